This is an optimization exercise on Yosys and OpenROAD, whose aim is small area, not a production implementation.
The RTL was checked by simulation tests, not by an equivalence proof against the original design.
Order is by start time. A run may have started before the one above it ended, and the first run may already hold edits.
Not every run is shown, and edits may drop behaviour that the tests do not exercise.
Power is estimated from default activity; no workload was simulated.

<file path="flow/config.mk">
export PLATFORM = sky130hd
export DESIGN_NAME = register_file
export DESIGN_NICKNAME = register_file
export VERILOG_FILES = /design/flow/design.v
export SDC_FILE = /design/flow/constraint.sdc
export NUM_CORES = 4
export LEC_CHECK = 0
export CAP_MARGIN = 20
export CORE_MARGIN = 2
export CORE_UTILIZATION = 25
export PLACE_DENSITY = 0.35
export SETUP_SLACK_MARGIN = 0.2
export SLEW_MARGIN = 20
</file>
<file path="flow/constraint.sdc">
create_clock -name core_clock -period 8.0 [get_ports {Clock}]
set_input_delay 1.6000 -clock core_clock [delete_from_list [all_inputs] [get_ports {Clock}]]
set_output_delay 1.6000 -clock core_clock [all_outputs]
set_load 0.01 [all_outputs]
</file>
<file path="flow/design.v">
module register_file #(
  parameter bit BYPASS = 1'b1
) (
  input  logic        Clock,
  input  logic        NReset,
  input  logic        WriteEnable,
  input  logic [4:0]  WriteAddr,
  input  logic [31:0] WriteData,
  input  logic [4:0]  ReadAddrA,
  input  logic [4:0]  ReadAddrB,
  output logic [31:0] ReadDataA,
  output logic [31:0] ReadDataB,
  input  logic [4:0]  DebugAddr,
  output logic [31:0] DebugData
);
  logic [31:0] r [32];
  logic        wr;
  always_ff @(posedge Clock or negedge NReset)
    if (!NReset) for (int i = 0; i < 32; i++) r[i] <= '0;
    else if (wr) r[WriteAddr] <= WriteData;
  always_comb begin
    wr        = NReset && WriteEnable && WriteAddr != 5'd0;
    ReadDataA = !NReset || ReadAddrA == 5'd0 ? '0 :
                BYPASS && wr && ReadAddrA == WriteAddr ? WriteData : r[ReadAddrA];
    ReadDataB = !NReset || ReadAddrB == 5'd0 ? '0 :
                BYPASS && wr && ReadAddrB == WriteAddr ? WriteData : r[ReadAddrB];
    DebugData = !NReset || DebugAddr == 5'd0 ? '0 : r[DebugAddr];
  end
endmodule
</file>
<file path="flow/run.sh">
#!/bin/bash
# synth_recipe.tcl (not shown) runs the flow's synth.tcl, then flattens the netlist and writes it again
# the make line also repeats each setting of config.mk as NAME=value (left out here)
make -C /OpenROAD-flow-scripts/flow DESIGN_CONFIG=/design/flow/config.mk WORK_HOME=/design/flow/orfs CLKGATE_MAP_FILE= SYNTH_SCRIPT=/design/flow/synth_recipe.tcl finish
</file>
==> results of run 1 <==
[power groups by stage]
| stage | clock (uW) | sequential [uW] | combinational, uW |
|---|---|---|---|
| finish | 6100 | 6950 | 2240 |
| global route | 6360 | 6920 | 2290 |
| CTS | 6160 | 6840 | 2170 |
| detailed placement | 0 | 6920 | 2160 |
| global placement | 0 | 6960 | 2140 |
| floorplan | 0 | 6250 | 1120 |
[stage by stage]
| stage | power, uW | utilization, % | instance area (um2) |
|---|---|---|---|
| 2_1_floorplan | 7360 | - | 57600 |
| 3_3_place_gp | 9090 | 28.5 | 65400 |
| 3_5_place_dp | 9080 | 28.6 | 65500 |
| 4_1_cts | 15200 | 30.4 | 69800 |
| 5_1_grt | 15600 | 30.4 | 69800 |
| 6_report | 15300 | 30.5 | 70000 |
[worst max-delay path: stages]
cell	delay [ns]
sky130_fd_sc_hd__buf_2	0.57
sky130_fd_sc_hd__buf_4	0.43
sky130_fd_sc_hd__or3b_1	0.42
sky130_fd_sc_hd__nor2_4	0.07
sky130_fd_sc_hd__buf_4	0.37
sky130_fd_sc_hd__a2111oi_0	0.72
sky130_fd_sc_hd__nand3_1	0.17
sky130_fd_sc_hd__nor4_2	0.81
sky130_fd_sc_hd__o21ai_0	0.17
sky130_fd_sc_hd__buf_4	0.24
sky130_fd_sc_hd__clkdlybuf4s50_1	0.50
[cells in the mapped netlist, types with 7 or more instances]
library cell	count	area share, %
sky130_fd_sc_hd__a211oi_1	8	0.10
sky130_fd_sc_hd__nand2b_1	20	0.22
sky130_fd_sc_hd__a21oi_1	118	1.0
sky130_fd_sc_hd__o21ai_0	100	0.87
sky130_fd_sc_hd__nor2_2	25	0.27
sky130_fd_sc_hd__or2_2	13	0.14
sky130_fd_sc_hd__mux2i_1	27	0.47
sky130_fd_sc_hd__buf_2	232	2.0
sky130_fd_sc_hd__clkbuf_1	280	1.8
sky130_fd_sc_hd__inv_1	19	0.12
sky130_fd_sc_hd__o22ai_1	9	0.098
sky130_fd_sc_hd__a22oi_1	1088	14
sky130_fd_sc_hd__a2bb2oi_1	7	0.11
sky130_fd_sc_hd__nor3_1	58	0.50
sky130_fd_sc_hd__a22o_1	49	0.75
sky130_fd_sc_hd__a222oi_1	19	0.33
sky130_fd_sc_hd__and4_1	7	0.11
sky130_fd_sc_hd__and3_1	192	2.1
sky130_fd_sc_hd__a2111oi_0	59	0.90
sky130_fd_sc_hd__a221o_1	13	0.23
sky130_fd_sc_hd__nor4_1	66	0.72
sky130_fd_sc_hd__xnor2_1	7	0.11
sky130_fd_sc_hd__nor2b_1	28	0.30
sky130_fd_sc_hd__buf_4	22	0.29
sky130_fd_sc_hd__a31oi_1	14	0.15
sky130_fd_sc_hd__or3_1	12	0.13
sky130_fd_sc_hd__buf_1	20	0.13
sky130_fd_sc_hd__nand3_1	171	1.5
sky130_fd_sc_hd__o32ai_1	7	0.11
sky130_fd_sc_hd__mux2_2	989	19
sky130_fd_sc_hd__nand2_1	274	1.8
sky130_fd_sc_hd__and2_1	9	0.098
sky130_fd_sc_hd__a221oi_1	35	0.53
sky130_fd_sc_hd__nand4_1	180	2.0
sky130_fd_sc_hd__nor3b_1	10	0.13
sky130_fd_sc_hd__nand3b_1	16	0.21
sky130_fd_sc_hd__nor2_1	155	1.0
sky130_fd_sc_hd__dfrtp_1	992	43
sky130_fd_sc_hd__a32oi_1	33	0.50
sky130_fd_sc_hd__o21ai_1	7	0.061
[cell type report]
class | count | area (um2)
multi-input combinational | 3907 | 31200
antenna | 56 | 140
clock inverter | 46 | 419
timing repair buffer | 612 | 5670
fill | 23711 | 159000
inverter | 19 | 71.3
tap | 3026 | 3790
clock buffer | 191 | 3870
sequential | 992 | 24800
[metal layers]
metal	GRT usage, %	up-vias
met5	0.163	-
met4	29.5	34
met3	14.7	2045
met2	58.8	6060
met1	53.1	32927
li1	-	21946
[kinds of logic (layout without fill, tap and decap cells)]
kind of cell	Yosys count	in the layout
multiplexers	1016	1016
flip-flops	992	992
AO/OA/AOI/OAI	1607	1607
buffers and inverters	578	868
XOR/XNOR	10	10
other	0	56
AND/OR/NAND/NOR	1274	1274
[worst max path at each step]
stage / start / endpoint / slack (ns) / depth (start not counted)
after floorplan: WriteAddr[3] / ReadDataA[21] / 3.08 / 9
after global placement: ReadAddrA[0] / ReadDataA[26] / 0.04 / 11
after detailed placement: ReadAddrA[0] / ReadDataA[26] / 0.51 / 11
after CTS: ReadAddrA[0] / ReadDataA[26] / 0.49 / 11
after global routing: ReadAddrA[0] / ReadDataA[26] / 0.35 / 11
final: ReadAddrA[0] / ReadDataA[26] / 0.25 / 11
==> out/metrics.json, run 1 <==
{
  "share_of_cells_above_drive_strength_1_pct": 32.4,
  "beginning_of_the_worst_register_to_register_path": "r[9][6]",
  "maximum_count_of_clock_buffers_along_a_single_path": 3,
  "synth_area_um2": 57600,
  "nets": 5720,
  "most_used_flip_flop_cell_after_synthesis": "sky130_fd_sc_hd__dfrtp_1",
  "cp.arrival_ns": 6.15,
  "synthCells": 5477,
  "status": "complete, no violations",
  "tritoncts.num_buffers": 133,
  "switching_share_pct": 34.4,
  "placedCellCount": 8556,
  "finalMaxSlewViolations": 0,
  "via_count_of_the_first_global_routing_pass": 58312,
  "cells_on_worst_reg2reg_path": 1,
  "switching_power_uw": 5260,
  "synthAdderAreaFrac_pct": 0,
  "floorplan.initialDensity_pct": 25.1,
  "met1Wirelength_mm": 199,
  "hold_path.startpoint": "r[16][28]",
  "clock_tree.root_cell": "sky130_fd_sc_hd__clkbuf_16",
  "yosysSeqAreaShare_pct": 43.1,
  "initial_antenna_violation_count": 83,
  "ys_async_sr_fraction_pct": 100,
  "worst-endpoint-required_ns": 6.40,
  "regMostFlops": "r",
  "io_buffers": 150,
  "top_layer": "met5",
  "power.share.sequential_pct": 45.4,
  "whs_path_depth": 1,
  "worst_ir_drop_vdd_v": 0.000214,
  "detailroute.via_count": 63012,
  "cts_tree": "done",
  "crit-reg2reg-capture": "r[9][6]",
  "synth_simple_gate_area_share_pct": 11.8,
  "die_area_um2": 234000,
  "syn_nets": 5532,
  "height_of_the_die_um": 484,
  "achievable-frequency_ghz": 0.129,
  "tightest_slew_ns": 1.33,
  "fin_ws_ns": 0.251,
  "detailroute.wirelength.met2_mm": 206,
  "wl_per_cell_um": 57.3,
  "remaining_drc_errors": 0,
  "synth_enable_flop_cells": 0,
  "end_kind": "output pin",
  "postCtsSetupRepairBufs": 0,
  "worst_setup_path_start_kind": "primary input",
  "clk_pin_slew_ns": 0.06,
  "finalHoldWorstSlack_ns": 0.547,
  "layoutNonFillerInstCount": 8849,
  "fin_skew_ns": 0,
  "gp_routability_congestion": 1.02,
  "dpl.hpwl_mm": 344,
  "met3_wirelength_mm": 58.4,
  "grt-ovfl-total": 0,
  "timing.hold.worst_endpoint": "r[16][28]",
  "synth_seq_cells": 992,
  "hold_class": "flop to flop",
  "wirelength_mm": 507,
  "wire_length_of_the_first_global_routing_pass_mm": 645,
  "rsz_0062_raised_after_global_routing": "false",
  "slew_limit_headroom_pct": 11.4,
  "report.final.setup_viol": 0,
  "timing.final.crit_period_ns": 7.75,
  "drt-vias-per-instance": 7.12,
  "intPower_uw": 10000,
  "clock_tree.htree_level_count": 4,
  "yosys.cell_types.count": 81,
  "ioPinCount": 151,
  "power.share.clock_pct": 39.9,
  "max_reg_flops": 992,
  "yosys-mux-area-fraction_pct": 19.8,
  "synth_comb_area_leader": "compound AO/OA/AOI/OAI gates",
  "fin_tns_setup_ns": 0,
  "top_flop_regs": "r x992",
  "die_w_um": 484,
  "power.density_cell_area_nw_per_um2": 219,
  "number_of_rows_created_at_floorplan": 176,
  "global_route.usage.total_pct": 41.9,
  "syn-mean-instance-area_um2": 10.5,
  "final_common_cell": "sky130_fd_sc_hd__a22oi_1",
  "post_synth_xor_area_fraction_pct": 0.152,
  "area_growth_pct": 21.6,
  "fraction_of_the_mapped_netlist_area_in_compound_gates_pct": 20.6,
  "cellLeakagePower_uw": 0.0296,
  "clock_insertion_delay_worst_skew_ns": 0.82,
  "detail-route-antenna-nets": 0,
  "maximum_number_of_pins_on_one_net_before_global_route_repair": 144,
  "critPathMaxFanout": 24,
  "hold_viol": 0,
  "fp.coreArea_um2": 229000,
  "post_cts_hold_buffer_count": 0,
  "ff2ff_setup_slack_ns": 6.96,
  "clock_sinks": 992,
  "maxCapViolations": 0,
  "setup.worst_path.class": "primary input to output pin",
  "part_of_the_total_power_dissipated_in_combinational_logic_pct": 14.7,
  "ys.warnings.count": 2,
  "place_ws_ns": 0.511,
  "drt_iter0_markers": 11842,
  "ctsResizeCount": 0,
  "layout_common_cells": "1088 x sky130_fd_sc_hd__a22oi_1, 992 x sky130_fd_sc_hd__dfrtp_1, 989 x sky130_fd_sc_hd__mux2_2",
  "final.period_utilization_pct": 96.9,
  "detail_route.first_pass.iterations": 8
}
==> run 2, diff against run 1 <==
==> flow/design.v (replaced) <==
module register_file #(
  parameter bit BYPASS = 1'b1
) (
  input  logic        Clock,
  input  logic        NReset,
  input  logic        WriteEnable,
  input  logic [4:0]  WriteAddr,
  input  logic [31:0] WriteData,
  input  logic [4:0]  ReadAddrA,
  input  logic [4:0]  ReadAddrB,
  output logic [31:0] ReadDataA,
  output logic [31:0] ReadDataB,
  input  logic [4:0]  DebugAddr,
  output logic [31:0] DebugData
);
  logic [31:0] r [1:31];
  logic [31:1] valid;
  logic [31:1] wsel;
  logic        wr;
  logic        bypA, bypB;
  logic [31:0] selA, selB, selD;
  always_comb begin
    wr = NReset && WriteEnable && WriteAddr != 5'd0;
    for (int i = 1; i < 32; i++) wsel[i] = wr && WriteAddr == 5'(i);
  end
  always_ff @(posedge Clock or negedge NReset)
    if (!NReset) valid <= '0;
    else valid <= valid | wsel;
  always_ff @(posedge Clock)
    for (int i = 1; i < 32; i++)
      if (wsel[i]) r[i] <= WriteData;
  always_comb begin
    bypA = BYPASS && wr && ReadAddrA == WriteAddr;
    bypB = BYPASS && wr && ReadAddrB == WriteAddr;
    selA[0] = bypA;
    selB[0] = bypB;
    selD[0] = 1'b0;
    for (int i = 1; i < 32; i++) begin
      selA[i] = !bypA && valid[i] && ReadAddrA == 5'(i);
      selB[i] = !bypB && valid[i] && ReadAddrB == 5'(i);
      selD[i] = valid[i] && DebugAddr == 5'(i);
    end
  end
  for (genvar b = 0; b < 32; b++) begin : g_bit
    logic [31:0] col;
    assign col[0] = WriteData[b];
    for (genvar i = 1; i < 32; i++) begin : g_col
      assign col[i] = r[i][b];
    end
    rf_sel32 u_a (.sel(selA), .d(col), .y(ReadDataA[b]));
    rf_sel32 u_b (.sel(selB), .d(col), .y(ReadDataB[b]));
    rf_sel31 u_d (.sel(selD[31:1]), .d(col[31:1]), .y(DebugData[b]));
  end
endmodule
module rf_sel32 (
  input  logic [31:0] sel,
  input  logic [31:0] d,
  output logic        y
);
  logic [10:0] n;
  for (genvar g = 0; g < 10; g++) begin : g_aoi
    rf_aoi222 u (.a1(sel[3*g]), .a2(d[3*g]), .b1(sel[3*g+1]), .b2(d[3*g+1]),
                 .c1(sel[3*g+2]), .c2(d[3*g+2]), .y(n[g]));
  end
  rf_aoi22 u_last (.a1(sel[30]), .a2(d[30]), .b1(sel[31]), .b2(d[31]), .y(n[10]));
  rf_or_nand11 u_or (.n(n), .y(y));
endmodule
module rf_sel31 (
  input  logic [30:0] sel,
  input  logic [30:0] d,
  output logic        y
);
  logic [10:0] n;
  for (genvar g = 0; g < 10; g++) begin : g_aoi
    rf_aoi222 u (.a1(sel[3*g]), .a2(d[3*g]), .b1(sel[3*g+1]), .b2(d[3*g+1]),
                 .c1(sel[3*g+2]), .c2(d[3*g+2]), .y(n[g]));
  end
  rf_nand2 u_last (.a(sel[30]), .b(d[30]), .y(n[10]));
  rf_or_nand11 u_or (.n(n), .y(y));
endmodule
module rf_or_nand11 (
  input  logic [10:0] n,
  output logic        y
);
  logic [2:0] p;
  rf_nand4 u0 (.a(n[0]), .b(n[1]), .c(n[2]), .d(n[3]), .y(p[0]));
  rf_nand4 u1 (.a(n[4]), .b(n[5]), .c(n[6]), .d(n[7]), .y(p[1]));
  rf_nand3 u2 (.a(n[8]), .b(n[9]), .c(n[10]), .y(p[2]));
  rf_or3   u3 (.a(p[0]), .b(p[1]), .c(p[2]), .y(y));
endmodule
module rf_aoi222 (
  input  logic a1, a2, b1, b2, c1, c2,
  output logic y
);
  assign y = !((a1 && a2) || (b1 && b2) || (c1 && c2));
endmodule
module rf_aoi22 (
  input  logic a1, a2, b1, b2,
  output logic y
);
  assign y = !((a1 && a2) || (b1 && b2));
endmodule
module rf_nand2 (
  input  logic a, b,
  output logic y
);
  assign y = !(a && b);
endmodule
module rf_nand3 (
  input  logic a, b, c,
  output logic y
);
  assign y = !(a && b && c);
endmodule
module rf_nand4 (
  input  logic a, b, c, d,
  output logic y
);
  assign y = !(a && b && c && d);
endmodule
module rf_or3 (
  input  logic a, b, c,
  output logic y
);
  assign y = a || b || c;
endmodule
--- a/flow/config.mk
+++ b/flow/config.mk
@@ -11,3 +11,4 @@
 export PLACE_DENSITY = 0.35
 export SETUP_SLACK_MARGIN = 0.2
 export SLEW_MARGIN = 20
+export SYNTH_HIERARCHICAL = 1
==> out/metrics.json, run 2 <==
{
  "io_buffers": {"value": 150, "change": "unchanged"},
  "die_area": {"value": 184000, "unit": "um2", "change": "-21%"},
  "end_kind": "output pin",
  "hold_viol": {"value": 0, "change": "unchanged"},
  "critPathMaxFanout": {"value": 14, "change": "-42%"},
  "synth_enable_flop_cells": {"value": 992, "change": "+992"},
  "rsz_0062_raised_after_global_routing": "false",
  "yosysSeqAreaShare": {"value": 67.6, "unit": "%", "change": "+24 points"},
  "cellLeakagePower": {"value": 0.0176, "unit": "uW", "change": "-41%"},
  "worst_setup_path_start_kind": "primary input",
  "finalMaxSlewViolations": {"value": 0, "change": "unchanged"},
  "ioPinCount": {"value": 151, "change": "unchanged"},
  "timing.final.crit_period": {"value": 7.70, "unit": "ns", "change": "-0.0509 ns"},
  "final.period_utilization": {"value": 96.2, "unit": "%", "change": "-0.64 points"},
  "worst-endpoint-required": {"value": 6.40, "unit": "ns", "change": "about the same"},
  "ys.warnings.count": {"value": 8, "change": "+6"},
  "detailroute.via_count": {"value": 42569, "change": "-32%"},
  "hold_class": "flop to flop",
  "synthTopCellsByCount": "992 x sky130_fd_sc_hd__edfxtp_1, 960 x sky130_fd_sc_hd__a222oi_1, 192 x sky130_fd_sc_hd__nand4_1, 117 x sky130_fd_sc_hd__nand3_1, 97 x sky130_fd_sc_hd__or3_1",
  "ys_async_sr_fraction": {"value": 3.03, "unit": "%", "change": "-97 points"},
  "initial_antenna_violation_count": {"value": 30, "change": "-64%"},
  "most_used_flip_flop_cell_after_synthesis": "sky130_fd_sc_hd__edfxtp_1",
  "synth_seq_cells": {"value": 1023, "change": "+3.1%"},
  "drt_iter0_markers": {"value": 14175, "change": "+20%"},
  "detailed_place.area": {"value": 52800, "unit": "um2", "change": "-19%"},
  "tritoncts.num_buffers": {"value": 120, "change": "-9.8%"},
  "cp.arrival": {"value": 6.10, "unit": "ns", "change": "-0.05 ns"},
  "gp_routability_congestion": {"value": 0.913, "change": "-11%"},
  "worst_ir_drop_vdd": {"value": 0.000165, "unit": "V", "change": "-23%"},
  "maxCapViolations": {"value": 0, "change": "unchanged"},
  "achievable-frequency": {"value": 0.130, "unit": "GHz", "change": "+0.66%"},
  "fin_ws": {"value": 0.302, "unit": "ns", "change": "+0.0509 ns"},
  "filler_cell_count": {"value": 17477, "change": "-26%"},
  "ctsResizeCount": {"value": 0, "change": "unchanged"},
  "drt-vias-per-instance": {"value": 7.36, "change": "+3.4%"},
  "yosys.cell_count.top_type": "sky130_fd_sc_hd__edfxtp_1",
  "final_common_cell": "sky130_fd_sc_hd__edfxtp_1",
  "grt-ovfl-total": {"value": 0, "change": "unchanged"},
  "power.density_cell_area": {"value": 225, "unit": "nW/um2", "change": "+3.0%"},
  "number_of_rows_created_at_floorplan": {"value": 156, "change": "-11%"},
  "report.final.setup_viol": {"value": 0, "change": "unchanged"},
  "nets": {"value": 3347, "change": "-41%"},
  "area_of_combinational_cells_with_multiple_inputs": {"value": 15200, "unit": "um2", "change": "-51%"},
  "wl_per_cell": {"value": 49.5, "unit": "um", "change": "-14%"},
  "detail-route-antenna-nets": {"value": 0, "change": "unchanged"},
  "fp.coreArea": {"value": 180000, "unit": "um2", "change": "-21%"},
  "maximum_count_of_clock_buffers_along_a_single_path": {"value": 3, "change": "unchanged"},
  "layout_common_cells": "992 x sky130_fd_sc_hd__edfxtp_1, 960 x sky130_fd_sc_hd__a222oi_1, 223 x sky130_fd_sc_hd__buf_4",
  "detail_route.first_pass.iterations": {"value": 17, "change": "+9"},
  "max_reg_flops": {"value": 992, "change": "unchanged"},
  "global_route.usage.total": {"value": 29.7, "unit": "%", "change": "-12 points"},
  "via_count_of_the_first_global_routing_pass": {"value": 40709, "change": "-30%"},
  "syn_nets": {"value": 2837, "change": "-49%"},
  "register_area": {"value": 30600, "unit": "um2", "change": "+23%"},
  "syn-mean-instance-area": {"value": 16.2, "unit": "um2", "change": "+55%"},
  "wirelength": {"value": 286, "unit": "mm", "change": "-44%"},
  "cts_tree": "done",
  "layoutNonFillerInstCount": {"value": 5783, "change": "-35%"},
  "clock_tree.htree_level_count": {"value": 3, "change": "-1"},
  "synth_area": {"value": 45200, "unit": "um2", "change": "-21%"},
  "fin_skew": {"value": 0, "unit": "ns", "change": "unchanged"},
  "setup.worst_path.class": "primary input to output pin",
  "maximum_number_of_pins_on_one_net_before_global_route_repair": {"value": 40, "change": "-72%"},
  "yosys.cell_types.count": {"value": 33, "change": "-59%"},
  "remaining_drc_errors": {"value": 0, "change": "unchanged"},
  "height_of_the_die": {"value": 429, "unit": "um", "change": "-11%"},
  "status": "complete, no violations",
  "stdcell_area": {"value": 57000, "unit": "um2", "change": "-19%"},
  "area_growth_pct": 26.1,
  "floorplan.initialDensity": {"value": 25.1, "unit": "%", "change": "about the same"},
  "post_cts_hold_buffer_count": {"value": 0, "change": "unchanged"},
  "synth_area_leader_cell": "sky130_fd_sc_hd__edfxtp_1",
  "top_flop_regs": "r x992, valid x31",
  "clock_insertion_delay_worst_skew": {"value": 0.78, "unit": "ns", "change": "-0.04 ns"},
  "slew_limit_headroom": {"value": 22.3, "unit": "%", "change": "+11 points"},
  "share_of_cells_above_drive_strength_1": {"value": 20.1, "unit": "%", "change": "-12 points"},
  "clk_pin_slew": {"value": 0.06, "unit": "ns", "change": "about the same"},
  "synthCells": {"value": 2782, "change": "-49%"},
  "dpl.hpwl": {"value": 177, "unit": "mm", "change": "-49%"},
  "clock_tree.root_cell": "sky130_fd_sc_hd__clkbuf_16",
  "regMostFlops": "r",
  "wire_length_of_the_first_global_routing_pass": {"value": 374, "unit": "mm", "change": "-42%"},
  "netlist_top_cells_area": "sky130_fd_sc_hd__edfxtp_1 66%, sky130_fd_sc_hd__a222oi_1 21%, sky130_fd_sc_hd__nand4_1 2.7%",
  "synth.top_cell.area_share": {"value": 65.9, "unit": "%", "change": "+23 points"},
  "placedCellCount": {"value": 5535, "change": "-35%"},
  "clock_sinks": {"value": 1023, "change": "+3.1%"},
  "place_ws": {"value": 0.232, "unit": "ns", "change": "-0.278 ns"},
  "die_w": {"value": 429, "unit": "um", "change": "-11%"},
  "tightest_slew": {"value": 1.16, "unit": "ns", "change": "-0.170 ns"}
}
-- run 2: per-module statistics from Yosys, one instance, submodules excluded, a selection --
module	cell area (um2)	cells	flip-flops and latches	times used
rf_or3	6.26	1	0	96
rf_nand2	3.75	1	0	32
rf_nand4	6.26	1	0	192
register_file	32400	1342	1023	1
rf_nand3	5.00	1	0	96
rf_aoi22	12.5	1	0	64
rf_aoi222	10.0	1	0	960
-- run 2: metal layers --
layer | wire length (um) | GRT usage, % | share of wire, % | vias up
met5 | 101 | 0 | 0.035 | -
met4 | 20800 | 18.3 | 7.3 | 12
met3 | 38800 | 9.42 | 14 | 1172
met2 | 122000 | 44.4 | 43 | 4816
met1 | 104000 | 37.3 | 36 | 21306
li1 | - | - | - | 15263
-- run 2: what timing repair did --
action / CTS / global route
setup endpoints to repair: 0 / 1
setup buffers: 0 / 5
endpoints found under the hold margin: 0 / 0
-- run 2: power breakdown --
part | switching (uW) | internal [uW] | total (uW)
registers | 74.9 | 5940 | 6020
logic | 640 | 338 | 979
clock network | 2410 | 3430 | 5830
-- run 2: cell families after synthesis --
family | after synthesis | synth area share [%]
AOI/OAI and AO/OA | 1025 | 23.1
xor gates and xnor gates | 10 | 0.194
buffers and inverters | 31 | 0.390
DFF | 1023 | 67.6
and+or+nand+nor | 693 | 8.73
-- run 2: path summary, 6_finish.rpt --
path | start | slack (ns) | cells after the start | end
hold / removal | valid[6] | 0.54 | 1 | valid[6]
hold reg to reg | valid[6] | 0.54 | 1 | valid[6]
min in group asynchronous | NReset | 1.32 | 2 | valid[26]
max in group asynchronous | NReset | 6.31 | 2 | valid[12]
setup / recovery | WriteAddr[4] | 0.30 | 12 | ReadDataB[7]
setup reg to reg | valid[7] | 7.11 | 1 | valid[7]
-- run 2: cell type report --
type | count | share of cell area (%)
repair buffers | 419 | 7.13
multi-input cells | 1728 | 26.7
clock inverters | 96 | 1.81
diodes | 13 | 0.0571
flip-flops and latches | 1023 | 53.6
clock buffers | 134 | 5.44
well taps | 2370 | 5.20
-- run 2: through the flow --
step                hold WS (ns)  total power (uW)  utilization [%]  setup TNS [ns]
detailed placement         0.517              7080             29.3               0
finish                     0.544             12800             31.6               0
global route               0.557             13100             31.6               0
global placement           0.518              7080             29.3           -1.32
floorplan                  0.468              6420                -               0
CTS                        0.535             12900             31.6               0
-- run 2: worst max-delay path: stages --
cell and delay [ns]:
sky130_fd_sc_hd__clkdlybuf4s50_1 0.57, sky130_fd_sc_hd__or3_4 0.45, sky130_fd_sc_hd__o21ai_4 0.20, sky130_fd_sc_hd__nor3_4 0.07, sky130_fd_sc_hd__buf_12 0.16, sky130_fd_sc_hd__buf_4 0.20
sky130_fd_sc_hd__nor4_2 0.98, sky130_fd_sc_hd__buf_4 0.53, sky130_fd_sc_hd__a222oi_1 0.18, sky130_fd_sc_hd__nand4_1 0.17, sky130_fd_sc_hd__or3_1 0.30, sky130_fd_sc_hd__clkdlybuf4s50_1 0.62
==> run 3, diff against run 2 <==
--- a/flow/design.v
+++ b/flow/design.v
@@ -57,13 +57,14 @@
   input  logic [31:0] d,
   output logic        y
 );
-  logic [10:0] n;
+  logic [11:0] n;
   for (genvar g = 0; g < 10; g++) begin : g_aoi
     rf_aoi222 u (.a1(sel[3*g]), .a2(d[3*g]), .b1(sel[3*g+1]), .b2(d[3*g+1]),
                  .c1(sel[3*g+2]), .c2(d[3*g+2]), .y(n[g]));
   end
-  rf_aoi22 u_last (.a1(sel[30]), .a2(d[30]), .b1(sel[31]), .b2(d[31]), .y(n[10]));
-  rf_or_nand11 u_or (.n(n), .y(y));
+  rf_nand2 u_n30 (.a(sel[30]), .b(d[30]), .y(n[10]));
+  rf_nand2 u_n31 (.a(sel[31]), .b(d[31]), .y(n[11]));
+  rf_or_nand12 u_or (.n(n), .y(y));
 endmodule
 module rf_sel31 (
   input  logic [30:0] sel,
@@ -77,6 +78,16 @@
   end
   rf_nand2 u_last (.a(sel[30]), .b(d[30]), .y(n[10]));
   rf_or_nand11 u_or (.n(n), .y(y));
+endmodule
+module rf_or_nand12 (
+  input  logic [11:0] n,
+  output logic        y
+);
+  logic [2:0] p;
+  rf_nand4 u0 (.a(n[0]), .b(n[1]), .c(n[2]), .d(n[3]), .y(p[0]));
+  rf_nand4 u1 (.a(n[4]), .b(n[5]), .c(n[6]), .d(n[7]), .y(p[1]));
+  rf_nand4 u2 (.a(n[8]), .b(n[9]), .c(n[10]), .d(n[11]), .y(p[2]));
+  rf_or3   u3 (.a(p[0]), .b(p[1]), .c(p[2]), .y(y));
 endmodule
 module rf_or_nand11 (
   input  logic [10:0] n,
@@ -93,12 +104,6 @@
   output logic y
 );
   assign y = !((a1 && a2) || (b1 && b2) || (c1 && c2));
-endmodule
-module rf_aoi22 (
-  input  logic a1, a2, b1, b2,
-  output logic y
-);
-  assign y = !((a1 && a2) || (b1 && b2));
 endmodule
 module rf_nand2 (
   input  logic a, b,
==> flow/flow/run.sh (new file) <==
#!/bin/bash
# Standard ORFS layout (standard synthesis unchanged) with smaller port buffers and a clock tree
# without dummy loads and with larger sink clusters.
set -euo pipefail
bash standard.sh \
  "BUFFER_PORTS_ARGS=-buffer_cell sky130_fd_sc_hd__buf_2" \
  "CTS_ARGS=-sink_clustering_enable -repair_clock_nets -dont_use_dummy_load -buf_list sky130_fd_sc_hd__clkbuf_16 -sink_clustering_size 20 -sink_clustering_max_diameter 100" \
  finish > standard.log 2>&1
==> flow/standard.sh (new file) <==
#!/bin/bash
# synth_recipe.tcl (not shown) runs the flow's synth.tcl, then flattens the netlist and writes it again
# the make line also repeats each setting of config.mk as NAME=value (left out here)
make -C /OpenROAD-flow-scripts/flow DESIGN_CONFIG=/design/flow/config.mk WORK_HOME=/design/flow/orfs CLKGATE_MAP_FILE= SYNTH_SCRIPT=/design/flow/synth_recipe.tcl "${@:-finish}"
==> flow/config.mk (replaced) <==
export PLATFORM = sky130hd
export DESIGN_NAME = register_file
export DESIGN_NICKNAME = register_file
export VERILOG_FILES = /design/flow/design.v
export SDC_FILE = /design/flow/constraint.sdc
export NUM_CORES = 4
export LEC_CHECK = 0
export CAP_MARGIN = 10
export CELL_PAD_IN_SITES_DETAIL_PLACEMENT = 1
export CELL_PAD_IN_SITES_GLOBAL_PLACEMENT = 1
export CORE_MARGIN = 2
export CORE_UTILIZATION = 35
export PLACE_DENSITY = 0.5
export SETUP_SLACK_MARGIN = 0.05
export SLEW_MARGIN = 10
export SYNTH_HIERARCHICAL = 1
removed: flow/run.sh
==> out/metrics.json, run 3 <==
{
  "netlist_top_cells_area": "sky130_fd_sc_hd__edfxtp_1 66%, sky130_fd_sc_hd__a222oi_1 21%, sky130_fd_sc_hd__nand4_1 3.6%",
  "rsz_0062_raised_after_global_routing": "false",
  "critPathMaxFanout": {"value": 47, "change": "+33"},
  "worst-endpoint-required": {"value": 6.40, "unit": "ns", "change": "about the same"},
  "synth_seq_cells": {"value": 1023, "change": "unchanged"},
  "hold_viol": {"value": 0, "change": "unchanged"},
  "finalMaxSlewViolations": {"value": 0, "change": "unchanged"},
  "io_buffers": {"value": 150, "change": "unchanged"},
  "path_buf_inv": {"value": 4, "change": "-1"},
  "power.density_cell_area": {"value": 193, "unit": "nW/um2", "change": "-14%"},
  "layoutNonFillerInstCount": {"value": 4851, "change": "-16%"},
  "ctsResizeCount": {"value": 0, "change": "unchanged"},
  "synth_enable_flop_cells": {"value": 992, "change": "unchanged"},
  "max_reg_flops": {"value": 992, "change": "unchanged"},
  "crit-reg2reg-capture": "valid[29]",
  "layout_common_cells": "992 x sky130_fd_sc_hd__edfxtp_1, 960 x sky130_fd_sc_hd__a222oi_1, 256 x sky130_fd_sc_hd__nand4_1",
  "syn_nets": {"value": 2901, "change": "+2.3%"},
  "synthCells": {"value": 2846, "change": "+2.3%"},
  "cells_on_worst_reg2reg_path": {"value": 1, "change": "unchanged"},
  "synth_area": {"value": 45000, "unit": "um2", "change": "-0.53%"},
  "floorplan.initialDensity": {"value": 35.3, "unit": "%", "change": "+10 points"},
  "crit_path_frequent_cell": "sky130_fd_sc_hd__buf_2",
  "yosys.cell_types.count": {"value": 32, "change": "-3.0%"},
  "fp.coreArea": {"value": 128000, "unit": "um2", "change": "-29%"},
  "gp_routability_congestion": {"value": 0.921, "change": "+0.82%"},
  "detailroute.via_count": {"value": 40970, "change": "-3.8%"},
  "regMostFlops": "r",
  "post_cts_hold_buffer_count": {"value": 0, "change": "unchanged"},
  "yosysSeqAreaShare": {"value": 68.0, "unit": "%", "change": "+0.36 points"},
  "cts_tree": "done",
  "timing.final.crit_period": {"value": 6.88, "unit": "ns", "change": "-0.815 ns"},
  "clock_tree.root_cell": "sky130_fd_sc_hd__clkbuf_16",
  "number_of_rows_created_at_floorplan": {"value": 131, "change": "-16%"},
  "detail_route.first_pass.iterations": {"value": 14, "change": "-3"},
  "slowest_delay": {"value": 0.93, "unit": "ns", "change": "-0.05 ns"},
  "die_w": {"value": 362, "unit": "um", "change": "-16%"},
  "ys_async_sr_fraction": {"value": 3.03, "unit": "%", "change": "unchanged"},
  "drt_iter0_markers": {"value": 10902, "change": "-23%"},
  "dpl.hpwl": {"value": 145, "unit": "mm", "change": "-18%"},
  "hold_class": "flop to flop",
  "timing.critical_path.max_delay_family": "simple AND/OR/NAND/NOR gates",
  "global_route.usage.total": {"value": 37.1, "unit": "%", "change": "+7.3 points"},
  "slew_limit_headroom": {"value": 10.2, "unit": "%", "change": "-12 points"},
  "ioPinCount": {"value": 151, "change": "unchanged"},
  "status": "complete, no violations",
  "share_of_cells_above_drive_strength_1": {"value": 16.7, "unit": "%", "change": "-3.5 points"},
  "via_count_of_the_first_global_routing_pass": {"value": 40459, "change": "-0.61%"},
  "clock_sinks": {"value": 1023, "change": "unchanged"},
  "ff2ff_setup_slack": {"value": 7.10, "unit": "ns", "change": "about the same"},
  "nets": {"value": 3239, "change": "-3.2%"},
  "synthAdderAreaFrac": {"value": 0, "unit": "%", "change": "unchanged"},
  "endpoint": "ReadDataA[31]",
  "remaining_drc_errors": {"value": 0, "change": "unchanged"},
  "synth_simple_gate_area_share": {"value": 10.0, "unit": "%", "change": "+1.3 points"},
  "end_kind": "output pin",
  "cp_depth": {"value": 11, "change": "-1"},
  "setup.worst_path.class": "primary input to output pin",
  "report.final.setup_viol": {"value": 0, "change": "unchanged"},
  "final_common_cell": "sky130_fd_sc_hd__edfxtp_1",
  "drt-vias-per-instance": {"value": 8.45, "change": "+15%"},
  "wire_length_of_the_first_global_routing_pass": {"value": 338, "unit": "mm", "change": "-9.6%"},
  "most_used_flip_flop_cell_after_synthesis": "sky130_fd_sc_hd__edfxtp_1",
  "cp.arrival": {"value": 5.28, "unit": "ns", "change": "-0.82 ns"},
  "yosys-mux-area-fraction": {"value": 0, "unit": "%", "change": "unchanged"},
  "area_growth_pct": 13.4,
  "fraction_of_the_mapped_netlist_area_in_compound_gates": {"value": 21.4, "unit": "%", "change": "-1.7 points"},
  "beginning_of_the_worst_register_to_register_path": "valid[29]",
  "achievable-frequency": {"value": 0.145, "unit": "GHz", "change": "+12%"},
  "yosys.cell_count.top_type": "sky130_fd_sc_hd__edfxtp_1",
  "worst_setup_path_startpoint": "WriteAddr[2]",
  "maximum_number_of_pins_on_one_net_before_global_route_repair": {"value": 64, "change": "+60%"},
  "synth.top_cell.area_share": {"value": 66.3, "unit": "%", "change": "+0.35 points"},
  "path_cells": "buf_2 > or2_1 > o21ai_4 > nor4_4 > buf_12 > nor3_2 > buf_4 > a222oi_1 > nand4_1 > or3_1 > buf_2",
  "syn-mean-instance-area": {"value": 15.8, "unit": "um2", "change": "-2.8%"},
  "synth_comb_area_leader": "compound AO/OA/AOI/OAI gates",
  "grt-ovfl-total": {"value": 0, "change": "unchanged"},
  "cellLeakagePower": {"value": 0.0157, "unit": "uW", "change": "-11%"},
  "maxCapViolations": {"value": 0, "change": "unchanged"},
  "fin_tns_setup": {"value": 0, "unit": "ns", "change": "unchanged"},
  "worst_setup_path_start_kind": "primary input",
  "crit_slowest_cell": "sky130_fd_sc_hd__nor3_2",
  "tightest_slew": {"value": 1.34, "unit": "ns", "change": "+0.188 ns"},
  "worst_ir_drop_vdd": {"value": 0.000169, "unit": "V", "change": "+2.7%"},
  "placedCellCount": {"value": 4785, "change": "-14%"},
  "post_synth_xor_area_fraction": {"value": 0.195, "unit": "%", "change": "+0.0010 points"},
  "detail-route-antenna-nets": {"value": 0, "change": "unchanged"},
  "ys.warnings.count": {"value": 8, "change": "unchanged"},
  "top_flop_regs": "r x992, valid x31",
  "clock_tree.htree_level_count": {"value": 2, "change": "-1"},
  "postCtsSetupRepairBufs": {"value": 0, "change": "unchanged"},
  "synth_area_leader_cell": "sky130_fd_sc_hd__edfxtp_1",
  "synthTopCellsByCount": "992 x sky130_fd_sc_hd__edfxtp_1, 960 x sky130_fd_sc_hd__a222oi_1, 256 x sky130_fd_sc_hd__nand4_1, 212 x sky130_fd_sc_hd__nand2_1, 97 x sky130_fd_sc_hd__or3_1",
  "wl_per_cell": {"value": 51.8, "unit": "um", "change": "+4.8%"},
  "height_of_the_die": {"value": 362, "unit": "um", "change": "-16%"},
  "initial_antenna_violation_count": {"value": 11, "change": "-63%"},
  "maximum_count_of_clock_buffers_along_a_single_path": {"value": 3, "change": "unchanged"},
  "die_area": {"value": 131000, "unit": "um2", "change": "-29%"},
  "clock_insertion_delay_worst_skew": {"value": 0.71, "unit": "ns", "change": "-0.07 ns"},
  "final.period_utilization": {"value": 86.0, "unit": "%", "change": "-10 points"},
  "tritoncts.num_buffers": {"value": 58, "change": "-52%"},
  "fin_skew": {"value": 0, "unit": "ns", "change": "unchanged"},
  "wirelength": {"value": 251, "unit": "mm", "change": "-12%"},
  "clk_pin_slew": {"value": 0.09, "unit": "ns", "change": "+0.03 ns"}
}
-- run 3: cell count changes after synthesis --
cell / previous run / this run
sky130_fd_sc_hd__nand3_1: 117 / 53
sky130_fd_sc_hd__nand2_1: 84 / 212
sky130_fd_sc_hd__nand4_1: 192 / 256
sky130_fd_sc_hd__a22oi_2: 64 / 0
-- run 3: modules after synthesis, one instance, submodules excluded, excerpt --
module,flip-flops and latches,area [um2],times used
rf_or3,0,6.26,96
rf_aoi222,0,10.0,960
register_file,1023,32400,1
rf_nand4,0,6.26,256
rf_nand3,0,5.00,32
rf_nand2,0,3.75,160
-- run 3: through the flow --
stage                     util [%]  worst slack [ns]  hold WS [ns]  instance area, um2  power (uW)
after CTS                     40.0              1.28         0.533               51000        9850
after global placement        38.8              1.34         0.512               49500        6830
after global routing          40.0              1.08         0.559               51000       10100
after detailed placement      38.8              1.29         0.510               49500        6850
final                         40.0              1.12         0.534               51000        9830
after floorplan                  -             0.784         0.468               45000        6410
-- run 3: kinds of logic after synthesis --
kind of cell,after synthesis
flops,1023
compound gates,961
simple gates,821
buf+inv,31
xor+xnor,10
-- run 3: worst min-delay path by stage --
stage | startpoint | endpoint | slack [ns] | cells past startpoint
after floorplan | valid[3] | valid[3] | 0.47 | 1
after global placement | valid[15] | valid[15] | 0.51 | 1
after detailed placement | valid[4] | valid[4] | 0.51 | 1
after CTS | valid[4] | valid[4] | 0.53 | 1
after global routing | valid[15] | valid[15] | 0.56 | 1
final | valid[4] | valid[4] | 0.53 | 1
-- run 3: layer usage --
metal	share of wire [%]	routed length, um	vias to the layer above	GRT usage (%)
met1	35	87900	20809	45.7
li1	-	-	14915	-
met5	0.0052	13	-	0
met3	14	34700	1038	10.9
met4	7.6	19100	2	24.6
met2	44	110000	4206	56.5
-- run 3: power breakdown --
group          switching (uW)  internal (uW)  leakage (uW)
Clock                    1790           1280      0.000715
Sequential               70.0           5930       0.00931
Combinational             526            225       0.00567
Total                    2390           7440        0.0157
-- run 3: final cells by class --
cell class	count	area, um2
Fill cell	12731	76500
Sequential cell	1023	30600
Multi-Input combinational cell	1792	14900
Tap cell	1662	2080
Timing Repair Buffer	309	1990
Clock buffer	58	1450
Antenna cell	7	17.5
==> run 4, diff against run 3 <==
==> flow/flow/run.sh (replaced) <==
#!/bin/bash
# Standard ORFS layout (standard synthesis unchanged) with smaller port buffers and a clock tree
# without dummy loads and with larger sink clusters.
set -euo pipefail
bash standard.sh \
  "BUFFER_PORTS_ARGS=-buffer_cell sky130_fd_sc_hd__buf_2" \
  "CTS_ARGS=-sink_clustering_enable -repair_clock_nets -dont_use_dummy_load -buf_list sky130_fd_sc_hd__clkbuf_16 -sink_clustering_size 24 -sink_clustering_max_diameter 100" \
  finish > standard.log 2>&1
--- a/flow/config.mk
+++ b/flow/config.mk
@@ -9,8 +9,8 @@
 export CELL_PAD_IN_SITES_DETAIL_PLACEMENT = 1
 export CELL_PAD_IN_SITES_GLOBAL_PLACEMENT = 1
 export CORE_MARGIN = 2
-export CORE_UTILIZATION = 35
-export PLACE_DENSITY = 0.5
+export CORE_UTILIZATION = 45
+export PLACE_DENSITY = 0.6
 export SETUP_SLACK_MARGIN = 0.05
 export SLEW_MARGIN = 10
 export SYNTH_HIERARCHICAL = 1
==> out/metrics.json, run 4 <==
{
  "postCtsSetupRepairBufs": {"value": 0, "change": "unchanged"},
  "synthCells": {"value": 2846, "change": "unchanged"},
  "synth.top_cell.area_share": {"value": 66.3, "unit": "%", "change": "unchanged"},
  "final_core_util": {"value": 50.7, "unit": "%", "change": "+11 points"},
  "die_area": {"value": 102000, "unit": "um2", "change": "-22%"},
  "share_of_cells_above_drive_strength_1": {"value": 15.6, "unit": "%", "change": "-1.0 points"},
  "fin_ws": {"value": 1.04, "unit": "ns", "change": "-0.0736 ns"},
  "grt_most_used_layer": "met2",
  "worst-endpoint-required": {"value": 6.40, "unit": "ns", "change": "about the same"},
  "detail_route.first_pass.iterations": {"value": 17, "change": "+3"},
  "detailroute.via_count": {"value": 40866, "change": "-0.25%"},
  "rsz_0062_raised_after_global_routing": "false",
  "ys.warnings.count": {"value": 8, "change": "unchanged"},
  "wire_length_of_the_first_global_routing_pass": {"value": 318, "unit": "mm", "change": "-6.0%"},
  "filler_cell_count": {"value": 9447, "change": "-26%"},
  "power.density_cell_area": {"value": 190, "unit": "nW/um2", "change": "-1.2%"},
  "maximum_number_of_pins_on_one_net_before_global_route_repair": {"value": 39, "change": "-39%"},
  "top_flop_regs": "r x992, valid x31",
  "part_of_the_total_power_dissipated_in_combinational_logic": {"value": 7.7, "unit": "%", "change": "about the same"},
  "grt-ovfl-total": {"value": 0, "change": "unchanged"},
  "post_cts_hold_buffer_count": {"value": 0, "change": "unchanged"},
  "remaining_drc_errors": {"value": 0, "change": "unchanged"},
  "gp_routability_congestion": {"value": 0.961, "change": "+4.4%"},
  "final.period_utilization": {"value": 87.0, "unit": "%", "change": "+0.92 points"},
  "fin_skew": {"value": 0, "unit": "ns", "change": "unchanged"},
  "cp.arrival": {"value": 5.36, "unit": "ns", "change": "+0.08 ns"},
  "synthTopCellsByCount": "992 x sky130_fd_sc_hd__edfxtp_1, 960 x sky130_fd_sc_hd__a222oi_1, 256 x sky130_fd_sc_hd__nand4_1, 212 x sky130_fd_sc_hd__nand2_1, 97 x sky130_fd_sc_hd__or3_1",
  "maxCapViolations": {"value": 0, "change": "unchanged"},
  "grtUsageMet2": {"value": 64.2, "unit": "%", "change": "+7.7 points"},
  "switching_share": {"value": 23.8, "unit": "%", "change": "-0.45 points"},
  "slew_limit_headroom": {"value": 11.0, "unit": "%", "change": "+0.80 points"},
  "timing.final.crit_period": {"value": 6.96, "unit": "ns", "change": "+0.0736 ns"},
  "ys_async_sr_fraction": {"value": 3.03, "unit": "%", "change": "unchanged"},
  "critPathMaxFanout": {"value": 38, "change": "-19%"},
  "nets": {"value": 3201, "change": "-1.2%"},
  "synth_seq_cells": {"value": 1023, "change": "unchanged"},
  "max_reg_flops": {"value": 992, "change": "unchanged"},
  "hold_viol": {"value": 0, "change": "unchanged"},
  "end_kind": "output pin",
  "clock_tree.root_cell": "sky130_fd_sc_hd__clkbuf_16",
  "cts_tree": "done",
  "layout_common_cells": "992 x sky130_fd_sc_hd__edfxtp_1, 960 x sky130_fd_sc_hd__a222oi_1, 256 x sky130_fd_sc_hd__nand4_1",
  "power.share.clock": {"value": 29.2, "unit": "%", "change": "-2.1 points"},
  "intPower": {"value": 7250, "unit": "uW", "change": "-2.5%"},
  "netlist_top_cells_area": "sky130_fd_sc_hd__edfxtp_1 66%, sky130_fd_sc_hd__a222oi_1 21%, sky130_fd_sc_hd__nand4_1 3.6%",
  "switching_power": {"value": 2270, "unit": "uW", "change": "-4.9%"},
  "tightest_slew": {"value": 1.33, "unit": "ns", "change": "-0.0120 ns"},
  "register_area": {"value": 30600, "unit": "um2", "change": "unchanged"},
  "die_w": {"value": 320, "unit": "um", "change": "-12%"},
  "report.final.setup_viol": {"value": 0, "change": "unchanged"},
  "floorplan.initialDensity": {"value": 45.6, "unit": "%", "change": "+10 points"},
  "global_route.usage.total": {"value": 44.4, "unit": "%", "change": "+7.3 points"},
  "setup.worst_path.class": "primary input to output pin",
  "place_ws": {"value": 1.14, "unit": "ns", "change": "-0.148 ns"},
  "syn_nets": {"value": 2901, "change": "unchanged"},
  "wl_per_cell": {"value": 52.8, "unit": "um", "change": "+1.9%"},
  "dpl.hpwl": {"value": 127, "unit": "mm", "change": "-12%"},
  "height_of_the_die": {"value": 320, "unit": "um", "change": "-12%"},
  "cellLeakagePower": {"value": 0.0154, "unit": "uW", "change": "-1.7%"},
  "area_growth_pct": 11.3,
  "clock_tree.htree_level_count": {"value": 2, "change": "unchanged"},
  "via_count_of_the_first_global_routing_pass": {"value": 40214, "change": "-0.61%"},
  "final_common_cell": "sky130_fd_sc_hd__edfxtp_1",
  "maximum_count_of_clock_buffers_along_a_single_path": {"value": 3, "change": "unchanged"},
  "fin_tns_setup": {"value": 0, "unit": "ns", "change": "unchanged"},
  "yosys.cell_count.top_type": "sky130_fd_sc_hd__edfxtp_1",
  "yosysSeqAreaShare": {"value": 68.0, "unit": "%", "change": "unchanged"},
  "most_used_flip_flop_cell_after_synthesis": "sky130_fd_sc_hd__edfxtp_1",
  "wirelength": {"value": 234, "unit": "mm", "change": "-6.9%"},
  "synth_area_leader_cell": "sky130_fd_sc_hd__edfxtp_1",
  "totalPowerFinal": {"value": 9520, "unit": "uW", "change": "-3.1%"},
  "yosys.cell_types.count": {"value": 32, "change": "unchanged"},
  "status": "complete, no violations",
  "routing_usage_on_met1": {"value": 55.7, "unit": "%", "change": "+10 points"},
  "worst_ir_drop_vdd": {"value": 0.000157, "unit": "V", "change": "-7.2%"},
  "global_route.usage.met3": {"value": 17.7, "unit": "%", "change": "+6.9 points"},
  "ctsResizeCount": {"value": 0, "change": "unchanged"},
  "drt_iter0_markers": {"value": 12352, "change": "+13%"},
  "clk_pin_slew": {"value": 0.10, "unit": "ns", "change": "about the same"},
  "clock_insertion_delay_worst_skew": {"value": 0.68, "unit": "ns", "change": "-0.03 ns"},
  "worst_setup_path_start_kind": "primary input",
  "area_of_combinational_cells_with_multiple_inputs": {"value": 14900, "unit": "um2", "change": "about the same"},
  "power.share.sequential": {"value": 63.1, "unit": "%", "change": "+2.0 points"},
  "detail-route-antenna-nets": {"value": 0, "change": "unchanged"},
  "regMostFlops": "r",
  "io_buffers": {"value": 150, "change": "unchanged"},
  "synth_enable_flop_cells": {"value": 992, "change": "unchanged"},
  "finalMaxSlewViolations": {"value": 0, "change": "unchanged"},
  "achievable-frequency": {"value": 0.144, "unit": "GHz", "change": "-1.1%"},
  "synth_area": {"value": 45000, "unit": "um2", "change": "unchanged"},
  "clock_sinks": {"value": 1023, "change": "unchanged"},
  "hold_class": "flop to flop",
  "drt-vias-per-instance": {"value": 9.21, "change": "+9.1%"},
  "tritoncts.num_buffers": {"value": 49, "change": "-16%"},
  "fp.coreArea": {"value": 98700, "unit": "um2", "change": "-23%"},
  "syn-mean-instance-area": {"value": 15.8, "unit": "um2", "change": "unchanged"},
  "number_of_rows_created_at_floorplan": {"value": 115, "change": "-12%"},
  "initial_antenna_violation_count": {"value": 7, "change": "-4"},
  "ioPinCount": {"value": 151, "change": "unchanged"}
}
-- run 4: kinds of logic after synthesis --
| kind of cell | after synthesis | share of synthesized area, % |
|---|---|---|
| XOR/XNOR | 10 | 0.195 |
| buffers and inverters | 31 | 0.392 |
| AO/OA/AOI/OAI | 961 | 21.4 |
| flip-flops | 1023 | 68.0 |
| AND/OR/NAND/NOR | 821 | 10.0 |
-- run 4: worst paths after layout --
kind | from | endpoint | slack (ns) | cells after the start
max | WriteAddr[3] | ReadDataB[30] | 1.04 | 11
max reg2reg | valid[29] | valid[29] | 7.11 | 1
max in group asynchronous | NReset | valid[9] | 6.67 | 2
min in group asynchronous | NReset | valid[1] | 0.96 | 2
min reg2reg | valid[10] | valid[10] | 0.55 | 1
min | valid[10] | valid[10] | 0.55 | 1
-- run 4: cell type report --
class / count / area share (%)
flip-flops and latches: 1023 / 61.1
multi-input cells: 1792 / 29.7
clock buffers: 49 / 2.45
repair buffers: 280 / 3.48
diodes: 4 / 0.0200
well taps: 1287 / 3.22
-- run 4: stage by stage --
stage	area (um2)	std cells	hold WS, ns
floorplan	45000	2846	0.468
global placement	48800	4382	0.506
detailed placement	48800	4382	0.518
CTS	50000	4431	0.543
global route	50000	4432	0.556
finish	50000	4435	0.552
-- run 4: worst max-delay path, cell delays in order --
cell                       delay, ns
sky130_fd_sc_hd__buf_2          0.16
sky130_fd_sc_hd__or2_1          0.43
sky130_fd_sc_hd__o21ai_4        0.14
sky130_fd_sc_hd__nor3_4         0.61
sky130_fd_sc_hd__buf_12         0.38
sky130_fd_sc_hd__nor4_2         0.09
sky130_fd_sc_hd__buf_4          0.39
sky130_fd_sc_hd__a222oi_1       0.51
sky130_fd_sc_hd__nand4_1        0.18
sky130_fd_sc_hd__or3_1          0.59
sky130_fd_sc_hd__buf_2          0.22
-- run 4: modules after synthesis (local to each module, per instance), a selection --
| module | cells inside | flip-flops and latches | times used |
|---|---|---|---|
| rf_nand3 | 1 | 0 | 32 |
| rf_aoi222 | 1 | 0 | 960 |
| rf_or3 | 1 | 0 | 96 |
| rf_nand4 | 1 | 0 | 256 |
| rf_nand2 | 1 | 0 | 160 |
| register_file | 1342 | 1023 | 1 |
-- run 4: power groups by stage --
stage               Combinational (uW)  Sequential, uW  Clock (uW)
floorplan                          317            6090           0
global placement                   688            6120           0
detailed placement                 704            6120           0
CTS                                705            6000        2790
global route                       754            6010        2950
finish                             733            6000        2780
-- run 4: layer usage --
metal | vias to the layer above | share of wire [%]
met5 | - | 0.11
li1 | 14816 | -
met3 | 1090 | 18
met4 | 10 | 7.5
met2 | 4740 | 42
met1 | 20210 | 33
==> run 5, diff against run 4 <==
--- a/flow/design.v
+++ b/flow/design.v
@@ -19,9 +19,24 @@
   logic        wr;
   logic        bypA, bypB;
   logic [31:0] selA, selB, selD;
+  logic [7:0] whi, ahi, bhi, dhi;
+  logic [3:0] wlo, alo, blo, dlo;
   always_comb begin
-    wr = NReset && WriteEnable && WriteAddr != 5'd0;
-    for (int i = 1; i < 32; i++) wsel[i] = wr && WriteAddr == 5'(i);
+    wr   = NReset && WriteEnable && WriteAddr != 5'd0;
+    bypA = BYPASS && wr && ReadAddrA == WriteAddr;
+    bypB = BYPASS && wr && ReadAddrB == WriteAddr;
+    for (int j = 0; j < 8; j++) begin
+      whi[j] = WriteAddr[4:2] == 3'(j);
+      ahi[j] = ReadAddrA[4:2] == 3'(j);
+      bhi[j] = ReadAddrB[4:2] == 3'(j);
+      dhi[j] = DebugAddr[4:2] == 3'(j);
+    end
+    for (int k = 0; k < 4; k++) begin
+      wlo[k] = NReset && WriteEnable && WriteAddr[1:0] == 2'(k);
+      alo[k] = !bypA && ReadAddrA[1:0] == 2'(k);
+      blo[k] = !bypB && ReadAddrB[1:0] == 2'(k);
+      dlo[k] = DebugAddr[1:0] == 2'(k);
+    end
   end
   always_ff @(posedge Clock or negedge NReset)
     if (!NReset) valid <= '0;
@@ -29,17 +44,14 @@
   always_ff @(posedge Clock)
     for (int i = 1; i < 32; i++)
       if (wsel[i]) r[i] <= WriteData;
-  always_comb begin
-    bypA = BYPASS && wr && ReadAddrA == WriteAddr;
-    bypB = BYPASS && wr && ReadAddrB == WriteAddr;
-    selA[0] = bypA;
-    selB[0] = bypB;
-    selD[0] = 1'b0;
-    for (int i = 1; i < 32; i++) begin
-      selA[i] = !bypA && valid[i] && ReadAddrA == 5'(i);
-      selB[i] = !bypB && valid[i] && ReadAddrB == 5'(i);
-      selD[i] = valid[i] && DebugAddr == 5'(i);
-    end
+  assign selA[0] = bypA;
+  assign selB[0] = bypB;
+  assign selD[0] = 1'b0;
+  for (genvar i = 1; i < 32; i++) begin : g_row
+    rf_and2 u_w (.a(whi[i/4]), .b(wlo[i%4]), .y(wsel[i]));
+    rf_and3 u_a (.a(ahi[i/4]), .b(alo[i%4]), .c(valid[i]), .y(selA[i]));
+    rf_and3 u_b (.a(bhi[i/4]), .b(blo[i%4]), .c(valid[i]), .y(selB[i]));
+    rf_and3 u_d (.a(dhi[i/4]), .b(dlo[i%4]), .c(valid[i]), .y(selD[i]));
   end
   for (genvar b = 0; b < 32; b++) begin : g_bit
     logic [31:0] col;
@@ -99,6 +111,18 @@
   rf_nand3 u2 (.a(n[8]), .b(n[9]), .c(n[10]), .y(p[2]));
   rf_or3   u3 (.a(p[0]), .b(p[1]), .c(p[2]), .y(y));
 endmodule
+module rf_and2 (
+  input  logic a, b,
+  output logic y
+);
+  assign y = a && b;
+endmodule
+module rf_and3 (
+  input  logic a, b, c,
+  output logic y
+);
+  assign y = a && b && c;
+endmodule
 module rf_aoi222 (
   input  logic a1, a2, b1, b2, c1, c2,
   output logic y
==> flow/flow/run.sh (replaced) <==
#!/bin/bash
# Standard ORFS layout (standard synthesis unchanged) with smaller port buffers and a clock tree
# without dummy loads and with larger sink clusters.
set -euo pipefail
bash standard.sh \
  "BUFFER_PORTS_ARGS=-buffer_cell sky130_fd_sc_hd__buf_2" \
  "CTS_ARGS=-sink_clustering_enable -repair_clock_nets -dont_use_dummy_load -buf_list sky130_fd_sc_hd__clkbuf_16 -sink_clustering_size 20 -sink_clustering_max_diameter 100" \
  finish > standard.log 2>&1
--- a/flow/config.mk
+++ b/flow/config.mk
@@ -9,8 +9,8 @@
 export CELL_PAD_IN_SITES_DETAIL_PLACEMENT = 1
 export CELL_PAD_IN_SITES_GLOBAL_PLACEMENT = 1
 export CORE_MARGIN = 2
-export CORE_UTILIZATION = 45
-export PLACE_DENSITY = 0.6
+export CORE_UTILIZATION = 35
+export PLACE_DENSITY = 0.5
 export SETUP_SLACK_MARGIN = 0.05
 export SLEW_MARGIN = 10
 export SYNTH_HIERARCHICAL = 1
==> out/metrics.json, run 5 <==
{
  "floorplan.initialDensity": {"value": 35.2, "unit": "%", "change": "-10 points"},
  "fp.coreArea": {"value": 127000, "unit": "um2", "change": "+29%"},
  "worst_setup_path_start_kind": "primary input",
  "clock_tree.root_cell": "sky130_fd_sc_hd__clkbuf_16",
  "crit-reg2reg-capture": "valid[23]",
  "global_route.usage.total": {"value": 37.8, "unit": "%", "change": "-6.6 points"},
  "remaining_drc_errors": {"value": 0, "change": "unchanged"},
  "final_core_util": {"value": 39.4, "unit": "%", "change": "-11 points"},
  "die_w": {"value": 362, "unit": "um", "change": "+13%"},
  "detail_route.first_pass.iterations": {"value": 14, "change": "-3"},
  "path_cells": "buf_2 > xor2_1 > a211oi_2 > a21oi_1 > and3_2 > buf_4 > a222oi_1 > nand4_1 > or3_1 > buf_2",
  "crit_slowest_cell": "sky130_fd_sc_hd__a222oi_1",
  "cellLeakagePower": {"value": 0.0159, "unit": "uW", "change": "+3.1%"},
  "tightest_slew": {"value": 1.28, "unit": "ns", "change": "-0.0541 ns"},
  "totalPowerFinal": {"value": 9830, "unit": "uW", "change": "+3.2%"},
  "via_count_of_the_first_global_routing_pass": {"value": 39058, "change": "-2.9%"},
  "timing.hold.worst_endpoint": "valid[12]",
  "synth_area": {"value": 44800, "unit": "um2", "change": "-0.38%"},
  "setup.worst_path.class": "primary input to output pin",
  "yosys.cell_types.count": {"value": 31, "change": "-3.1%"},
  "clock_sinks": {"value": 1023, "change": "unchanged"},
  "slowest_delay": {"value": 0.64, "unit": "ns", "change": "+0.03 ns"},
  "synth_seq_cells": {"value": 1023, "change": "unchanged"},
  "finalMaxSlewViolations": {"value": 0, "change": "unchanged"},
  "initial_antenna_violation_count": {"value": 40, "change": "+33"},
  "area_growth_pct": 12.0,
  "io_buffers": {"value": 150, "change": "unchanged"},
  "die_area": {"value": 131000, "unit": "um2", "change": "+28%"},
  "ctsResizeCount": {"value": 0, "change": "unchanged"},
  "status": "complete, no violations",
  "synthTopCellsByCount": "992 x sky130_fd_sc_hd__edfxtp_1, 960 x sky130_fd_sc_hd__a222oi_1, 256 x sky130_fd_sc_hd__nand4_1, 167 x sky130_fd_sc_hd__nand2_1",
  "report.final.setup_viol": {"value": 0, "change": "unchanged"},
  "height_of_the_die": {"value": 362, "unit": "um", "change": "+13%"},
  "number_of_rows_created_at_floorplan": {"value": 131, "change": "+14%"},
  "critPathMaxFanout": {"value": 25, "change": "-34%"},
  "cp.arrival": {"value": 5.43, "unit": "ns", "change": "+0.07 ns"},
  "timing.critical_path.max_delay_family": "simple AND/OR/NAND/NOR gates",
  "drt-vias-per-instance": {"value": 8.66, "change": "-6.0%"},
  "detailroute.via_count": {"value": 41395, "change": "+1.3%"},
  "final_common_cell": "sky130_fd_sc_hd__edfxtp_1",
  "wirelength": {"value": 258, "unit": "mm", "change": "+10%"},
  "ys_async_sr_fraction": {"value": 3.03, "unit": "%", "change": "unchanged"},
  "maximum_count_of_clock_buffers_along_a_single_path": {"value": 3, "change": "unchanged"},
  "hold_path.startpoint": "valid[12]",
  "top_flop_regs": "r x992, valid x31",
  "register_area": {"value": 30600, "unit": "um2", "change": "unchanged"},
  "most_used_flip_flop_cell_after_synthesis": "sky130_fd_sc_hd__edfxtp_1",
  "post_cts_hold_buffer_count": {"value": 0, "change": "unchanged"},
  "beginning_of_the_worst_register_to_register_path": "valid[23]",
  "wire_length_of_the_first_global_routing_pass": {"value": 339, "unit": "mm", "change": "+6.7%"},
  "achievable-frequency": {"value": 0.142, "unit": "GHz", "change": "-1.1%"},
  "maxCapViolations": {"value": 0, "change": "unchanged"},
  "fin_skew": {"value": 0, "unit": "ns", "change": "unchanged"},
  "yosysSeqAreaShare": {"value": 68.2, "unit": "%", "change": "+0.26 points"},
  "end_kind": "output pin",
  "syn-mean-instance-area": {"value": 16.2, "unit": "um2", "change": "+2.3%"},
  "crit_path_frequent_cell": "sky130_fd_sc_hd__buf_2",
  "power.density_cell_area": {"value": 196, "unit": "nW/um2", "change": "+3.0%"},
  "clk_pin_slew": {"value": 0.08, "unit": "ns", "change": "-0.02 ns"},
  "regMostFlops": "r",
  "fin_tns_setup": {"value": 0, "unit": "ns", "change": "unchanged"},
  "worst_ir_drop_vdd": {"value": 0.000181, "unit": "V", "change": "+15%"},
  "cts_tree": "done",
  "stdcell_area": {"value": 50200, "unit": "um2", "change": "+0.28%"},
  "syn_nets": {"value": 2827, "change": "-2.6%"},
  "slew_limit_headroom": {"value": 14.8, "unit": "%", "change": "+3.8 points"},
  "rsz_0062_raised_after_global_routing": "false",
  "detail-route-antenna-nets": {"value": 0, "change": "unchanged"},
  "synth_area_leader_cell": "sky130_fd_sc_hd__edfxtp_1",
  "gp_routability_congestion": {"value": 0.983, "change": "+2.3%"},
  "timing.final.crit_period": {"value": 7.03, "unit": "ns", "change": "+0.0774 ns"},
  "hold_class": "flop to flop",
  "final.period_utilization": {"value": 87.9, "unit": "%", "change": "+0.97 points"},
  "tritoncts.num_buffers": {"value": 57, "change": "+16%"},
  "whs_path_depth": {"value": 1, "change": "unchanged"},
  "ys.warnings.count": {"value": 8, "change": "unchanged"},
  "nets": {"value": 3156, "change": "-1.4%"},
  "layout_common_cells": "992 x sky130_fd_sc_hd__edfxtp_1, 960 x sky130_fd_sc_hd__a222oi_1, 256 x sky130_fd_sc_hd__nand4_1",
  "hold_viol": {"value": 0, "change": "unchanged"},
  "area_of_combinational_cells_with_multiple_inputs": {"value": 14300, "unit": "um2", "change": "-3.9%"},
  "postCtsSetupRepairBufs": {"value": 0, "change": "unchanged"},
  "wl_per_cell": {"value": 53.9, "unit": "um", "change": "+2.1%"},
  "synthCells": {"value": 2772, "change": "-2.6%"},
  "filler_cell_count": {"value": 12677, "change": "+34%"},
  "detailed_place.area": {"value": 48700, "unit": "um2", "change": "-0.20%"},
  "synth.top_cell.area_share": {"value": 66.5, "unit": "%", "change": "+0.25 points"},
  "share_of_cells_above_drive_strength_1": {"value": 16.3, "unit": "%", "change": "+0.68 points"},
  "ioPinCount": {"value": 151, "change": "unchanged"},
  "path_buf_inv": {"value": 3, "change": "-1"},
  "grt-ovfl-total": {"value": 0, "change": "unchanged"},
  "maximum_number_of_pins_on_one_net_before_global_route_repair": {"value": 34, "change": "-13%"},
  "ff2ff_setup_slack": {"value": 7.09, "unit": "ns", "change": "-0.02 ns"},
  "max_reg_flops": {"value": 992, "change": "unchanged"},
  "cells_on_worst_reg2reg_path": {"value": 1, "change": "unchanged"},
  "dpl.hpwl": {"value": 154, "unit": "mm", "change": "+21%"},
  "clock_tree.htree_level_count": {"value": 2, "change": "unchanged"},
  "netlist_top_cells_area": "sky130_fd_sc_hd__edfxtp_1 67%, sky130_fd_sc_hd__a222oi_1 21%, sky130_fd_sc_hd__nand4_1 3.6%",
  "drt_iter0_markers": {"value": 14103, "change": "+14%"},
  "yosys.cell_count.top_type": "sky130_fd_sc_hd__edfxtp_1",
  "synth_enable_flop_cells": {"value": 992, "change": "unchanged"},
  "clock_insertion_delay_worst_skew": {"value": 0.69, "unit": "ns", "change": "about the same"},
  "worst-endpoint-required": {"value": 6.40, "unit": "ns", "change": "about the same"}
}
[run 5: cell types whose count changed after synthesis, moves of 6 or more]
cell / previous run / this run
sky130_fd_sc_hd__and3_1: 33 / 96
sky130_fd_sc_hd__nor4_1: 47 / 0
sky130_fd_sc_hd__nand2_1: 212 / 167
sky130_fd_sc_hd__and2_1: 6 / 32
sky130_fd_sc_hd__nor2_1: 30 / 6
sky130_fd_sc_hd__nand3_1: 53 / 32
sky130_fd_sc_hd__clkbuf_1: 16 / 0
sky130_fd_sc_hd__nor3b_1: 0 / 14
sky130_fd_sc_hd__nor3_1: 17 / 4
sky130_fd_sc_hd__nor2b_1: 11 / 2
sky130_fd_sc_hd__nand2b_1: 11 / 3
sky130_fd_sc_hd__buf_4: 1 / 8
sky130_fd_sc_hd__a21oi_1: 0 / 6
sky130_fd_sc_hd__and3b_1: 0 / 6
[run 5: worst max path at each step]
stage                               end          from  slack, ns  depth (start not counted)
after CTS                 ReadDataA[29]  WriteAddr[4]       1.31                         10
after global placement    ReadDataA[29]  WriteAddr[4]       1.38                         10
final                     ReadDataA[29]  WriteAddr[4]       0.97                         10
after floorplan            ReadDataA[0]  ReadAddrA[4]       2.36                          7
after global routing      ReadDataA[29]  WriteAddr[4]       1.01                         10
after detailed placement  ReadDataA[29]  WriteAddr[4]       1.32                         10
[run 5: kinds of logic after synthesis]
group                  after synthesis  share of synthesized area (%)
flip-flops                        1023                           68.2
AO/OA/AOI/OAI                      971                           21.7
AND/OR/NAND/NOR                    757                           9.71
buffers and inverters               11                          0.210
XOR/XNOR                            10                          0.196
[run 5: power breakdown]
group          internal (uW)  total (uW)  switching [uW]
Combinational            218         768             550
Sequential              5930        6010            72.4
Clock                   1260        3060            1800
Total                   7410        9830            2420
[run 5: through the flow]
stage | cells | hold WS [ns] | worst slack (ns)
final | 4780 | 0.545 | 0.966
after global routing | 4763 | 0.555 | 1.01
after CTS | 4761 | 0.535 | 1.31
after detailed placement | 4704 | 0.512 | 1.32
after global placement | 4704 | 0.509 | 1.38
after floorplan | 2772 | 0.461 | 2.36
[run 5: area by class of cell]
type / count / share of cell area [%]
Sequential cell: 1023 / 60.9
Multi-Input combinational cell: 1738 / 28.5
Tap cell: 1662 / 4.14
Timing Repair Buffer: 281 / 3.48
Clock buffer: 57 / 2.84
Antenna cell: 19 / 0.0948
[run 5: Yosys stat by module (local to each module, per instance), a selection]
module | flops+latches | copies in the design | cells
register_file | 1023 | 1 | 1144
rf_aoi222 | 0 | 960 | 1
rf_and2 | 0 | 31 | 1
rf_and3 | 0 | 93 | 1
rf_nand4 | 0 | 256 | 1
rf_or3 | 0 | 96 | 1
rf_nand3 | 0 | 32 | 1
rf_nand2 | 0 | 160 | 1
[run 5: layer usage]
metal / wire length [um] / track usage [%]
met1: 95900 / 51.8
met2: 103000 / 52.6
met3: 43700 / 14.3
met4: 14400 / 17.9
met5: 347 / 0.444
==> run 6, diff against run 5 <==
==> flow/flow/run.sh (replaced) <==
#!/bin/bash
# Standard ORFS layout (standard synthesis unchanged) with smaller port buffers and a clock tree
# without dummy loads and with larger sink clusters.
set -euo pipefail
bash standard.sh \
  "BUFFER_PORTS_ARGS=-buffer_cell sky130_fd_sc_hd__buf_1" \
  "CTS_ARGS=-sink_clustering_enable -repair_clock_nets -dont_use_dummy_load -buf_list sky130_fd_sc_hd__clkbuf_16 -sink_clustering_size 24 -sink_clustering_max_diameter 100" \
  finish > standard.log 2>&1
==> out/metrics.json, run 6 <==
{
  "status": "complete, no violations",
  "ff2ff_setup_slack": {"value": 7.11, "unit": "ns", "change": "+0.02 ns"},
  "timing.hold.worst_endpoint": "valid[2]",
  "clock_tree.htree_level_count": {"value": 2, "change": "unchanged"},
  "area_growth_pct": 11.9,
  "maximum_number_of_pins_on_one_net_before_global_route_repair": {"value": 34, "change": "unchanged"},
  "synth_enable_flop_cells": {"value": 992, "change": "unchanged"},
  "detail_route.first_pass.iterations": {"value": 13, "change": "-1"},
  "global_route.usage.total": {"value": 38.1, "unit": "%", "change": "+0.24 points"},
  "regMostFlops": "r",
  "clock_sinks": {"value": 1023, "change": "unchanged"},
  "hold_path.startpoint": "valid[2]",
  "tritoncts.num_buffers": {"value": 51, "change": "-11%"},
  "critPathMaxFanout": {"value": 20, "change": "-20%"},
  "whs_path_depth": {"value": 1, "change": "unchanged"},
  "fin_skew": {"value": 0, "unit": "ns", "change": "unchanged"},
  "post_cts_hold_buffer_count": {"value": 0, "change": "unchanged"},
  "netlist_top_cells_area": "sky130_fd_sc_hd__edfxtp_1 67%, sky130_fd_sc_hd__a222oi_1 21%, sky130_fd_sc_hd__nand4_1 3.6%",
  "place_ws": {"value": 0.963, "unit": "ns", "change": "-0.361 ns"},
  "crit_slowest_cell": "sky130_fd_sc_hd__a222oi_1",
  "detail-route-antenna-nets": {"value": 0, "change": "unchanged"},
  "final.period_utilization": {"value": 90.5, "unit": "%", "change": "+2.6 points"},
  "clock_insertion_delay_worst_skew": {"value": 0.68, "unit": "ns", "change": "about the same"},
  "detailroute.via_count": {"value": 40789, "change": "-1.5%"},
  "fp.coreArea": {"value": 127000, "unit": "um2", "change": "unchanged"},
  "rsz_0062_raised_after_global_routing": "false",
  "drt_iter0_markers": {"value": 12416, "change": "-12%"},
  "max_reg_flops": {"value": 992, "change": "unchanged"},
  "fin_tns_setup": {"value": 0, "unit": "ns", "change": "unchanged"},
  "syn-mean-instance-area": {"value": 16.2, "unit": "um2", "change": "unchanged"},
  "final_common_cell": "sky130_fd_sc_hd__edfxtp_1",
  "fin_ws": {"value": 0.759, "unit": "ns", "change": "-0.208 ns"},
  "clock_tree.root_cell": "sky130_fd_sc_hd__clkbuf_16",
  "gp_routability_congestion": {"value": 0.982, "change": "-0.14%"},
  "dpl.hpwl": {"value": 158, "unit": "mm", "change": "+2.2%"},
  "postCtsSetupRepairBufs": {"value": 0, "change": "unchanged"},
  "tightest_slew": {"value": 1.39, "unit": "ns", "change": "+0.115 ns"},
  "initial_antenna_violation_count": {"value": 23, "change": "-43%"},
  "worst_setup_path_start_kind": "primary input",
  "via_count_of_the_first_global_routing_pass": {"value": 39797, "change": "+1.9%"},
  "path_buf_inv": {"value": 3, "change": "unchanged"},
  "height_of_the_die": {"value": 362, "unit": "um", "change": "unchanged"},
  "layoutNonFillerInstCount": {"value": 4802, "change": "+0.46%"},
  "setup.worst_path.class": "primary input to output pin",
  "cts_tree": "done",
  "synth.top_cell.area_share": {"value": 66.5, "unit": "%", "change": "unchanged"},
  "yosys.cell_types.count": {"value": 31, "change": "unchanged"},
  "io_buffers": {"value": 150, "change": "unchanged"},
  "layout_common_cells": "992 x sky130_fd_sc_hd__edfxtp_1, 960 x sky130_fd_sc_hd__a222oi_1, 256 x sky130_fd_sc_hd__nand4_1",
  "number_of_rows_created_at_floorplan": {"value": 131, "change": "unchanged"},
  "wl_per_cell": {"value": 53.7, "unit": "um", "change": "-0.39%"},
  "crit-reg2reg-capture": "valid[31]",
  "report.final.setup_viol": {"value": 0, "change": "unchanged"},
  "drt-vias-per-instance": {"value": 8.49, "change": "-1.9%"},
  "maximum_count_of_clock_buffers_along_a_single_path": {"value": 3, "change": "unchanged"},
  "nets": {"value": 3180, "change": "+0.76%"},
  "timing.critical_path.max_delay_family": "compound AO/OA/AOI/OAI gates",
  "synthTopCellsByCount": "992 x sky130_fd_sc_hd__edfxtp_1, 960 x sky130_fd_sc_hd__a222oi_1, 256 x sky130_fd_sc_hd__nand4_1, 167 x sky130_fd_sc_hd__nand2_1",
  "die_w": {"value": 362, "unit": "um", "change": "unchanged"},
  "hold_viol": {"value": 0, "change": "unchanged"},
  "worst-endpoint-required": {"value": 6.40, "unit": "ns", "change": "about the same"},
  "hold_class": "flop to flop",
  "end_kind": "output pin",
  "slowest_delay": {"value": 0.62, "unit": "ns", "change": "-0.02 ns"},
  "synth_area_leader_cell": "sky130_fd_sc_hd__edfxtp_1",
  "finalMaxSlewViolations": {"value": 0, "change": "unchanged"},
  "timing.final.crit_period": {"value": 7.24, "unit": "ns", "change": "+0.208 ns"},
  "synth_seq_cells": {"value": 1023, "change": "unchanged"},
  "wirelength": {"value": 258, "unit": "mm", "change": "about the same"},
  "placedCellCount": {"value": 4734, "change": "+0.64%"},
  "cellLeakagePower": {"value": 0.0155, "unit": "uW", "change": "-2.8%"},
  "share_of_cells_above_drive_strength_1": {"value": 12.2, "unit": "%", "change": "-4.1 points"},
  "synth_area": {"value": 44800, "unit": "um2", "change": "unchanged"},
  "maxCapViolations": {"value": 0, "change": "unchanged"},
  "top_flop_regs": "r x992, valid x31",
  "cp.arrival": {"value": 5.64, "unit": "ns", "change": "+0.21 ns"},
  "worst_ir_drop_vdd": {"value": 0.000167, "unit": "V", "change": "-7.4%"},
  "ctsResizeCount": {"value": 0, "change": "unchanged"},
  "crit_path_frequent_cell": "sky130_fd_sc_hd__buf_1",
  "synthCells": {"value": 2772, "change": "unchanged"},
  "beginning_of_the_worst_register_to_register_path": "valid[31]",
  "wire_length_of_the_first_global_routing_pass": {"value": 342, "unit": "mm", "change": "+0.98%"},
  "path_cells": "buf_1 > xor2_1 > a211oi_2 > a21oi_1 > and3_2 > buf_4 > a222oi_1 > nand4_1 > or3_1 > buf_1",
  "slew_limit_headroom": {"value": 7.13, "unit": "%", "change": "-7.6 points"},
  "finalHoldWorstSlack": {"value": 0.541, "unit": "ns", "change": "-0.00469 ns"},
  "floorplan.initialDensity": {"value": 35.2, "unit": "%", "change": "unchanged"},
  "detailed_place.area": {"value": 48800, "unit": "um2", "change": "+0.18%"},
  "syn_nets": {"value": 2827, "change": "unchanged"},
  "clk_pin_slew": {"value": 0.10, "unit": "ns", "change": "+0.02 ns"},
  "stdcell_area": {"value": 50100, "unit": "um2", "change": "-0.13%"},
  "yosysSeqAreaShare": {"value": 68.2, "unit": "%", "change": "unchanged"},
  "remaining_drc_errors": {"value": 0, "change": "unchanged"},
  "most_used_flip_flop_cell_after_synthesis": "sky130_fd_sc_hd__edfxtp_1",
  "die_area": {"value": 131000, "unit": "um2", "change": "unchanged"},
  "power.density_cell_area": {"value": 192, "unit": "nW/um2", "change": "-1.8%"},
  "ys.warnings.count": {"value": 8, "change": "unchanged"},
  "ioPinCount": {"value": 151, "change": "unchanged"},
  "cells_on_worst_reg2reg_path": {"value": 1, "change": "unchanged"},
  "achievable-frequency": {"value": 0.138, "unit": "GHz", "change": "-2.9%"},
  "grt-ovfl-total": {"value": 0, "change": "unchanged"},
  "ys_async_sr_fraction": {"value": 3.03, "unit": "%", "change": "unchanged"},
  "yosys.cell_count.top_type": "sky130_fd_sc_hd__edfxtp_1"
}
## run 6: cell counts after synthesis
No cell type changed its count.
## run 6: where the power goes
part	internal [uW]	total [uW]	switching [uW]
registers	5930	6000	69.9
logic	204	754	549
clock network	1140	2890	1750
## run 6: final cells by class
class | instances | area, um2
flip-flops and latches | 1023 | 30600
multi-input cells | 1738 | 14300
fillers | 12730 | 77300
clock buffers | 51 | 1280
repair buffers | 311 | 1840
well taps | 1662 | 2080
diodes | 17 | 42.5
## run 6: worst max path at each step
stage | startpoint | end | depth (start not counted)
after detailed placement | WriteAddr[4] | ReadDataA[5] | 10
after global routing | WriteAddr[4] | ReadDataA[5] | 10
after global placement | WriteAddr[4] | ReadDataA[5] | 10
after floorplan | ReadAddrA[4] | ReadDataA[0] | 7
after CTS | WriteAddr[4] | ReadDataA[5] | 10
final | WriteAddr[4] | ReadDataA[5] | 10
## run 6: kinds of logic (layout without fill, tap and decap cells)
kind of cell              count (synthesis)  after routing  share of synthesized area [%]
buffers and inverters                    11            362                          0.210
DFF                                    1023           1023                           68.2
AOI/OAI and AO/OA                       971            971                           21.7
and+or+nand+nor                         757            757                           9.71
xor gates and xnor gates                 10             10                          0.196
other                                     0             17                              0
## run 6: per-module statistics from Yosys (local to each module, per instance), a selection
module / area [um2] / cells / flip-flops and latches / copies in the design
register_file: 31400 / 1144 / 1023 / 1
rf_and2: 6.26 / 1 / 0 / 31
rf_and3: 6.26 / 1 / 0 / 93
rf_aoi222: 10.0 / 1 / 0 / 960
rf_nand2: 3.75 / 1 / 0 / 160
rf_nand3: 5.00 / 1 / 0 / 32
rf_nand4: 6.26 / 1 / 0 / 256
rf_or3: 6.26 / 1 / 0 / 96
## run 6: metrics by stage
stage,util [%],power [uW]
finish,39.3,9640
global route,39.3,9850
CTS,39.3,9630
detailed placement,38.3,6840
global placement,38.3,6830
floorplan,-,6390
## run 6: layer usage
| metal | vias to the layer above | track usage [%] | part of all wire [%] |
|---|---|---|---|
| li1 | 14691 | - | - |
| met1 | 20673 | 47.7 | 35 |
| met2 | 4411 | 57.0 | 43 |
| met3 | 1001 | 11.4 | 14 |
| met4 | 13 | 25.1 | 7.6 |
| met5 | - | 0.555 | 0.062 |
==> run 7, diff against run 6 <==
--- a/flow/config.mk
+++ b/flow/config.mk
@@ -9,8 +9,8 @@
 export CELL_PAD_IN_SITES_DETAIL_PLACEMENT = 1
 export CELL_PAD_IN_SITES_GLOBAL_PLACEMENT = 1
 export CORE_MARGIN = 2
-export CORE_UTILIZATION = 35
-export PLACE_DENSITY = 0.5
+export CORE_UTILIZATION = 45
+export PLACE_DENSITY = 0.6
 export SETUP_SLACK_MARGIN = 0.05
 export SLEW_MARGIN = 10
 export SYNTH_HIERARCHICAL = 1
==> out/metrics.json, run 7 <==
{
  "status": "complete, no violations",
  "rsz_0062_raised_after_global_routing": "false",
  "path_buf_inv": {"value": 3, "change": "unchanged"},
  "drt-vias-per-instance": {"value": 9.51, "change": "+12%"},
  "synth.top_cell.area_share": {"value": 66.5, "unit": "%", "change": "unchanged"},
  "finalHoldWorstSlack": {"value": 0.530, "unit": "ns", "change": "-0.0108 ns"},
  "fin_skew": {"value": 0, "unit": "ns", "change": "unchanged"},
  "gp_routability_congestion": {"value": 1.06, "change": "+8.1%"},
  "slew_limit_headroom": {"value": 10.4, "unit": "%", "change": "+3.3 points"},
  "synth_area_leader_cell": "sky130_fd_sc_hd__edfxtp_1",
  "timing.final.crit_period": {"value": 7.18, "unit": "ns", "change": "-0.0645 ns"},
  "stdcell_area": {"value": 49800, "unit": "um2", "change": "-0.69%"},
  "top_flop_regs": "r x992, valid x31",
  "detail_route.first_pass.iterations": {"value": 17, "change": "+4"},
  "clock_insertion_delay_worst_skew": {"value": 0.71, "unit": "ns", "change": "+0.03 ns"},
  "cp.arrival": {"value": 5.58, "unit": "ns", "change": "-0.06 ns"},
  "placedCellCount": {"value": 4372, "change": "-7.6%"},
  "io_buffers": {"value": 150, "change": "unchanged"},
  "detailroute.via_count": {"value": 42168, "change": "+3.4%"},
  "clock_sinks": {"value": 1023, "change": "unchanged"},
  "achievable-frequency": {"value": 0.139, "unit": "GHz", "change": "+0.90%"},
  "cts_tree": "done",
  "wire_length_of_the_first_global_routing_pass": {"value": 337, "unit": "mm", "change": "-1.6%"},
  "synthTopCellsByCount": "992 x sky130_fd_sc_hd__edfxtp_1, 960 x sky130_fd_sc_hd__a222oi_1, 256 x sky130_fd_sc_hd__nand4_1, 167 x sky130_fd_sc_hd__nand2_1",
  "syn_nets": {"value": 2827, "change": "unchanged"},
  "finalMaxSlewViolations": {"value": 0, "change": "unchanged"},
  "end_kind": "output pin",
  "clock_tree.root_cell": "sky130_fd_sc_hd__clkbuf_16",
  "number_of_rows_created_at_floorplan": {"value": 115, "change": "-12%"},
  "netlist_top_cells_area": "sky130_fd_sc_hd__edfxtp_1 67%, sky130_fd_sc_hd__a222oi_1 21%, sky130_fd_sc_hd__nand4_1 3.6%",
  "yosysSeqAreaShare": {"value": 68.2, "unit": "%", "change": "unchanged"},
  "worst-endpoint-required": {"value": 6.40, "unit": "ns", "change": "about the same"},
  "height_of_the_die": {"value": 319, "unit": "um", "change": "-12%"},
  "power.density_cell_area": {"value": 193, "unit": "nW/um2", "change": "+0.21%"},
  "worst_setup_path_start_kind": "primary input",
  "clk_pin_slew": {"value": 0.08, "unit": "ns", "change": "-0.02 ns"},
  "share_of_cells_above_drive_strength_1": {"value": 12.6, "unit": "%", "change": "+0.37 points"},
  "post_cts_hold_buffer_count": {"value": 0, "change": "unchanged"},
  "fp.coreArea": {"value": 98600, "unit": "um2", "change": "-23%"},
  "regMostFlops": "r",
  "syn-mean-instance-area": {"value": 16.2, "unit": "um2", "change": "unchanged"},
  "max_reg_flops": {"value": 992, "change": "unchanged"},
  "fin_tns_setup": {"value": 0, "unit": "ns", "change": "unchanged"},
  "postCtsSetupRepairBufs": {"value": 0, "change": "unchanged"},
  "filler_cell_count": {"value": 9322, "change": "-27%"},
  "remaining_drc_errors": {"value": 0, "change": "unchanged"},
  "critPathMaxFanout": {"value": 21, "change": "+5.0%"},
  "tightest_slew": {"value": 1.34, "unit": "ns", "change": "-0.0492 ns"},
  "synth_enable_flop_cells": {"value": 992, "change": "unchanged"},
  "setup.worst_path.class": "primary input to output pin",
  "worst_ir_drop_vdd": {"value": 0.000186, "unit": "V", "change": "+11%"},
  "report.final.setup_viol": {"value": 0, "change": "unchanged"},
  "path_cells": "buf_1 > xor2_1 > a211oi_2 > a21oi_1 > and3_2 > buf_4 > a222oi_1 > nand4_1 > or3_1 > buf_1",
  "timing.critical_path.max_delay_family": "compound AO/OA/AOI/OAI gates",
  "grt-ovfl-total": {"value": 0, "change": "unchanged"},
  "nets": {"value": 3191, "change": "+0.35%"},
  "maxCapViolations": {"value": 0, "change": "unchanged"},
  "maximum_number_of_pins_on_one_net_before_global_route_repair": {"value": 34, "change": "unchanged"},
  "ioPinCount": {"value": 151, "change": "unchanged"},
  "dpl.hpwl": {"value": 153, "unit": "mm", "change": "-2.8%"},
  "detail-route-antenna-nets": {"value": 0, "change": "unchanged"},
  "most_used_flip_flop_cell_after_synthesis": "sky130_fd_sc_hd__edfxtp_1",
  "floorplan.initialDensity": {"value": 45.4, "unit": "%", "change": "+10 points"},
  "via_count_of_the_first_global_routing_pass": {"value": 40514, "change": "+1.8%"},
  "slowest_delay": {"value": 0.86, "unit": "ns", "change": "+0.24 ns"},
  "drt_iter0_markers": {"value": 14037, "change": "+13%"},
  "synth_area": {"value": 44800, "unit": "um2", "change": "unchanged"},
  "hold_class": "flop to flop",
  "yosys.cell_count.top_type": "sky130_fd_sc_hd__edfxtp_1",
  "crit_slowest_cell": "sky130_fd_sc_hd__a222oi_1",
  "wirelength": {"value": 252, "unit": "mm", "change": "-2.2%"},
  "clock_tree.htree_level_count": {"value": 2, "change": "unchanged"},
  "global_route.usage.total": {"value": 47.9, "unit": "%", "change": "+9.9 points"},
  "wl_per_cell": {"value": 56.9, "unit": "um", "change": "+5.9%"},
  "hold_viol": {"value": 0, "change": "unchanged"},
  "final.period_utilization": {"value": 89.7, "unit": "%", "change": "-0.81 points"},
  "maximum_count_of_clock_buffers_along_a_single_path": {"value": 3, "change": "unchanged"},
  "detailed_place.area": {"value": 48500, "unit": "um2", "change": "-0.60%"},
  "yosys.cell_types.count": {"value": 31, "change": "unchanged"},
  "synthCells": {"value": 2772, "change": "unchanged"},
  "die_w": {"value": 319, "unit": "um", "change": "-12%"},
  "layout_common_cells": "992 x sky130_fd_sc_hd__edfxtp_1, 960 x sky130_fd_sc_hd__a222oi_1, 256 x sky130_fd_sc_hd__nand4_1",
  "tritoncts.num_buffers": {"value": 49, "change": "-3.9%"},
  "initial_antenna_violation_count": {"value": 18, "change": "-22%"},
  "synth_seq_cells": {"value": 1023, "change": "unchanged"},
  "die_area": {"value": 102000, "unit": "um2", "change": "-22%"},
  "cellLeakagePower": {"value": 0.0155, "unit": "uW", "change": "+0.45%"},
  "layoutNonFillerInstCount": {"value": 4435, "change": "-7.6%"},
  "crit_path_frequent_cell": "sky130_fd_sc_hd__buf_1",
  "area_growth_pct": 11.1,
  "ys_async_sr_fraction": {"value": 3.03, "unit": "%", "change": "unchanged"},
  "ctsResizeCount": {"value": 0, "change": "unchanged"},
  "final_common_cell": "sky130_fd_sc_hd__edfxtp_1",
  "ys.warnings.count": {"value": 8, "change": "unchanged"}
}
run 7: modules after synthesis, one instance, submodules excluded, excerpt:
module         times used  flops+latches  cell area, um2
rf_and3                93              0            6.26
rf_nand3               32              0            5.00
rf_or3                 96              0            6.26
rf_nand4              256              0            6.26
rf_nand2              160              0            3.75
register_file           1           1023           31400
run 7: worst paths after layout:
| kind | startpoint | to | slack (ns) | depth (start not counted) |
|---|---|---|---|---|
| min in group asynchronous | NReset | valid[1] | 0.94 | 2 |
| worst min register to register | valid[2] | valid[2] | 0.53 | 1 |
| worst max-delay path | ReadAddrB[3] | ReadDataB[22] | 0.82 | 10 |
| worst max register to register | valid[19] | valid[19] | 7.10 | 1 |
| max in group asynchronous | NReset | valid[2] | 6.72 | 2 |
| worst min-delay path | valid[2] | valid[2] | 0.53 | 1 |
run 7: layout make-up:
class                      count  area, um2  share of cell area [%]
sequential                  1023      30600                    61.4
multi-input combinational   1738      14300                    28.8
timing repair buffer         324       2010                    4.04
tap                         1287       1610                    3.24
clock buffer                  49       1230                    2.46
antenna                       14       35.0                  0.0704
run 7: logic make-up (layout without fill, tap and decap cells):
group	after synthesis	in the layout	share of synthesized area, %
flops	1023	1023	68.2
compound gates	971	971	21.7
simple gates	757	757	9.71
buf+inv	11	373	0.210
xor+xnor	10	10	0.196
other cells	0	14	0
run 7: power by group:
| part | switching (uW) | internal, uW |
|---|---|---|
| clock | 1740 | 1100 |
| combinational | 553 | 207 |
| sequential | 70.5 | 5930 |
| total | 2360 | 7240 |
run 7: per-layer routing:
| layer | part of all wire [%] | vias up | global-route usage (%) |
|---|---|---|---|
| met2 | 40 | 5338 | 66.1 |
| met3 | 19 | 1250 | 23.1 |
| met4 | 8.5 | 20 | 32.1 |
| met1 | 32 | 20845 | 59.1 |
| li1 | - | 14715 | - |
| met5 | 0.18 | - | 2.55 |
run 7: metrics by stage:
step	setup slack [ns]	utilization, %	power [uW]
after floorplan	2.36	-	6390
after CTS	1.21	50.4	9520
after global placement	1.22	49.2	6810
final	0.823	50.5	9600
after global routing	0.874	50.5	9750
after detailed placement	1.22	49.2	6830
==> run 8, diff against run 7 <==
--- a/flow/config.mk
+++ b/flow/config.mk
@@ -9,8 +9,8 @@
 export CELL_PAD_IN_SITES_DETAIL_PLACEMENT = 1
 export CELL_PAD_IN_SITES_GLOBAL_PLACEMENT = 1
 export CORE_MARGIN = 2
-export CORE_UTILIZATION = 45
-export PLACE_DENSITY = 0.6
+export CORE_UTILIZATION = 40
+export PLACE_DENSITY = 0.55
 export SETUP_SLACK_MARGIN = 0.05
 export SLEW_MARGIN = 10
 export SYNTH_HIERARCHICAL = 1
==> out/metrics.json, run 8 <==
{
  "remaining_drc_errors": {"value": 0, "change": "unchanged"},
  "most_used_flip_flop_cell_after_synthesis": "sky130_fd_sc_hd__edfxtp_1",
  "yosys.cell_count.top_type": "sky130_fd_sc_hd__edfxtp_1",
  "slew_limit_headroom": {"value": 1.95, "unit": "%", "change": "-8.5 points"},
  "rsz_0062_raised_after_global_routing": "false",
  "fin_ws": {"value": 0.920, "unit": "ns", "change": "+0.0972 ns"},
  "tightest_slew": {"value": 1.47, "unit": "ns", "change": "+0.127 ns"},
  "ys.warnings.count": {"value": 8, "change": "unchanged"},
  "finalHoldWorstSlack": {"value": 0.524, "unit": "ns", "change": "-0.00559 ns"},
  "hold_class": "flop to flop",
  "drt_iter0_markers": {"value": 12734, "change": "-9.3%"},
  "nets": {"value": 3169, "change": "-0.69%"},
  "dpl.hpwl": {"value": 152, "unit": "mm", "change": "-0.95%"},
  "achievable-frequency": {"value": 0.141, "unit": "GHz", "change": "+1.4%"},
  "synthCells": {"value": 2772, "change": "unchanged"},
  "clock_insertion_delay_worst_skew": {"value": 0.66, "unit": "ns", "change": "-0.05 ns"},
  "final.period_utilization": {"value": 88.5, "unit": "%", "change": "-1.2 points"},
  "critPathMaxFanout": {"value": 18, "change": "-14%"},
  "regMostFlops": "r",
  "detail-route-antenna-nets": {"value": 0, "change": "unchanged"},
  "timing.final.crit_period": {"value": 7.08, "unit": "ns", "change": "-0.0972 ns"},
  "detailed_place.area": {"value": 48400, "unit": "um2", "change": "-0.11%"},
  "height_of_the_die": {"value": 339, "unit": "um", "change": "+6.0%"},
  "maximum_count_of_clock_buffers_along_a_single_path": {"value": 3, "change": "unchanged"},
  "synth_enable_flop_cells": {"value": 992, "change": "unchanged"},
  "cellLeakagePower": {"value": 0.0154, "unit": "uW", "change": "-1.0%"},
  "syn_nets": {"value": 2827, "change": "unchanged"},
  "ff2ff_setup_slack": {"value": 7.14, "unit": "ns", "change": "+0.04 ns"},
  "cells_on_worst_reg2reg_path": {"value": 1, "change": "unchanged"},
  "report.final.setup_viol": {"value": 0, "change": "unchanged"},
  "whs_path_depth": {"value": 1, "change": "unchanged"},
  "ys_async_sr_fraction": {"value": 3.03, "unit": "%", "change": "unchanged"},
  "floorplan.initialDensity": {"value": 40.4, "unit": "%", "change": "-5.0 points"},
  "cts_tree": "done",
  "fp.coreArea": {"value": 111000, "unit": "um2", "change": "+12%"},
  "stdcell_area": {"value": 49700, "unit": "um2", "change": "-0.13%"},
  "clock_sinks": {"value": 1023, "change": "unchanged"},
  "worst_setup_path_start_kind": "primary input",
  "via_count_of_the_first_global_routing_pass": {"value": 39667, "change": "-2.1%"},
  "top_flop_regs": "r x992, valid x31",
  "crit_path_frequent_cell": "sky130_fd_sc_hd__buf_1",
  "wl_per_cell": {"value": 52.9, "unit": "um", "change": "-7.0%"},
  "syn-mean-instance-area": {"value": 16.2, "unit": "um2", "change": "unchanged"},
  "fin_tns_setup": {"value": 0, "unit": "ns", "change": "unchanged"},
  "filler_cell_count": {"value": 10866, "change": "+17%"},
  "cp_depth": {"value": 10, "change": "unchanged"},
  "finalMaxSlewViolations": {"value": 0, "change": "unchanged"},
  "global_route.usage.total": {"value": 40.8, "unit": "%", "change": "-7.2 points"},
  "initial_antenna_violation_count": {"value": 15, "change": "-3"},
  "drt-vias-per-instance": {"value": 8.78, "change": "-7.6%"},
  "area_growth_pct": 10.9,
  "die_area": {"value": 115000, "unit": "um2", "change": "+12%"},
  "wirelength": {"value": 244, "unit": "mm", "change": "-3.4%"},
  "netlist_top_cells_area": "sky130_fd_sc_hd__edfxtp_1 67%, sky130_fd_sc_hd__a222oi_1 21%, sky130_fd_sc_hd__nand4_1 3.6%",
  "detail_route.first_pass.iterations": {"value": 14, "change": "-3"},
  "status": "complete, no violations",
  "grt-ovfl-total": {"value": 0, "change": "unchanged"},
  "clock_tree.htree_level_count": {"value": 2, "change": "unchanged"},
  "path_buf_inv": {"value": 3, "change": "unchanged"},
  "clock_tree.root_cell": "sky130_fd_sc_hd__clkbuf_16",
  "synth_area_leader_cell": "sky130_fd_sc_hd__edfxtp_1",
  "ioPinCount": {"value": 151, "change": "unchanged"},
  "synth.top_cell.area_share": {"value": 66.5, "unit": "%", "change": "unchanged"},
  "layout_common_cells": "992 x sky130_fd_sc_hd__edfxtp_1, 960 x sky130_fd_sc_hd__a222oi_1, 256 x sky130_fd_sc_hd__nand4_1",
  "post_cts_hold_buffer_count": {"value": 0, "change": "unchanged"},
  "ctsResizeCount": {"value": 0, "change": "unchanged"},
  "worst-endpoint-required": {"value": 6.40, "unit": "ns", "change": "about the same"},
  "cp.arrival": {"value": 5.48, "unit": "ns", "change": "-0.10 ns"},
  "number_of_rows_created_at_floorplan": {"value": 122, "change": "+6.1%"},
  "hold_viol": {"value": 0, "change": "unchanged"},
  "crit_slowest_cell": "sky130_fd_sc_hd__and3_2",
  "synthTopCellsByCount": "992 x sky130_fd_sc_hd__edfxtp_1, 960 x sky130_fd_sc_hd__a222oi_1, 256 x sky130_fd_sc_hd__nand4_1, 167 x sky130_fd_sc_hd__nand2_1",
  "wire_length_of_the_first_global_routing_pass": {"value": 327, "unit": "mm", "change": "-3.1%"},
  "fin_skew": {"value": 0, "unit": "ns", "change": "unchanged"},
  "synth_seq_cells": {"value": 1023, "change": "unchanged"},
  "yosysSeqAreaShare": {"value": 68.2, "unit": "%", "change": "unchanged"},
  "end_kind": "output pin",
  "synth_area": {"value": 44800, "unit": "um2", "change": "unchanged"},
  "io_buffers": {"value": 150, "change": "unchanged"},
  "detailroute.via_count": {"value": 40477, "change": "-4.0%"},
  "tritoncts.num_buffers": {"value": 49, "change": "unchanged"},
  "setup.worst_path.class": "primary input to output pin",
  "postCtsSetupRepairBufs": {"value": 0, "change": "unchanged"},
  "worst_ir_drop_vdd": {"value": 0.000137, "unit": "V", "change": "-26%"},
  "timing.critical_path.max_delay_family": "simple AND/OR/NAND/NOR gates",
  "gp_routability_congestion": {"value": 0.995, "change": "-6.2%"},
  "clk_pin_slew": {"value": 0.10, "unit": "ns", "change": "+0.02 ns"},
  "share_of_cells_above_drive_strength_1": {"value": 11.9, "unit": "%", "change": "-0.71 points"},
  "die_w": {"value": 339, "unit": "um", "change": "+6.0%"},
  "final_common_cell": "sky130_fd_sc_hd__edfxtp_1",
  "power.density_cell_area": {"value": 192, "unit": "nW/um2", "change": "-0.40%"},
  "slowest_delay": {"value": 0.99, "unit": "ns", "change": "+0.13 ns"},
  "path_cells": "buf_1 > xor2_1 > a211oi_2 > a21oi_1 > and3_2 > buf_4 > a222oi_1 > nand4_1 > or3_1 > buf_1",
  "maximum_number_of_pins_on_one_net_before_global_route_repair": {"value": 34, "change": "unchanged"},
  "maxCapViolations": {"value": 0, "change": "unchanged"},
  "max_reg_flops": {"value": 992, "change": "unchanged"},
  "yosys.cell_types.count": {"value": 31, "change": "unchanged"},
  "place_ws": {"value": 1.26, "unit": "ns", "change": "+0.0353 ns"}
}
## run 8: cell counts after synthesis
No cell type changed its count.
## run 8: final cells by class
type	instances	area [um2]	share of cell area, %
diodes	9	22.5	0.0453
clock buffers	49	1230	2.47
multi-input cells	1738	14300	28.8
flip-flops and latches	1023	30600	61.5
well taps	1488	1860	3.75
repair buffers	302	1710	3.43
## run 8: kinds of logic after synthesis
logic type / Yosys count / synth area share, %
flip-flops: 1023 / 68.2
AO/OA/AOI/OAI: 971 / 21.7
AND/OR/NAND/NOR: 757 / 9.71
buffers and inverters: 11 / 0.210
XOR/XNOR: 10 / 0.196
## run 8: where the power goes
part | internal, uW | leakage [uW] | switching [uW]
sequential | 5930 | 0.00931 | 69.6
clock | 1100 | 0.000604 | 1710
combinational | 203 | 0.00546 | 531
## run 8: final timing paths
check	startpoint	end
max	WriteAddr[3]	ReadDataB[23]
min in group asynchronous	NReset	valid[29]
min	valid[2]	valid[2]
max reg2reg	valid[26]	valid[26]
min reg2reg	valid[2]	valid[2]
max in group asynchronous	NReset	valid[2]
## run 8: per-layer routing
layer	wire length (um)	global-route usage [%]	share of wire [%]
met3	37300	12.9	15
met4	20400	28.2	8.4
met2	104000	59.9	42
met5	98	0.125	0.040
met1	82600	51.4	34
## run 8: metrics by stage
step / instances / util, % / power (uW)
final: 4609 / 44.8 / 9550
after global routing: 4601 / 44.8 / 9720
after detailed placement: 4551 / 43.7 / 6820
after global placement: 4551 / 43.7 / 6810
after floorplan: 2772 / - / 6390
after CTS: 4600 / 44.8 / 9520
## run 8: Yosys stat by module (local to each module, per instance), a selection
module | flip-flops and latches | area, um2
rf_nand3 | 0 | 5.00
rf_nand4 | 0 | 6.26
rf_aoi222 | 0 | 10.0
rf_or3 | 0 | 6.26
rf_and2 | 0 | 6.26
rf_and3 | 0 | 6.26
rf_nand2 | 0 | 3.75

[static timing again, ports no longer ideal]
The results above use ideal ports. As a check the final layouts listed here were re-extracted and re-timed, cells and wires unchanged. Step 1: set_driving_cell puts a clkbuf_16 on Clock and a buf_2 on each other input, an assumption about the parent block. Step 2 moves the port delays by t, midway between the first and last clock arrival at a register: inputs arrive t later, outputs are due t later. That takes back most of the time a late clock gives input paths. Three values: no drivers, after step 1, after step 2; two values: the first two.
run | t, ns | setup WS [ns] | hold WS [ns] | worst setup path at the end | pins driven straight from the clock port
run 1 | 0.946 | 0.251 / 0.105 / 0.105 | 0.547 / 0.544 / 0.547 | input to output | 1
run 2 | 0.849 | 0.302 / 0.270 / 0.270 | 0.544 / 0.544 / 0.544 | input to output | 1
run 3 | 0.784 | 1.117 / 1.096 / 1.096 | 0.534 / 0.534 / 0.534 | input to output | 1
run 4 | 0.752 | 1.044 / 1.021 / 1.021 | 0.552 / 0.552 / 0.552 | input to output | 1
run 5 | 0.791 | 0.966 / 0.947 / 0.947 | 0.545 / 0.545 / 0.545 | input to output | 1
run 6 | 0.756 | 0.759 / 0.716 / 0.716 | 0.541 / 0.541 / 0.541 | input to output | 1
run 7 | 0.760 | 0.823 / 0.762 / 0.762 | 0.530 / 0.530 / 0.530 | input to output | 1
run 8 | 0.764 | 0.920 / 0.884 / 0.884 | 0.524 / 0.524 / 0.524 | input to output | 1
After both steps setup and hold are still met in every run listed. For run 1, which loses most, drivers alone change the setup slack by -0.146 ns; drivers and shift together by -0.146 ns.
